Source: an optimization exercise on an open RTL-to-GDS flow (aim: a short achievable clock period and few clock cycles per item). Production flows keep margins and buffers that such runs may drop.
Function was checked by simulation only, so behaviour that the tests miss may differ from the original.
The runs stand in the order in which they began. Some may have run side by side, so a run need not build on the results above it, and the first need not be the original design.
Not every run is shown, and edits may drop behaviour that the tests do not exercise.
The flow treats the clock pin as an ideal source, which a real chip does not have.
No activity file was given, so power comes from the tool's default toggle rates.

$ cat design/flow/design.v
module rijndael_sbox_seq #(
  parameter int          NBYTES    = 16,
  parameter logic [15:0] LFSR_SEED = 16'hACE1
) (
  input  logic                clk,
  input  logic                rst,
  input  logic                in_valid,
  output logic                in_ready,
  input  logic [8*NBYTES-1:0] din,
  input  logic [8*NBYTES-1:0] key,
  input  logic                mask_en,
  input  logic                seed_load,
  input  logic [15:0]         seed,
  output logic                out_valid,
  input  logic                out_ready,
  output logic [8*NBYTES-1:0] dout,
  output logic                busy
);
  localparam int EW = 17;   
  function automatic logic [7:0] sp0(input logic [6:0] x);
    case (x)
      7'h00: sp0 = 8'h63;
      7'h01: sp0 = 8'h7c;
      7'h02: sp0 = 8'h77;
      7'h03: sp0 = 8'h7b;
      7'h04: sp0 = 8'hf2;
      7'h05: sp0 = 8'h6b;
      7'h06: sp0 = 8'h6f;
      7'h07: sp0 = 8'hc5;
      7'h08: sp0 = 8'h30;
      7'h09: sp0 = 8'h01;
      7'h0a: sp0 = 8'h67;
      7'h0b: sp0 = 8'h2b;
      7'h0c: sp0 = 8'hfe;
      7'h0d: sp0 = 8'hd7;
      7'h0e: sp0 = 8'hab;
      7'h0f: sp0 = 8'h76;
      7'h10: sp0 = 8'hca;
      7'h11: sp0 = 8'h82;
      7'h12: sp0 = 8'hc9;
      7'h13: sp0 = 8'h7d;
      7'h14: sp0 = 8'hfa;
      7'h15: sp0 = 8'h59;
      7'h16: sp0 = 8'h47;
      7'h17: sp0 = 8'hf0;
      7'h18: sp0 = 8'had;
      7'h19: sp0 = 8'hd4;
      7'h1a: sp0 = 8'ha2;
      7'h1b: sp0 = 8'haf;
      7'h1c: sp0 = 8'h9c;
      7'h1d: sp0 = 8'ha4;
      7'h1e: sp0 = 8'h72;
      7'h1f: sp0 = 8'hc0;
      7'h20: sp0 = 8'hb7;
      7'h21: sp0 = 8'hfd;
      7'h22: sp0 = 8'h93;
      7'h23: sp0 = 8'h26;
      7'h24: sp0 = 8'h36;
      7'h25: sp0 = 8'h3f;
      7'h26: sp0 = 8'hf7;
      7'h27: sp0 = 8'hcc;
      7'h28: sp0 = 8'h34;
      7'h29: sp0 = 8'ha5;
      7'h2a: sp0 = 8'he5;
      7'h2b: sp0 = 8'hf1;
      7'h2c: sp0 = 8'h71;
      7'h2d: sp0 = 8'hd8;
      7'h2e: sp0 = 8'h31;
      7'h2f: sp0 = 8'h15;
      7'h30: sp0 = 8'h04;
      7'h31: sp0 = 8'hc7;
      7'h32: sp0 = 8'h23;
      7'h33: sp0 = 8'hc3;
      7'h34: sp0 = 8'h18;
      7'h35: sp0 = 8'h96;
      7'h36: sp0 = 8'h05;
      7'h37: sp0 = 8'h9a;
      7'h38: sp0 = 8'h07;
      7'h39: sp0 = 8'h12;
      7'h3a: sp0 = 8'h80;
      7'h3b: sp0 = 8'he2;
      7'h3c: sp0 = 8'heb;
      7'h3d: sp0 = 8'h27;
      7'h3e: sp0 = 8'hb2;
      7'h3f: sp0 = 8'h75;
      7'h40: sp0 = 8'h09;
      7'h41: sp0 = 8'h83;
      7'h42: sp0 = 8'h2c;
      7'h43: sp0 = 8'h1a;
      7'h44: sp0 = 8'h1b;
      7'h45: sp0 = 8'h6e;
      7'h46: sp0 = 8'h5a;
      7'h47: sp0 = 8'ha0;
      7'h48: sp0 = 8'h52;
      7'h49: sp0 = 8'h3b;
      7'h4a: sp0 = 8'hd6;
      7'h4b: sp0 = 8'hb3;
      7'h4c: sp0 = 8'h29;
      7'h4d: sp0 = 8'he3;
      7'h4e: sp0 = 8'h2f;
      7'h4f: sp0 = 8'h84;
      7'h50: sp0 = 8'h53;
      7'h51: sp0 = 8'hd1;
      7'h52: sp0 = 8'h00;
      7'h53: sp0 = 8'hed;
      7'h54: sp0 = 8'h20;
      7'h55: sp0 = 8'hfc;
      7'h56: sp0 = 8'hb1;
      7'h57: sp0 = 8'h5b;
      7'h58: sp0 = 8'h6a;
      7'h59: sp0 = 8'hcb;
      7'h5a: sp0 = 8'hbe;
      7'h5b: sp0 = 8'h39;
      7'h5c: sp0 = 8'h4a;
      7'h5d: sp0 = 8'h4c;
      7'h5e: sp0 = 8'h58;
      7'h5f: sp0 = 8'hcf;
      7'h60: sp0 = 8'hd0;
      7'h61: sp0 = 8'hef;
      7'h62: sp0 = 8'haa;
      7'h63: sp0 = 8'hfb;
      7'h64: sp0 = 8'h43;
      7'h65: sp0 = 8'h4d;
      7'h66: sp0 = 8'h33;
      7'h67: sp0 = 8'h85;
      7'h68: sp0 = 8'h45;
      7'h69: sp0 = 8'hf9;
      7'h6a: sp0 = 8'h02;
      7'h6b: sp0 = 8'h7f;
      7'h6c: sp0 = 8'h50;
      7'h6d: sp0 = 8'h3c;
      7'h6e: sp0 = 8'h9f;
      7'h6f: sp0 = 8'ha8;
      7'h70: sp0 = 8'h51;
      7'h71: sp0 = 8'ha3;
      7'h72: sp0 = 8'h40;
      7'h73: sp0 = 8'h8f;
      7'h74: sp0 = 8'h92;
      7'h75: sp0 = 8'h9d;
      7'h76: sp0 = 8'h38;
      7'h77: sp0 = 8'hf5;
      7'h78: sp0 = 8'hbc;
      7'h79: sp0 = 8'hb6;
      7'h7a: sp0 = 8'hda;
      7'h7b: sp0 = 8'h21;
      7'h7c: sp0 = 8'h10;
      7'h7d: sp0 = 8'hff;
      7'h7e: sp0 = 8'hf3;
      7'h7f: sp0 = 8'hd2;
      default: sp0 = 8'h00;
    endcase
  endfunction
  function automatic logic [7:0] sp1(input logic [6:0] x);
    case (x)
      7'h00: sp1 = 8'hcd;
      7'h01: sp1 = 8'h0c;
      7'h02: sp1 = 8'h13;
      7'h03: sp1 = 8'hec;
      7'h04: sp1 = 8'h5f;
      7'h05: sp1 = 8'h97;
      7'h06: sp1 = 8'h44;
      7'h07: sp1 = 8'h17;
      7'h08: sp1 = 8'hc4;
      7'h09: sp1 = 8'ha7;
      7'h0a: sp1 = 8'h7e;
      7'h0b: sp1 = 8'h3d;
      7'h0c: sp1 = 8'h64;
      7'h0d: sp1 = 8'h5d;
      7'h0e: sp1 = 8'h19;
      7'h0f: sp1 = 8'h73;
      7'h10: sp1 = 8'h60;
      7'h11: sp1 = 8'h81;
      7'h12: sp1 = 8'h4f;
      7'h13: sp1 = 8'hdc;
      7'h14: sp1 = 8'h22;
      7'h15: sp1 = 8'h2a;
      7'h16: sp1 = 8'h90;
      7'h17: sp1 = 8'h88;
      7'h18: sp1 = 8'h46;
      7'h19: sp1 = 8'hee;
      7'h1a: sp1 = 8'hb8;
      7'h1b: sp1 = 8'h14;
      7'h1c: sp1 = 8'hde;
      7'h1d: sp1 = 8'h5e;
      7'h1e: sp1 = 8'h0b;
      7'h1f: sp1 = 8'hdb;
      7'h20: sp1 = 8'he0;
      7'h21: sp1 = 8'h32;
      7'h22: sp1 = 8'h3a;
      7'h23: sp1 = 8'h0a;
      7'h24: sp1 = 8'h49;
      7'h25: sp1 = 8'h06;
      7'h26: sp1 = 8'h24;
      7'h27: sp1 = 8'h5c;
      7'h28: sp1 = 8'hc2;
      7'h29: sp1 = 8'hd3;
      7'h2a: sp1 = 8'hac;
      7'h2b: sp1 = 8'h62;
      7'h2c: sp1 = 8'h91;
      7'h2d: sp1 = 8'h95;
      7'h2e: sp1 = 8'he4;
      7'h2f: sp1 = 8'h79;
      7'h30: sp1 = 8'he7;
      7'h31: sp1 = 8'hc8;
      7'h32: sp1 = 8'h37;
      7'h33: sp1 = 8'h6d;
      7'h34: sp1 = 8'h8d;
      7'h35: sp1 = 8'hd5;
      7'h36: sp1 = 8'h4e;
      7'h37: sp1 = 8'ha9;
      7'h38: sp1 = 8'h6c;
      7'h39: sp1 = 8'h56;
      7'h3a: sp1 = 8'hf4;
      7'h3b: sp1 = 8'hea;
      7'h3c: sp1 = 8'h65;
      7'h3d: sp1 = 8'h7a;
      7'h3e: sp1 = 8'hae;
      7'h3f: sp1 = 8'h08;
      7'h40: sp1 = 8'hba;
      7'h41: sp1 = 8'h78;
      7'h42: sp1 = 8'h25;
      7'h43: sp1 = 8'h2e;
      7'h44: sp1 = 8'h1c;
      7'h45: sp1 = 8'ha6;
      7'h46: sp1 = 8'hb4;
      7'h47: sp1 = 8'hc6;
      7'h48: sp1 = 8'he8;
      7'h49: sp1 = 8'hdd;
      7'h4a: sp1 = 8'h74;
      7'h4b: sp1 = 8'h1f;
      7'h4c: sp1 = 8'h4b;
      7'h4d: sp1 = 8'hbd;
      7'h4e: sp1 = 8'h8b;
      7'h4f: sp1 = 8'h8a;
      7'h50: sp1 = 8'h70;
      7'h51: sp1 = 8'h3e;
      7'h52: sp1 = 8'hb5;
      7'h53: sp1 = 8'h66;
      7'h54: sp1 = 8'h48;
      7'h55: sp1 = 8'h03;
      7'h56: sp1 = 8'hf6;
      7'h57: sp1 = 8'h0e;
      7'h58: sp1 = 8'h61;
      7'h59: sp1 = 8'h35;
      7'h5a: sp1 = 8'h57;
      7'h5b: sp1 = 8'hb9;
      7'h5c: sp1 = 8'h86;
      7'h5d: sp1 = 8'hc1;
      7'h5e: sp1 = 8'h1d;
      7'h5f: sp1 = 8'h9e;
      7'h60: sp1 = 8'he1;
      7'h61: sp1 = 8'hf8;
      7'h62: sp1 = 8'h98;
      7'h63: sp1 = 8'h11;
      7'h64: sp1 = 8'h69;
      7'h65: sp1 = 8'hd9;
      7'h66: sp1 = 8'h8e;
      7'h67: sp1 = 8'h94;
      7'h68: sp1 = 8'h9b;
      7'h69: sp1 = 8'h1e;
      7'h6a: sp1 = 8'h87;
      7'h6b: sp1 = 8'he9;
      7'h6c: sp1 = 8'hce;
      7'h6d: sp1 = 8'h55;
      7'h6e: sp1 = 8'h28;
      7'h6f: sp1 = 8'hdf;
      7'h70: sp1 = 8'h8c;
      7'h71: sp1 = 8'ha1;
      7'h72: sp1 = 8'h89;
      7'h73: sp1 = 8'h0d;
      7'h74: sp1 = 8'hbf;
      7'h75: sp1 = 8'he6;
      7'h76: sp1 = 8'h42;
      7'h77: sp1 = 8'h68;
      7'h78: sp1 = 8'h41;
      7'h79: sp1 = 8'h99;
      7'h7a: sp1 = 8'h2d;
      7'h7b: sp1 = 8'h0f;
      7'h7c: sp1 = 8'hb0;
      7'h7d: sp1 = 8'h54;
      7'h7e: sp1 = 8'hbb;
      7'h7f: sp1 = 8'h16;
      default: sp1 = 8'h00;
    endcase
  endfunction
  function automatic logic [EW-1:0] pre(input logic [7:0] x);
    pre = {x[7:7], sp1(x[6:0]), sp0(x[6:0])};
  endfunction
  function automatic logic [7:0] post(input logic [EW-1:0] e);
    post = e[8*e[EW-1:EW-1] +: 8];
  endfunction
  logic [16*EW-1:0] pw, o_q, s_q;
  logic             o_v, s_v, acc, o_free;
  always_comb begin
    for (int i = 0; i < 16; i++)
      pw[EW*i +: EW] = pre(din[8*i +: 8] ^ key[8*i +: 8]);
  end
  always_comb begin
    for (int i = 0; i < 16; i++)
      dout[8*i +: 8] = post(o_q[EW*i +: EW]);
  end
  assign in_ready  = !s_v;
  assign out_valid = o_v;
  assign busy      = s_v;
  assign acc       = in_valid && !s_v;
  assign o_free    = !o_v || out_ready;    
  always_ff @(posedge clk or posedge rst) begin
    if (rst) begin
      o_v <= 1'b0;
      s_v <= 1'b0;
    end else if (o_free) begin
      o_v <= s_v || acc;
      s_v <= 1'b0;
    end else begin
      s_v <= s_v || acc;
    end
  end
  always_ff @(posedge clk) begin
    if (o_free) o_q <= s_v ? s_q : pw;
    if (!s_v)   s_q <= pw;
  end
endmodule
$ cat design/flow/flow/run.sh
#!/bin/bash
# Own flow: the standard layout (standard.sh, unchanged synthesis), with
# ORFS's timing repair asked for a larger setup margin, so that it keeps
# improving paths that already meet the design's clock period.
set -euo pipefail
MARGIN=16
bash standard.sh SETUP_SLACK_MARGIN=$MARGIN finish > standard_make.log 2>&1
$ cat design/flow/standard.sh
#!/bin/bash
# synth_recipe.tcl (not shown) runs the flow's synth.tcl, then flattens the netlist and writes it again
# the make line also repeats each setting of config.mk as NAME=value (left out here)
make -C /OpenROAD-flow-scripts/flow DESIGN_CONFIG=/design/flow/config.mk WORK_HOME=/design/flow/orfs CLKGATE_MAP_FILE= SYNTH_SCRIPT=/design/flow/synth_recipe.tcl "${@:-finish}"
$ cat design/flow/config.mk
export PLATFORM = sky130hd
export DESIGN_NAME = rijndael_sbox_seq
export DESIGN_NICKNAME = rijndael_sbox_seq
export VERILOG_FILES = /design/flow/design.v
export SDC_FILE = /design/flow/constraint.sdc
export NUM_CORES = 4
export LEC_CHECK = 0
export CAP_MARGIN = 20
export CORE_MARGIN = 2
export CORE_UTILIZATION = 35
export SLEW_MARGIN = 20
$ cat design/flow/constraint.sdc
create_clock -name core_clock -period 22.0 [get_ports {clk}]
set_input_delay 4.4000 -clock core_clock [delete_from_list [all_inputs] [get_ports {clk}]]
set_output_delay 4.4000 -clock core_clock [all_outputs]
set_load 0.01 [all_outputs]
==> impl_metrics.py, run 1 <==
metrics = {
    "die": {
        "io_pins": 409,
        "rows": 165,
        "core_area_um2": 203000,
        "die_area_um2": 208000,
        "die_h_um": 456,
        "start_util_pct": 35.3,
        "die_width_um": 456,
    },
    "pwr": {
        "power_density_nw_per_um2": 72.3,
        "peakVddDrop_mv": 0.0609,
        "power_leakage_nw": 39.9,
    },
    "setup_path": {
        "r2r_cells": 10,
        "cp.depth": 11,
        "crit_chain": "buf_8 > xor2_4 > buf_12 > ha_4 > buf_4 > buf_4 > nand2_1 > o211ai_1 > a21oi_1 > o41ai_1 > a21oi_2",
        "cp_slowest_stage_delay_ps": 560,
        "timing.critical_path.arrival_ps": 6680,
        "worstSetupEndpointType": "flop",
        "crit_top_cell": "buf_4",
        "critPathKind": "input port to flop",
        "crit_slowest_cell": "o41ai_1",
        "crit_family": "compound AO/OA/AOI/OAI gates",
        "critPathRequiredTime_ps": 22440,
        "path_max_fanout": 8,
        "crit_buf_inv": 4,
        "start_kind": "input port",
    },
    "detailed_routing": {
        "wl_per_cell_um": 32.3,
        "postRouteWirelength_um": 427000,
        "num_vias": 98400,
        "drc": 0,
        "ant_nets": 0,
        "viasPerCell": 7.45,
        "drt_iter0_drc": 20100,
        "first_pass_iters": 17,
    },
    "grt": {
        "antenna_found_initial": 13,
        "grt_busiest_layer": "met2",
        "grt.total_usage_pct": 37.4,
        "grtUsageMet1_pct": 48.0,
        "grt-ovfl-total": 0,
        "grt_max_degree": 92,
        "met3_usage_pct": 12.1,
        "met2_usage_pct": 54.5,
        "grt_pass1_vias": 88900,
        "grt_pass1_wl_um": 608000,
    },
    "synth": {
        "synthDistinctLibCells": 97,
        "yosys_warnings": 1,
        "synth_edf_count": 272,
        "synthCells": 9642,
        "synthArstFlopShare_pct": 0.366,
        "netlist_area_um2": 71500,
        "synth_ff_type": "edfxtp_1",
        "ys_ff_latch": 546,
        "syn_area_per_cell_um2": 7.42,
        "synth_nets": 10200,
        "seq_area_frac_synth_pct": 19.1,
    },
    "clock_tree": {
        "cts_tree": "done",
        "cts_buffer_depth": 3,
        "cts.sinks": 546,
        "clk_pin_slew_ps": 50,
        "root_buffer": "clkbuf_16",
        "htree_num_levels": 3,
        "cts-buffers-inserted": 76,
        "clk_latency_ps": 730,
    },
    "place": {
        "gp_congestion": 0.987,
        "io_buffers": 390,
        "hpwl_um": 220000,
        "dp.cells": 11800,
    },
    "hold_path": {
        "min_path_cells": 2,
        "hp-class": "flop to flop",
    },
    "sta": {
        "fin_crit_sh_pct": 28.4,
        "rsz0062_at_grt": "yes",
        "clock.fmax_mhz": 160,
        "setup_viol": 0,
        "maxSlewHeadroom_pct": 15.7,
        "skew_ps": 30.1,
        "drv_slew": 0,
        "min_period_ps": 6250,
        "tightest_slew_ps": 1250,
        "finalHoldViolCount": 0,
        "finalSetupTns_ps": 0,
    },
    "layout": {
        "fin_nets": 11000,
        "post-route-util_pct": 53.1,
        "drive_gt1_share_pct": 35.0,
        "areaGrowthSynthToFinish_pct": 50.5,
        "nFillCells": 18400,
        "layout.cells.non_filler": 13200,
    },
    "run": {
        "drv_cap": 0,
    },
    "status": {
        "outcome": "finished clean",
    },
}
## state kept, by name, indices dropped and copies added, names as in the netlist
signal / flops
s_q: 272
o_q: 272
o_v: 1
s_v: 1
## Yosys cell counts, drive strengths merged, types with 69 or more instances
| master | count | area share, % |
|---|---|---|
| xnor2 | 166 | 2.3 |
| a311oi | 210 | 2.6 |
| o221ai | 116 | 1.4 |
| buf | 482 | 3.5 |
| nor2 | 946 | 5.0 |
| o22ai | 90 | 0.79 |
| dfxtp | 272 | 7.6 |
| mux2i | 163 | 2.3 |
| mux2 | 134 | 2.1 |
| o211ai | 247 | 2.6 |
| clkbuf | 680 | 3.6 |
| a221oi | 172 | 2.1 |
| mux4 | 162 | 5.1 |
| nand3 | 346 | 2.4 |
| edfxtp | 272 | 11 |
| inv | 165 | 0.87 |
| a21oi | 563 | 3.9 |
| nor3 | 479 | 3.4 |
| xor2 | 80 | 1.2 |
| a2111oi | 69 | 0.87 |
| o31ai | 113 | 1.2 |
| a31oi | 209 | 1.8 |
| ha | 240 | 4.2 |
| nand2 | 1044 | 5.5 |
| o21ai | 710 | 5.0 |
| o311ai | 225 | 2.8 |
| o2111ai | 89 | 1.1 |
| a211oi | 205 | 2.2 |
## kinds of logic (layout without fill, tap and decap cells)
| logic type | count (synthesis) | count (layout) | share of synthesized area (%) |
|---|---|---|---|
| AO/OA/AOI/OAI | 3623 | 3623 | 36.0 |
| XOR/XNOR | 249 | 253 | 3.56 |
| adder cells (fa/ha/maj) | 240 | 240 | 4.20 |
| buffers and inverters | 1335 | 2221 | 8.01 |
| flip-flops | 546 | 546 | 19.1 |
| multiplexers | 459 | 459 | 9.49 |
| other | 0 | 8 | 0 |
| AND/OR/NAND/NOR | 3190 | 3193 | 19.7 |
## metal layers
layer | wire, um | part of all wire, % | vias up
met1 | 150000 | 35 | 45700
li1 | - | - | 39400
met5 | 149 | 0.035 | -
met3 | 66500 | 16 | 3069
met4 | 37800 | 8.9 | 8
met2 | 172000 | 40 | 10200
## power breakdown
part | leakage (nW) | switching (mW) | total, mW | internal (mW)
Sequential | 5.02 | 0.0744 | 1.45 | 1.37
Combinational | 33.5 | 2.88 | 4.95 | 2.07
Clock | 1.33 | 0.553 | 1.39 | 0.837
Total | 39.9 | 3.51 | 7.79 | 4.28
## final cells by class
cell class              instances  area [um^2]  share of cell area, %
clock buffers                 103         2180                   2.02
multi-input cells            7768        62800                   58.3
inverters                     173         1590                   1.47
clock inverters                37          554                  0.515
repair buffers               1883        23300                   21.7
well taps                    2672         3340                   3.10
diodes                          8         20.0                 0.0186
flip-flops and latches        546        13700                   12.7
repair inverters               25          251                  0.234
## worst register-to-register path: stages (launching register included)
cell and delay [ps]:
dfrtp_4 490, buf_12 150, inv_16 80, buf_4 120, buf_4 290, buf_4 470
buf_4 720, buf_4 580, nand2_1 530, a311oi_1 580, a311oi_2 110
## cell usage in the layout (no fill, tap or decap), types with 107 or more instances in the layout
| master | n |
|---|---|
| buf_4 | 914 |
| nand2_1 | 904 |
| nor2_1 | 668 |
| o21ai_0 | 554 |
| a21oi_1 | 513 |
| nor3_1 | 408 |
| nand3_1 | 331 |
| edfxtp_1 | 272 |
| dfxtp_1 | 272 |
| buf_6 | 256 |
| o211ai_1 | 247 |
| buf_12 | 235 |
| a31oi_1 | 198 |
| mux4_2 | 162 |
| a211oi_1 | 155 |
| nor2_4 | 154 |
| a311oi_1 | 149 |
| mux2i_1 | 148 |
| bufbuf_16 | 134 |
| o21ai_1 | 133 |
| ha_4 | 129 |
| nor2_2 | 126 |
| clkbuf_16 | 115 |
| a221oi_1 | 110 |
| o221ai_1 | 109 |
| ha_1 | 107 |
## stage by stage
stage	cell area (um^2)	hold slack [ps]	setup WS [ps]	total power [mW]
6_report	108000	450	15750	7.79
5_1_grt	108000	470	15720	8.01
4_1_cts	101000	452	15690	7.21
3_5_place_dp	80900	435	13300	4.86
3_3_place_gp	80900	435	13220	4.88
2_1_floorplan	79200	415	15240	3.87
## path summary, 6_finish.rpt
path                            end     start  slack (ps)
setup / recovery            o_q[95]   din[41]       15750
hold / removal             s_q[171]  s_q[171]         450
setup reg to reg           o_q[247]       s_v       17580
hold reg to reg            s_q[171]  s_q[171]         450
max in group asynchronous       s_v       rst       18060
min in group asynchronous       s_v       rst        3820
## repair_timing
item,in CTS,in global routing
hold buffers,0,0
setup endpoints to repair,707,587
pin swaps,300,364
cloned,171,42
gates resized for setup,2470,900
setup buffers,773,306
Testbench counts, summed over its fixed seeds: cycles 392, blocks 384.
==> inputs of run 2 (changes only) <==
==> design/flow/design.v (replaced) <==
module sbox_bit #(
  parameter logic [127:0] TT = '0,    
  parameter int KV = 0
) (
  input  logic [7:0] d,
  input  logic [7:0] k,
  input  logic       o_q,
  input  logic       s_q,
  input  logic       o_new,
  input  logic       o_skid,
  input  logic       o_hold,
  input  logic       s_v,
  output logic       o_d,
  output logic       s_d
);
  logic [7:0] x;
  logic       t;
  assign x   = d ^ k;
  assign t   = ~((x[7:7] == 1'(KV)) & TT[x[6:0]]);
  assign o_d = (o_new & t) | (o_skid & s_q) | (o_hold & o_q);
  assign s_d = (~s_v & t) | (s_v & s_q);
endmodule
module rijndael_sbox_seq #(
  parameter int          NBYTES    = 16,
  parameter logic [15:0] LFSR_SEED = 16'hACE1
) (
  input  logic                clk,
  input  logic                rst,
  input  logic                in_valid,
  output logic                in_ready,
  input  logic [8*NBYTES-1:0] din,
  input  logic [8*NBYTES-1:0] key,
  input  logic                mask_en,
  input  logic                seed_load,
  input  logic [15:0]         seed,
  output logic                out_valid,
  input  logic                out_ready,
  output logic [8*NBYTES-1:0] dout,
  output logic                busy
);
  localparam int EW = 16;   
  localparam logic [2047:0] TT = {
    128'h52379de7b844e3e14cb3770196ca0329,
    128'h21e0b833255917823f6bcb91b30db559,
    128'h54b248130b4f256f7d8dcc4706319e08,
    128'hf210a3aece472e532624b286bc48ecb4,
    128'h4e9ddb76c892fb1be9da849cf6ac6c1b,
    128'hac39b6c0d6ce2efc577d64e03b0c3ffb,
    128'hc870974094ead8a96a450b2ef33486b4,
    128'h4f1ead396f247a0410bdb210c006eab5,
    128'he7bac28f866aac825caa2ec7bf977090,
    128'he4851b3bf3ab2560980a3cc2c2fdb4ff,
    128'h6bc2aa4e0d787aa4f8045f7b6d98dd7f,
    128'hf7f17a494ce30f58c2b0f97752b8b11e,
    128'h2568ea2effa8527d109020a2193d586a,
    128'h23a869a2a428c424a16387fb3b48b4c6,
    128'he61a4c5e97816f7a7bae007d4c53fc7d,
    128'h68ab4bfa8acb7a13b14ede67096c6eed
  };
  logic [16*EW-1:0] o_q, s_q, o_d, s_d;
  logic             o_v, s_v, acc, o_free;
  logic             o_new, o_skid, o_hold;    
  assign in_ready  = !s_v;
  assign out_valid = o_v;
  assign busy      = s_v;
  assign acc       = in_valid && !s_v;
  assign o_free    = !o_v || out_ready;    
  assign o_new     = o_free && !s_v;       
  assign o_skid    = o_free &&  s_v;       
  assign o_hold    = !o_free;              
  for (genvar i = 0; i < 16; i++) begin : g_byte
    for (genvar kk = 0; kk < 2; kk++) begin : g_slice
      for (genvar j = 0; j < 8; j++) begin : g_bit
        localparam int B = EW*i + 8*kk + j;
        sbox_bit #(.TT(TT[(8*kk+j)*128 +: 128]), .KV(kk)) u_bit (
          .d(din[8*i +: 8]), .k(key[8*i +: 8]), .o_q(o_q[B]), .s_q(s_q[B]),
          .o_new(o_new), .o_skid(o_skid), .o_hold(o_hold), .s_v(s_v),
          .o_d(o_d[B]), .s_d(s_d[B]));
      end
    end
  end
  always_comb begin
    for (int i = 0; i < 16; i++)
      for (int j = 0; j < 8; j++)
        dout[8*i + j] = ~(o_q[EW*i + 0 + j] & o_q[EW*i + 8 + j]);
  end
  always_ff @(posedge clk or posedge rst) begin
    if (rst) begin
      o_v <= 1'b0;
      s_v <= 1'b0;
    end else if (o_free) begin
      o_v <= s_v || acc;
      s_v <= 1'b0;
    end else begin
      s_v <= s_v || acc;
    end
  end
  always_ff @(posedge clk) begin
    o_q <= o_d;
    s_q <= s_d;
  end
endmodule
==> design/flow/flow/run.sh (replaced) <==
#!/bin/bash
# Own flow: the standard layout (standard.sh, unchanged synthesis) with
#  - ORFS's timing repair asked for a larger setup margin, so that it keeps
#    improving paths that already meet the design's clock period;
#  - global routing told to leave more of met1 free (flow/fastroute.tcl).
# make's output goes to standard_make.log; each ORFS step logs under orfs/logs.
set -euo pipefail
MARGIN=16
bash standard.sh SETUP_SLACK_MARGIN=$MARGIN FASTROUTE_TCL="$PWD/flow/fastroute.tcl" finish > standard_make.log 2>&1
==> design/flow/flow/fastroute.tcl (new file) <==
# Global routing capacity: keep more of met1 free than the platform's
# default (0.2 on every layer) so the global router moves signal wiring up to
# met2/met3, which the detailed router then finishes with fewer conflicts.
set_global_routing_layer_adjustment met1 0.45
set_global_routing_layer_adjustment met2-met5 0.2

set_routing_layers -clock $::env(MIN_CLK_ROUTING_LAYER)-$::env(MAX_ROUTING_LAYER)
set_routing_layers -signal $::env(MIN_ROUTING_LAYER)-$::env(MAX_ROUTING_LAYER)
--- a/design/flow/config.mk
+++ b/design/flow/config.mk
@@ -7,5 +7,7 @@
 export LEC_CHECK = 0
 export CAP_MARGIN = 20
 export CORE_MARGIN = 2
-export CORE_UTILIZATION = 35
+export CORE_UTILIZATION = 40
 export SLEW_MARGIN = 20
+export SYNTH_HIERARCHICAL = 1
+export SYNTH_MINIMUM_KEEP_SIZE = 0
==> run 2 against run 1 <==
Compared with the run above: cell area rose by 48%; non-clock buffer count fell by 1147; clock power rose by 9%; sequential power fell by 8%.
==> impl_metrics.py, run 2 <==
metrics = {
    "grt": {
        "grt-ovfl-total": 0,
        "grt_max_degree": 137,
        "antenna_found_initial": 14,
        "grt_pass1_vias": 119000,
        "grt.total_usage_pct": 24.7,
        "grt_pass1_wl_um": 639000,
    },
    "sta": {
        "min_period_ps": 6170,
        "maxSlewHeadroom_pct": 24.8,
        "rsz0062_at_grt": "yes",
        "setup_viol": 0,
        "skew_ps": 50.7,
        "fin_ws_ps": 15830,
        "tightest_slew_ps": 1130,
        "finalHoldViolCount": 0,
        "finalSetupTns_ps": 0,
        "clock.fmax_mhz": 162,
        "drv_slew": 0,
        "fin_crit_sh_pct": 28.0,
    },
    "pwr": {
        "power_density_nw_per_um2": 49.0,
        "intPower_mw": 4.17,
        "finalPower_mw": 7.83,
        "power.switching_mw": 3.66,
        "peakVddDrop_mv": 0.0595,
        "power_leakage_nw": 59.7,
        "comb_power_share_pct": 63.5,
        "netSwitchingFraction_pct": 46.8,
        "pwr-share-seq_pct": 17.1,
        "clockPowerShare_pct": 19.4,
    },
    "setup_path": {
        "cp_slowest_stage_delay_ps": 600,
        "cp.depth": 3,
        "critPathRequiredTime_ps": 17600,
        "crit_buf_inv": 3,
        "crit_family": "flip-flops",
        "worstSetupEndpointType": "output port",
        "timing.critical_path.arrival_ps": 1770,
        "path_max_fanout": 3,
        "start_kind": "flop",
        "cp-startpoint": "s_v",
        "crit_chain": "buf_6 > inv_6 > buf_8",
        "rr_startpoint": "s_v",
        "critPathKind": "flop to output port",
        "crit_slowest_cell": "dfrtp_4",
        "r2r_cells": 6,
    },
    "detailed_routing": {
        "viasPerCell": 5.95,
        "ant_nets": 0,
        "postRouteWirelength_um": 406000,
        "drt_iter0_drc": 8702,
        "first_pass_iters": 6,
        "wl_per_cell_um": 19.3,
        "num_vias": 126000,
        "drc": 0,
    },
    "layout": {
        "final_common_cell": "ha_1",
        "fin_nets": 18300,
        "nFillCells": 32400,
        "drive_gt1_share_pct": 21.9,
        "mostFrequentLayoutCells": "1360 x ha_1, 1050 x xnor2_1, 1033 x nand2_1",
        "reg.largest.list": "o_q x256, s_q x256",
        "areaGrowthSynthToFinish_pct": 16.5,
        "design_area_um2": 160000,
    },
    "hold_path": {
        "hp-class": "flop to flop",
        "hp-start": "s_q[178]",
        "min_path_cells": 2,
    },
    "synth": {
        "synth_ff_type": "dfxtp_1",
        "synthCells": 15900,
        "synthArstFlopShare_pct": 0.389,
        "syn_area_per_cell_um2": 8.63,
        "netlist_area_um2": 137000,
        "netlist.area_leader.share_pct": 13.6,
        "yosys_warnings": 7,
        "seq_area_frac_synth_pct": 7.52,
        "synthTopCellsByCount": "1488 x ha_1, 1216 x xnor2_1, 1073 x nand2_1, 864 x nor3_1, 864 x xor2_1",
        "synth_edf_count": 0,
        "ys_ff_latch": 514,
        "synth.most_common_cell": "ha_1",
        "synthDistinctLibCells": 93,
        "yosysTopAreaCell": "ha_1",
        "synth.area.top_cells": "ha_1 14%, xnor2_1 7.8%, dfxtp_1 7.5%",
        "synth_nets": 17600,
    },
    "place": {
        "dp_slack_ps": 14140,
        "postPlaceCellArea_um2": 153000,
        "gp_congestion": 0.917,
        "hpwl_um": 255000,
        "io_buffers": 390,
    },
    "die": {
        "rows": 214,
        "core_area_um2": 340000,
        "io_pins": 409,
        "die_h_um": 589,
        "die_width_um": 589,
        "die_area_um2": 347000,
        "start_util_pct": 40.3,
    },
    "clock_tree": {
        "cts_tree": "done",
        "cts.sinks": 514,
        "clk_latency_ps": 830,
        "htree_num_levels": 3,
        "cts_buffer_depth": 4,
        "cts-buffers-inserted": 87,
        "root_buffer": "clkbuf_16",
        "clk_pin_slew_ps": 60,
    },
    "run": {
        "drv_cap": 0,
    },
    "status": {
        "outcome": "finished clean",
    },
}
-- run 2: cell count changes after synthesis, sizes merged, moves of 272 or more --
cell	previous run	this run
buf	482	192
xor2	80	1488
ha	240	1488
clkbuf	680	16
xnor2	166	1520
inv	165	963
nor3	479	944
edfxtp	272	0
-- run 2: per-stage QoR --
stage	utilization, %	hold slack (ps)	instances
after global placement	44.9	437	20900
after CTS	46.1	453	21000
after floorplan	-	426	15900
after detailed placement	44.9	440	20900
after global routing	46.9	472	21100
final	46.9	453	21100
-- run 2: final timing paths --
path,slack (ps),endpoint
min in group asynchronous,3780,o_v
max in group asynchronous,18090,s_v
min reg2reg,450,s_q[178]
max,15830,in_ready
min,450,s_q[178]
max reg2reg,18600,s_q[233]
-- run 2: area by class of cell --
cell class	instances	area [um^2]	share of cell area, %
inverters	963	3770	2.36
flip-flops and latches	514	10400	6.52
multi-input cells	14200	130000	81.3
repair buffers	736	7000	4.39
diodes	8	20.0	0.0125
clock inverters	39	588	0.368
clock buffers	112	2420	1.52
well taps	4536	5680	3.56
-- run 2: logic make-up after synthesis --
logic type / share of synthesized area (%)
multiplexers: 9.29
XOR/XNOR: 25.8
buffers and inverters: 3.65
flip-flops: 7.52
AND/OR/NAND/NOR: 15.2
AO/OA/AOI/OAI: 25.0
adder cells (fa/ha/maj): 13.6
-- run 2: repair_timing --
item,4_1_cts,5_1_grt
setup endpoints to repair,518,449
setup buffers,3,67
gates resized for setup,619,455
gates cloned,1,10
pin swaps,5,18
hold buffers,0,0
endpoints found under the hold margin,0,0
-- run 2: power by group through the flow --
stage          Combinational, mW  Sequential [mW]  Clock, mW
2_1_floorplan               3.54             1.30          0
3_3_place_gp                4.84             1.33          0
5_1_grt                     5.48             1.37       1.60
3_5_place_dp                4.85             1.33          0
4_1_cts                     4.87             1.34       1.57
6_report                    4.97             1.33       1.52
-- run 2: tightest hold or removal path: stages (launching register included) --
cell and delay (ps):
dfxtp_1 320, nand2_1 50, o31ai_1 50
-- run 2: per-layer routing --
metal / GRT usage [%] / part of all wire [%]
met1: 40.8 / 43
met2: 36.2 / 46
met3: 6.29 / 7.6
met4: 6.49 / 2.7
met5: 0 / 0.0032
Testbench counts for the RTL of run 2, summed over its fixed seeds: cycles 392, blocks 384.
==> inputs of run 3 (changes only) <==
--- a/design/flow/design.v
+++ b/design/flow/design.v
@@ -58,15 +58,15 @@
     128'h68ab4bfa8acb7a13b14ede67096c6eed
   };
   logic [16*EW-1:0] o_q, s_q, o_d, s_d;
-  logic             o_v, s_v, acc, o_free;
+  logic             o_v, s_v, s_v_d, sn_q, acc, o_free;
   logic             o_new, o_skid, o_hold;    
   assign in_ready  = !s_v;
   assign out_valid = o_v;
   assign busy      = s_v;
-  assign acc       = in_valid && !s_v;
+  assign acc       = in_valid && sn_q;
   assign o_free    = !o_v || out_ready;    
-  assign o_new     = o_free && !s_v;       
-  assign o_skid    = o_free &&  s_v;       
+  assign o_new     = o_free &&  sn_q;      
+  assign o_skid    = o_free && !sn_q;      
   assign o_hold    = !o_free;              
   for (genvar i = 0; i < 16; i++) begin : g_byte
     for (genvar kk = 0; kk < 2; kk++) begin : g_slice
@@ -74,7 +74,7 @@
         localparam int B = EW*i + 8*kk + j;
         sbox_bit #(.TT(TT[(8*kk+j)*128 +: 128]), .KV(kk)) u_bit (
           .d(din[8*i +: 8]), .k(key[8*i +: 8]), .o_q(o_q[B]), .s_q(s_q[B]),
-          .o_new(o_new), .o_skid(o_skid), .o_hold(o_hold), .s_v(s_v),
+          .o_new(o_new), .o_skid(o_skid), .o_hold(o_hold), .s_v(!sn_q),
           .o_d(o_d[B]), .s_d(s_d[B]));
       end
     end
@@ -84,15 +84,16 @@
       for (int j = 0; j < 8; j++)
         dout[8*i + j] = ~(o_q[EW*i + 0 + j] & o_q[EW*i + 8 + j]);
   end
+  assign s_v_d = !o_free && (!sn_q || acc);
   always_ff @(posedge clk or posedge rst) begin
     if (rst) begin
-      o_v <= 1'b0;
-      s_v <= 1'b0;
-    end else if (o_free) begin
-      o_v <= s_v || acc;
-      s_v <= 1'b0;
+      o_v  <= 1'b0;
+      s_v  <= 1'b0;
+      sn_q <= 1'b1;
     end else begin
-      s_v <= s_v || acc;
+      if (o_free) o_v <= !sn_q || acc;
+      s_v  <= s_v_d;
+      sn_q <= !s_v_d;
     end
   end
   always_ff @(posedge clk) begin
==> run 3 against run 2 <==
Compared with the run above: routed wire length is 1.0% higher; sequential share of layout area is 0.052 points higher; clock power is 5% lower; die area hardly changed; via count is 0.77% higher; cell count is 0.50% higher; register-to-register slack worse by 160 ps; cell area is 0.63% lower; critical endpoint is now o_q[66].
==> impl_metrics.py, run 3 <==
metrics = {
    "status": {
        "outcome": "finished clean",
    },
    "layout": {
        "post-route-util_pct": 46.6,
        "nFillCells": 32300,
        "fin_nets": 18400,
        "reg.largest.list": "o_q x256, s_q x256",
        "mostFrequentLayoutCells": "1445 x ha_1, 1072 x xnor2_1, 1039 x nand2_1",
        "drive_gt1_share_pct": 20.5,
        "areaGrowthSynthToFinish_pct": 15.7,
        "final_common_cell": "ha_1",
    },
    "synth": {
        "ys_ff_latch": 515,
        "synth-simple-area-share_pct": 15.2,
        "synth_compound_area_share_pct": 25.0,
        "seq_area_frac_synth_pct": 7.53,
        "synth_nets": 17600,
        "synth_edf_count": 0,
        "synth.most_common_cell": "ha_1",
        "synth_comb_area_leader": "XOR/XNOR gates",
        "yosys_warnings": 7,
        "synth.area.top_cells": "ha_1 14%, xnor2_1 7.8%, dfxtp_1 7.5%",
        "synthAdderAreaFrac_pct": 13.6,
        "synthTopCellsByCount": "1488 x ha_1, 1216 x xnor2_1, 1073 x nand2_1, 864 x nor3_1, 864 x xor2_1",
        "synthCells": 15900,
        "synthDistinctLibCells": 93,
        "synthArstFlopShare_pct": 0.583,
        "netlist.area_leader.share_pct": 13.6,
        "yosysTopAreaCell": "ha_1",
        "synth_xor_area_share_pct": 25.8,
        "muxShareOfSynthArea_pct": 9.29,
        "syn_area_per_cell_um2": 8.64,
        "synth_ff_type": "dfxtp_1",
        "netlist_area_um2": 137000,
    },
    "die": {
        "die_h_um": 589,
        "io_pins": 409,
        "rows": 214,
        "start_util_pct": 40.3,
        "die_width_um": 589,
        "die_area_um2": 347000,
        "core_area_um2": 340000,
    },
    "hold_path": {
        "hp-start": "s_q[182]",
        "hp-class": "flop to flop",
    },
    "sta": {
        "skew_ps": 47.3,
        "drv_slew": 0,
        "min_period_ps": 6020,
        "rsz0062_at_grt": "yes",
        "maxSlewHeadroom_pct": 33.0,
        "finalSetupTns_ps": 0,
        "tightest_slew_ps": 1000,
        "clock.fmax_mhz": 166,
        "holdWs_ps": 450,
        "fin_crit_sh_pct": 27.4,
        "finalHoldViolCount": 0,
        "setup_viol": 0,
    },
    "setup_path": {
        "path_max_fanout": 7,
        "critPathRequiredTime_ps": 22700,
        "crit_buf_inv": 4,
        "cp_slowest_stage_delay_ps": 510,
        "crit_family": "buffers and inverters",
        "critPathKind": "input port to flop",
        "crit_slowest_cell": "mux4_1",
        "timing.critical_path.arrival_ps": 6720,
        "cp-startpoint": "din[33]",
        "start_kind": "input port",
        "rr_startpoint": "sn_q",
        "crit_chain": "clkdlybuf4s15_1 > buf_12 > buf_16 > buf_4 > xor2_4 > ha_1 > mux4_1 > o21ai_1 > a2111oi_4 > o31ai_1",
        "worstSetupEndpointType": "flop",
    },
    "place": {
        "gp_congestion": 0.924,
        "io_buffers": 390,
        "hpwl_um": 249000,
    },
    "detailed_routing": {
        "first_pass_iters": 8,
        "wl_per_cell_um": 19.4,
        "postRouteWirelength_um": 410000,
        "viasPerCell": 5.97,
        "num_vias": 127000,
        "drc": 0,
        "drt_iter0_drc": 8844,
        "ant_nets": 0,
    },
    "grt": {
        "antenna_found_initial": 14,
        "grt_pass1_vias": 119000,
        "grt.total_usage_pct": 24.9,
        "grt_max_degree": 126,
        "grt-ovfl-total": 0,
        "grt_pass1_wl_um": 643000,
    },
    "clock_tree": {
        "cts_tree": "done",
        "hold_buffers": 0,
        "htree_num_levels": 3,
        "clk_latency_ps": 830,
        "cts-buffers-inserted": 87,
        "cts.sinks": 515,
        "clk_pin_slew_ps": 60,
        "cts_buffer_depth": 4,
        "root_buffer": "clkbuf_16",
    },
    "pwr": {
        "power_leakage_nw": 60.2,
        "power_density_nw_per_um2": 48.7,
        "peakVddDrop_mv": 0.0591,
        "finalPower_mw": 7.73,
    },
    "run": {
        "drv_cap": 0,
    },
}
run 3: area by class of cell:
| cell class | instances | area (um^2) | share of cell area, % |
|---|---|---|---|
| sequential | 515 | 10400 | 6.57 |
| clock inverter | 39 | 403 | 0.254 |
| timing repair inverter | 2 | 32.5 | 0.0205 |
| tap | 4536 | 5680 | 3.58 |
| inverter | 964 | 3730 | 2.35 |
| antenna | 5 | 12.5 | 0.00789 |
| timing repair buffer | 836 | 8350 | 5.26 |
| multi-input combinational | 14200 | 128000 | 80.4 |
| clock buffer | 115 | 2450 | 1.54 |
run 3: cells by family (layout without fill, tap and decap cells):
| family | count (synthesis) | in the layout |
|---|---|---|
| AO/OA/AOI/OAI | 4657 | 4657 |
| AND/OR/NAND/NOR | 4166 | 4167 |
| XOR/XNOR | 3008 | 3008 |
| buffers and inverters | 1172 | 1956 |
| flip-flops | 515 | 515 |
| adder cells (fa/ha/maj) | 1488 | 1488 |
| multiplexers | 864 | 864 |
| other | 0 | 5 |
run 3: stage by stage:
stage | instance area (um^2) | instances | setup WS (ps)
4_1_cts | 154000 | 21000 | 15960
2_1_floorplan | 139000 | 15900 | 6560
3_5_place_dp | 148000 | 20800 | 13210
6_report | 159000 | 21200 | 15980
3_3_place_gp | 148000 | 20800 | 13230
5_1_grt | 159000 | 21200 | 15830
run 3: worst paths after layout:
kind	end	cells past startpoint	slack, ps
max	o_q[66]	10	15980
min	s_q[182]	2	450
max reg2reg	s_q[169]	8	18440
min reg2reg	s_q[182]	2	450
max in group asynchronous	sn_q	2	18010
min in group asynchronous	o_v	2	3780
run 3: layer usage:
layer  GRT usage (%)  part of all wire, %
met4            6.69                  2.6
met1            40.6                   43
met5               0                0.032
met3            6.52                  8.0
met2            36.7                   46
run 3: what timing repair did:
action / CTS / global route
cloned: 12 / 12
pin swaps: 14 / 49
hold endpoints to repair: 0 / 0
setup buffers: 38 / 137
endpoints found under the setup margin: 616 / 414
gates resized for setup: 794 / 626
run 3: tightest hold or removal path, stage by stage, from the launching register on:
cell	delay [ps]
dfxtp_1	320
nand2_1	50
o31ai_1	50
run 3: report_power, final:
group          leakage [nW]  switching (mW)  internal [mW]
combinational          54.5            2.91           2.03
clock                  1.38           0.596          0.850
sequential             4.34           0.147           1.19
Testbench counts for the RTL of run 3, summed over its fixed seeds: cycles 392, blocks 384.
==> inputs of run 4 (changes only) <==
==> design/flow/flow/run.sh (replaced) <==
#!/bin/bash
# Own flow: the standard layout (standard.sh, unchanged synthesis) with
#  - ORFS's timing repair asked for a larger setup margin, so that it keeps
#    improving paths that already meet the design's clock period, and run
#    again after CTS with rising margins (flow/post_cts.tcl);
#  - global routing told to leave more of met1 free (flow/fastroute.tcl).
# make's output goes to standard_make.log; each ORFS step logs under orfs/logs.
set -euo pipefail
MARGIN=16
bash standard.sh SETUP_SLACK_MARGIN=$MARGIN FASTROUTE_TCL="$PWD/flow/fastroute.tcl" \
  POST_CTS_TCL="$PWD/flow/post_cts.tcl" finish > standard_make.log 2>&1
==> design/flow/flow/post_cts.tcl (new file) <==
# Sourced by ORFS's cts.tcl (POST_CTS_TCL) after its own timing repair.
# ORFS's repair_timing stops once it finds no move that improves the worst
# path; asking again with a slowly rising setup margin lets it keep working
# on the next paths. The SDC and clock period are untouched.
foreach margin {15.9 16.0 16.1 16.2 16.3 16.4 16.5 16.6} {
  log_cmd repair_timing -setup -setup_margin $margin -repair_tns 100 -match_cell_footprint
  puts "post_cts: margin $margin worst slack [worst_slack -max]"
}
set result [catch { detailed_placement } msg]
if { $result != 0 } {
  error "Detailed placement failed after extra repair: $msg"
}
check_placement -verbose
estimate_parasitics -placement
puts "post_cts: final worst slack [worst_slack -max]"
--- a/design/flow/config.mk
+++ b/design/flow/config.mk
@@ -7,7 +7,7 @@
 export LEC_CHECK = 0
 export CAP_MARGIN = 20
 export CORE_MARGIN = 2
-export CORE_UTILIZATION = 40
+export CORE_UTILIZATION = 50
 export SLEW_MARGIN = 20
 export SYNTH_HIERARCHICAL = 1
 export SYNTH_MINIMUM_KEEP_SIZE = 0
==> run 4 against run 3 <==
Compared with the run above: first-iteration DRC count up 26%; cell area up 31%; cell count up 6.4%; sequential power up 3%; combinational power up 38%; still clean; global-route usage up 19 points; count of clock-buffer cells in the layout down 4; die area down 20%; total power up 26%; utilization up 29 points; non-clock buffer count up 2287.
==> impl_metrics.py, run 4 <==
metrics = {
    "status": {
        "outcome": "finished clean",
    },
    "sta": {
        "fin_crit_sh_pct": 26.8,
        "rsz0062_at_grt": "no",
        "tightest_slew_ps": 988,
        "finalSetupTns_ps": 0,
        "min_period_ps": 5890,
        "maxSlewHeadroom_pct": 34.2,
        "drv_slew": 0,
        "setup_viol": 0,
        "finalHoldViolCount": 0,
        "clock.fmax_mhz": 170,
        "skew_ps": 35.5,
    },
    "setup_path": {
        "worstSetupEndpointType": "flop",
        "r2r_setup_slack_ps": 18180,
        "path_max_fanout": 8,
        "timing.critical_path.arrival_ps": 6560,
        "critPathKind": "input port to flop",
        "reg2reg_to": "s_q[175]",
        "critPathRequiredTime_ps": 22670,
        "start_kind": "input port",
        "r2r_cells": 7,
        "rr_startpoint": "sn_q",
    },
    "layout": {
        "nFillCells": 17200,
        "final_common_cell": "buf_4",
        "mostFrequentLayoutCells": "1714 x buf_4, 945 x nand2_1, 897 x ha_1",
        "drive_gt1_share_pct": 40.8,
        "reg.largest.list": "o_q x256, s_q x256",
        "fin_nets": 20700,
        "areaGrowthSynthToFinish_pct": 51.6,
    },
    "die": {
        "die_area_um2": 278000,
        "core_area_um2": 273000,
        "rows": 192,
        "die_h_um": 528,
        "io_pins": 409,
        "start_util_pct": 50.2,
        "die_width_um": 528,
    },
    "synth": {
        "synth_nets": 17600,
        "netlist.area_leader.share_pct": 13.6,
        "synthCells": 15900,
        "synthDistinctLibCells": 93,
        "seq_area_frac_synth_pct": 7.53,
        "yosys_warnings": 7,
        "synth.area.top_cells": "ha_1 14%, xnor2_1 7.8%, dfxtp_1 7.5%",
        "ys_ff_latch": 515,
        "synthArstFlopShare_pct": 0.583,
        "syn_area_per_cell_um2": 8.64,
        "synth.most_common_cell": "ha_1",
        "synth_ff_type": "dfxtp_1",
        "netlist_area_um2": 137000,
        "yosysTopAreaCell": "ha_1",
        "synthTopCellsByCount": "1488 x ha_1, 1216 x xnor2_1, 1073 x nand2_1, 864 x nor3_1, 864 x xor2_1",
        "synth_edf_count": 0,
    },
    "run": {
        "drv_cap": 0,
    },
    "detailed_routing": {
        "postRouteWirelength_um": 554000,
        "num_vias": 147000,
        "ant_nets": 0,
        "wl_per_cell_um": 24.5,
        "drc": 0,
        "drt_iter0_drc": 11100,
        "viasPerCell": 6.52,
        "first_pass_iters": 9,
    },
    "pwr": {
        "clockPowerShare_pct": 15.7,
        "power_leakage_nw": 79.5,
        "comb_power_share_pct": 70.1,
        "peakVddDrop_mv": 0.0560,
        "pwr-share-seq_pct": 14.2,
        "power.switching_mw": 4.47,
        "finalPower_mw": 9.72,
        "intPower_mw": 5.25,
        "netSwitchingFraction_pct": 46.0,
        "power_density_nw_per_um2": 46.8,
    },
    "hold_path": {
        "min_path_cells": 2,
        "min_to": "s_q[146]",
        "hp-class": "flop to flop",
        "hp-start": "s_q[146]",
    },
    "grt": {
        "antenna_found_initial": 21,
        "grt_max_degree": 122,
        "grt-ovfl-total": 0,
        "grt_pass1_wl_um": 864000,
        "grt_pass1_vias": 150000,
        "grt.total_usage_pct": 43.5,
    },
    "clock_tree": {
        "cts.sinks": 515,
        "cts_tree": "done",
        "clk_latency_ps": 790,
        "clk_pin_slew_ps": 60,
    },
    "place": {
        "gp_congestion": 0.922,
        "hpwl_um": 248000,
        "io_buffers": 390,
    },
}
[run 4: cell counts after synthesis]
No cell type changed its count.
[run 4: layer usage]
layer / GRT usage [%] / up-vias / part of all wire (%)
li1: - / 66100 / -
met1: 59.7 / 70100 / 35
met4: 24.6 / 26 / 7.2
met2: 61.7 / 8217 / 45
met5: 0 / - / 0.026
met3: 19.2 / 2605 / 12
[run 4: layout make-up]
type / instances / area [um^2] / area share [%]
multi-input combinational: 14200 / 147000 / 70.9
timing repair buffer: 3123 / 38400 / 18.5
sequential: 515 / 10600 / 5.12
tap: 3589 / 4490 / 2.16
inverter: 964 / 3910 / 1.88
clock buffer: 111 / 2370 / 1.14
clock inverter: 44 / 584 / 0.281
timing repair inverter: 2 / 32.5 / 0.0157
antenna: 6 / 15.0 / 0.00722
[run 4: metrics by stage]
step / util, % / area (um^2) / setup WS [ps] / instances / hold slack (ps)
2_1_floorplan: - / 139000 / 6560 / 15900 / 426
3_3_place_gp: 53.7 / 147000 / 13730 / 19900 / 438
3_5_place_dp: 53.7 / 147000 / 13710 / 19900 / 441
5_1_grt: 76.1 / 208000 / 16010 / 22500 / 472
6_report: 76.1 / 208000 / 16110 / 22600 / 451
[run 4: power by group through the flow]
stage                     clock, mW  combinational [mW]  sequential, mW
after floorplan                   0                3.48            1.29
after global placement            0                4.69            1.33
after detailed placement          0                4.67            1.33
final                          1.53                6.82            1.38
after global routing           1.58                7.28            1.40
[run 4: critical path, stage by stage]
cell	delay, ps
buf_12	110
buf_16	190
xor2_4	290
buf_4	180
inv_1	90
ha_1	260
a2111oi_0	580
nor3_1	170
o31ai_1	280
[run 4: worst max-delay path by stage]
stage	startpoint	to	slack (ps)	cells past startpoint
final	key[9]	s_q[18]	16110	9
after global placement	out_ready	o_q[185]	13730	11
after floorplan	sn_q	o_q[108]	6560	5
after global routing	din[75]	s_q[147]	16010	9
after detailed placement	out_ready	o_q[185]	13710	11
[run 4: cells by family after synthesis]
| group | Yosys count | share of synthesized area [%] |
|---|---|---|
| flops | 515 | 7.53 |
| compound gates | 4657 | 25.0 |
| xor+xnor | 3008 | 25.8 |
| fa+ha+maj | 1488 | 13.6 |
| buf+inv | 1172 | 3.65 |
| simple gates | 4166 | 15.2 |
| mux | 864 | 9.29 |
==> inputs of run 5 (changes only) <==
--- a/design/flow/design.v
+++ b/design/flow/design.v
@@ -6,10 +6,8 @@
   input  logic [7:0] k,
   input  logic       o_q,
   input  logic       s_q,
-  input  logic       o_new,
-  input  logic       o_skid,
-  input  logic       o_hold,
-  input  logic       s_v,
+  input  logic       o_free,    
+  input  logic       s_v,       
   output logic       o_d,
   output logic       s_d
 );
@@ -17,7 +15,7 @@
   logic       t;
   assign x   = d ^ k;
   assign t   = ~((x[7:7] == 1'(KV)) & TT[x[6:0]]);
-  assign o_d = (o_new & t) | (o_skid & s_q) | (o_hold & o_q);
+  assign o_d = o_free ? (s_v ? s_q : t) : o_q;
   assign s_d = (~s_v & t) | (s_v & s_q);
 endmodule
 module rijndael_sbox_seq #(
@@ -59,22 +57,18 @@
   };
   logic [16*EW-1:0] o_q, s_q, o_d, s_d;
   logic             o_v, s_v, s_v_d, sn_q, acc, o_free;
-  logic             o_new, o_skid, o_hold;    
   assign in_ready  = !s_v;
   assign out_valid = o_v;
   assign busy      = s_v;
   assign acc       = in_valid && sn_q;
   assign o_free    = !o_v || out_ready;    
-  assign o_new     = o_free &&  sn_q;      
-  assign o_skid    = o_free && !sn_q;      
-  assign o_hold    = !o_free;              
   for (genvar i = 0; i < 16; i++) begin : g_byte
     for (genvar kk = 0; kk < 2; kk++) begin : g_slice
       for (genvar j = 0; j < 8; j++) begin : g_bit
         localparam int B = EW*i + 8*kk + j;
         sbox_bit #(.TT(TT[(8*kk+j)*128 +: 128]), .KV(kk)) u_bit (
           .d(din[8*i +: 8]), .k(key[8*i +: 8]), .o_q(o_q[B]), .s_q(s_q[B]),
-          .o_new(o_new), .o_skid(o_skid), .o_hold(o_hold), .s_v(!sn_q),
+          .o_free(o_free), .s_v(!sn_q),
           .o_d(o_d[B]), .s_d(s_d[B]));
       end
     end
==> run 5 against run 4 <==
Compared with the run above: critical endpoint is now o_q[254]; maximum frequency down 1.0%; highest routed layer unchanged; register-to-register slack lost 760 ps; clock skew increased by 7.9 ps.
==> impl_metrics.py, run 5 <==
metrics = {
    "layout": {
        "areaGrowthSynthToFinish_pct": 57.6,
        "layout.cells.non_filler": 23100,
        "fin_nets": 21300,
        "final_common_cell": "buf_4",
        "mostFrequentLayoutCells": "1897 x buf_4, 939 x nor2_1, 896 x nand2_1",
        "design_area_um2": 212000,
        "reg.largest.list": "o_q x256, s_q x256",
        "drive_gt1_share_pct": 41.6,
    },
    "pwr": {
        "power.switching_mw": 4.48,
        "pwr-share-seq_pct": 13.5,
        "peakVddDrop_mv": 0.0595,
        "power_leakage_nw": 82.2,
        "intPower_mw": 5.29,
        "finalPower_mw": 9.77,
        "clockPowerShare_pct": 16.8,
        "power_density_nw_per_um2": 46.1,
        "netSwitchingFraction_pct": 45.8,
        "comb_power_share_pct": 69.7,
    },
    "detailed_routing": {
        "num_vias": 149000,
        "first_pass_iters": 9,
        "ant_nets": 0,
        "wl_per_cell_um": 23.8,
        "viasPerCell": 6.46,
        "drc": 0,
        "postRouteWirelength_um": 551000,
        "drt_iter0_drc": 11200,
    },
    "setup_path": {
        "worstSetupEndpointType": "flop",
        "critPathRequiredTime_ps": 22650,
        "rr_startpoint": "sn_q",
        "reg2reg_to": "o_q[143]",
        "path_max_fanout": 8,
        "crit_chain": "buf_12 > buf_16 > buf_8 > xnor2_4 > inv_2 > ha_4 > nor3b_1 > a221oi_1 > o32ai_1 > o22ai_2 > a31o_1",
        "critPathKind": "input port to flop",
        "timing.critical_path.arrival_ps": 6600,
        "crit_slowest_cell": "o32ai_1",
        "r2r_setup_slack_ps": 17420,
        "start_kind": "input port",
        "r2r_cells": 10,
        "cp_slowest_stage_delay_ps": 400,
    },
    "sta": {
        "min_period_ps": 5950,
        "drv_slew": 0,
        "finalHoldViolCount": 0,
        "clock.fmax_mhz": 168,
        "setup_viol": 0,
        "finalSetupTns_ps": 0,
        "skew_ps": 43.4,
        "maxSlewHeadroom_pct": 41.8,
        "fin_crit_sh_pct": 27.0,
        "tightest_slew_ps": 867,
        "rsz0062_at_grt": "no",
    },
    "synth": {
        "ys_ff_latch": 515,
        "synthArstFlopShare_pct": 0.583,
        "seq_area_frac_synth_pct": 7.69,
        "synth_ff_type": "dfxtp_1",
        "syn_area_per_cell_um2": 8.43,
        "synthAdderAreaFrac_pct": 13.9,
        "synthDistinctLibCells": 95,
        "synth_comb_area_leader": "XOR/XNOR gates",
        "synth-simple-area-share_pct": 15.3,
        "muxShareOfSynthArea_pct": 8.19,
        "synthCells": 15900,
        "synth_compound_area_share_pct": 25.3,
        "synth_xor_area_share_pct": 26.0,
        "netlist.area_leader.share_pct": 13.9,
        "synth.area.top_cells": "ha_1 14%, xor2_1 7.7%, dfxtp_1 7.6%",
        "yosysTopAreaCell": "ha_1",
        "synth_edf_count": 0,
        "synthTopCellsByCount": "1488 x ha_1, 1184 x xor2_1, 1072 x xnor2_1, 995 x inv_1",
        "synth.most_common_cell": "ha_1",
        "synth_nets": 17700,
        "yosys_warnings": 7,
        "netlist_area_um2": 134000,
    },
    "hold_path": {
        "min_to": "s_q[29]",
        "hp-class": "flop to flop",
        "hp-start": "s_q[29]",
        "min_path_cells": 2,
    },
    "grt": {
        "grt-ovfl-total": 0,
        "antenna_found_initial": 5,
        "grt_max_degree": 92,
        "grt.total_usage_pct": 44.0,
        "grt_pass1_vias": 155000,
        "grt_pass1_wl_um": 866000,
    },
    "die": {
        "core_area_um2": 268000,
        "die_h_um": 522,
        "start_util_pct": 50.2,
        "io_pins": 409,
        "rows": 190,
        "die_width_um": 522,
        "die_area_um2": 273000,
    },
    "place": {
        "gp_congestion": 0.932,
        "postPlaceCellArea_um2": 144000,
        "hpwl_um": 244000,
        "io_buffers": 390,
        "dp.cells": 20000,
    },
    "clock_tree": {
        "clk_pin_slew_ps": 60,
        "cts.sinks": 515,
        "clk_latency_ps": 760,
        "cts_tree": "done",
    },
    "run": {
        "drv_cap": 0,
    },
    "status": {
        "outcome": "finished clean",
    },
}
==> run 5: changes by cell type in the layout (fill, tap and decap cells not counted), moves of 112 or more <==
| cell | previous run | this run |
|---|---|---|
| xor2_1 | 459 | 736 |
| buf_4 | 1714 | 1897 |
| ha_1 | 897 | 714 |
| buf_6 | 401 | 568 |
| ha_4 | 415 | 574 |
| inv_1 | 480 | 634 |
| nor3_1 | 748 | 596 |
| buf_12 | 430 | 570 |
| a22oi_1 | 155 | 17 |
| nor3_2 | 193 | 69 |
| o21ai_0 | 517 | 637 |
| o22ai_1 | 55 | 167 |
==> run 5: through the flow <==
| stage | setup WS (ps) | utilization [%] | hold slack [ps] |
|---|---|---|---|
| after floorplan | 13110 | - | 422 |
| after global placement | 14290 | 53.7 | 429 |
| after detailed placement | 14290 | 53.7 | 434 |
| after global routing | 16000 | 79.1 | 451 |
| final | 16050 | 79.1 | 440 |
==> run 5: cell type report <==
| class | instances | area (um^2) |
|---|---|---|
| multi-input cells | 14200 | 146000 |
| fillers | 15600 | 55900 |
| repair buffers | 3597 | 42700 |
| flip-flops and latches | 515 | 10600 |
| inverters | 1139 | 4570 |
| well taps | 3552 | 4440 |
| clock buffers | 124 | 2630 |
| clock inverters | 35 | 563 |
| repair inverters | 3 | 22.5 |
| diodes | 2 | 5.00 |
==> run 5: cells by family after synthesis <==
logic type / Yosys count
compound gates: 4576
xor+xnor: 3104
fa+ha+maj: 1488
buf+inv: 1251
flops: 515
mux: 752
simple gates: 4245
==> run 5: power by group through the flow <==
stage               Combinational [mW]  Sequential [mW]  Clock (mW)
floorplan                         3.27             1.26           0
global placement                  4.50             1.28           0
detailed placement                4.48             1.29           0
global route                      7.24             1.35        1.69
finish                            6.80             1.32        1.64
==> run 5: per-layer routing <==
metal	up-vias	GRT usage [%]	share of wire, %
li1	67000	-	-
met1	71300	60.5	36
met2	8514	63.8	46
met3	2677	17.9	12
met4	8	24.3	7.0
met5	-	0.176	0.013
==> run 5: worst max path at each step <==
stage | endpoint | slack, ps | start | cells past startpoint
final | o_q[254] | 16050 | key[120] | 11
after detailed placement | o_q[130] | 14290 | out_ready | 8
after global routing | o_q[41] | 16000 | din[16] | 13
after floorplan | o_q[101] | 13110 | sn_q | 5
after global placement | o_q[130] | 14290 | out_ready | 8
==> run 5: worst max-delay path, delay by kind of cell <==
family          cells  cell delay (ps)
xor+xnor            1              160
fa+ha+maj           1              220
simple gates        1              350
compound gates      4              880
buf+inv             4              540
Testbench counts for the RTL of run 5, summed over its fixed seeds: cycles 392, blocks 384.
==> inputs of run 6 (changes only) <==
--- a/design/flow/design.v
+++ b/design/flow/design.v
@@ -6,8 +6,10 @@
   input  logic [7:0] k,
   input  logic       o_q,
   input  logic       s_q,
-  input  logic       o_free,    
-  input  logic       s_v,       
+  input  logic       o_new,
+  input  logic       o_skid,
+  input  logic       o_hold,
+  input  logic       s_v,
   output logic       o_d,
   output logic       s_d
 );
@@ -15,7 +17,7 @@
   logic       t;
   assign x   = d ^ k;
   assign t   = ~((x[7:7] == 1'(KV)) & TT[x[6:0]]);
-  assign o_d = o_free ? (s_v ? s_q : t) : o_q;
+  assign o_d = (o_new & t) | (o_skid & s_q) | (o_hold & o_q);
   assign s_d = (~s_v & t) | (s_v & s_q);
 endmodule
 module rijndael_sbox_seq #(
@@ -57,18 +59,22 @@
   };
   logic [16*EW-1:0] o_q, s_q, o_d, s_d;
   logic             o_v, s_v, s_v_d, sn_q, acc, o_free;
+  logic             o_new, o_skid, o_hold;    
   assign in_ready  = !s_v;
   assign out_valid = o_v;
   assign busy      = s_v;
   assign acc       = in_valid && sn_q;
   assign o_free    = !o_v || out_ready;    
+  assign o_new     = o_free &&  sn_q;      
+  assign o_skid    = o_free && !sn_q;      
+  assign o_hold    = !o_free;              
   for (genvar i = 0; i < 16; i++) begin : g_byte
     for (genvar kk = 0; kk < 2; kk++) begin : g_slice
       for (genvar j = 0; j < 8; j++) begin : g_bit
         localparam int B = EW*i + 8*kk + j;
         sbox_bit #(.TT(TT[(8*kk+j)*128 +: 128]), .KV(kk)) u_bit (
           .d(din[8*i +: 8]), .k(key[8*i +: 8]), .o_q(o_q[B]), .s_q(s_q[B]),
-          .o_free(o_free), .s_v(!sn_q),
+          .o_new(o_new), .o_skid(o_skid), .o_hold(o_hold), .s_v(!sn_q),
           .o_d(o_d[B]), .s_d(s_d[B]));
       end
     end
==> design/flow/flow/run.sh (replaced) <==
#!/bin/bash
# Own flow: the standard layout (standard.sh) with
#  - ORFS's timing repair asked for a larger setup margin, so that it keeps
#    improving paths that already meet the design's clock period, and run
#    again after CTS with rising margins (flow/post_cts.tcl);
#  - global routing told to leave more of met1 free (flow/fastroute.tcl);
#  - the platform's don't-use list extended with the weakest (_0) drive
#    strengths of a few logic cells, which the mapper picks but the timing
#    repair then fails to upsize. Only combinational cells are affected, so
#    synthesis gives the same registers (names and cell types).
# make's output goes to standard_make.log; each ORFS step logs under orfs/logs.
set -euo pipefail
MARGIN=16
PLATFORM_DONT_USE="sky130_fd_sc_hd__probe_p_8 sky130_fd_sc_hd__probec_p_8 sky130_fd_sc_hd__lpflow_bleeder_1 sky130_fd_sc_hd__lpflow_clkbufkapwr_1 sky130_fd_sc_hd__lpflow_clkbufkapwr_16 sky130_fd_sc_hd__lpflow_clkbufkapwr_2 sky130_fd_sc_hd__lpflow_clkbufkapwr_4 sky130_fd_sc_hd__lpflow_clkbufkapwr_8 sky130_fd_sc_hd__lpflow_clkinvkapwr_1 sky130_fd_sc_hd__lpflow_clkinvkapwr_16 sky130_fd_sc_hd__lpflow_clkinvkapwr_2 sky130_fd_sc_hd__lpflow_clkinvkapwr_4 sky130_fd_sc_hd__lpflow_clkinvkapwr_8 sky130_fd_sc_hd__lpflow_decapkapwr_12 sky130_fd_sc_hd__lpflow_decapkapwr_3 sky130_fd_sc_hd__lpflow_decapkapwr_4 sky130_fd_sc_hd__lpflow_decapkapwr_6 sky130_fd_sc_hd__lpflow_decapkapwr_8 sky130_fd_sc_hd__lpflow_inputiso0n_1 sky130_fd_sc_hd__lpflow_inputiso0p_1 sky130_fd_sc_hd__lpflow_inputiso1n_1 sky130_fd_sc_hd__lpflow_inputiso1p_1 sky130_fd_sc_hd__lpflow_inputisolatch_1 sky130_fd_sc_hd__lpflow_isobufsrc_1 sky130_fd_sc_hd__lpflow_isobufsrc_16 sky130_fd_sc_hd__lpflow_isobufsrc_2 sky130_fd_sc_hd__lpflow_isobufsrc_4 sky130_fd_sc_hd__lpflow_isobufsrc_8 sky130_fd_sc_hd__lpflow_isobufsrckapwr_16 sky130_fd_sc_hd__lpflow_lsbuf_lh_hl_isowell_tap_1 sky130_fd_sc_hd__lpflow_lsbuf_lh_hl_isowell_tap_2 sky130_fd_sc_hd__lpflow_lsbuf_lh_hl_isowell_tap_4 sky130_fd_sc_hd__lpflow_lsbuf_lh_isowell_4 sky130_fd_sc_hd__lpflow_lsbuf_lh_isowell_tap_1 sky130_fd_sc_hd__lpflow_lsbuf_lh_isowell_tap_2 sky130_fd_sc_hd__lpflow_lsbuf_lh_isowell_tap_4 "
EXTRA_DONT_USE="sky130_fd_sc_hd__a2111oi_0 sky130_fd_sc_hd__a21boi_0 sky130_fd_sc_hd__and2_0 sky130_fd_sc_hd__o21ai_0 sky130_fd_sc_hd__o311ai_0 sky130_fd_sc_hd__or2_0"
bash standard.sh SETUP_SLACK_MARGIN=$MARGIN FASTROUTE_TCL="$PWD/flow/fastroute.tcl" \
  POST_CTS_TCL="$PWD/flow/post_cts.tcl" DONT_USE_CELLS="$PLATFORM_DONT_USE $EXTRA_DONT_USE" \
  finish > standard_make.log 2>&1
==> run 6 against run 5 <==
Compared with the run above: sequential power grew 5%; clock power decreased by 6%; via count down 4.0%; combinational power shrank 2%; critical path depth did not move; largest cell class unchanged.
==> impl_metrics.py, run 6 <==
metrics = {
    "detailed_routing": {
        "viasPerCell": 6.37,
        "wl_met1_um": 194000,
        "ant_nets": 0,
        "wl_per_cell_um": 23.3,
        "drc": 0,
        "maxUsedRoutingLayer": "met5",
        "wl_met3_um": 58500,
        "num_vias": 143000,
        "postRouteWirelength_um": 524000,
        "wl_met2_um": 240000,
        "first_pass_iters": 7,
        "drt_iter0_drc": 10600,
    },
    "setup_path": {
        "rr_startpoint": "sn_q",
        "critPathRequiredTime_ps": 22650,
        "path_max_fanout": 8,
        "timing.critical_path.arrival_ps": 6630,
        "reg2reg_to": "s_q[137]",
        "start_kind": "input port",
        "worstSetupEndpointType": "flop",
        "r2r_cells": 6,
        "r2r_setup_slack_ps": 19020,
        "critPathKind": "input port to flop",
    },
    "die": {
        "start_util_pct": 50.2,
        "rows": 192,
        "io_pins": 409,
        "die_area_um2": 278000,
        "die_h_um": 528,
        "core_area_um2": 273000,
        "die_width_um": 528,
    },
    "synth": {
        "synth.most_common_cell": "ha_1",
        "synth_nets": 17700,
        "netlist.area_leader.share_pct": 13.6,
        "synth_xor_area_share_pct": 26.1,
        "seq_area_frac_synth_pct": 7.53,
        "synth_comb_area_leader": "XOR/XNOR gates",
        "syn_area_per_cell_um2": 8.60,
        "synthDistinctLibCells": 95,
        "yosys_warnings": 7,
        "yosysTopAreaCell": "ha_1",
        "synth_ff_type": "dfxtp_1",
        "netlist_area_um2": 137000,
        "muxShareOfSynthArea_pct": 9.16,
        "synthTopCellsByCount": "1488 x ha_1, 1264 x xnor2_1, 1137 x nand2_1, 912 x nor3_1, 912 x xor2_1",
        "ys_ff_latch": 515,
        "synth_edf_count": 0,
        "synthAdderAreaFrac_pct": 13.6,
        "synth-simple-area-share_pct": 15.4,
        "synthCells": 15900,
        "synth_compound_area_share_pct": 24.6,
        "synth.area.top_cells": "ha_1 14%, xnor2_1 8.1%, dfxtp_1 7.5%",
        "synthArstFlopShare_pct": 0.583,
    },
    "clock_tree": {
        "cts_tree": "done",
        "clk_latency_ps": 780,
        "cts.sinks": 515,
        "clk_pin_slew_ps": 60,
    },
    "hold_path": {
        "min_path_cells": 2,
        "hp-class": "flop to flop",
        "min_to": "s_q[214]",
        "hp-start": "s_q[214]",
    },
    "pwr": {
        "peakVddDrop_mv": 0.0617,
        "power_density_nw_per_um2": 47.0,
        "power_leakage_nw": 77.8,
    },
    "sta": {
        "finalSetupTns_ps": 0,
        "fin_crit_sh_pct": 27.2,
        "skew_ps": 34.1,
        "setup_viol": 0,
        "holdWs_ps": 452,
        "rsz0062_at_grt": "no",
        "drv_slew": 0,
        "clock.fmax_mhz": 167,
        "min_period_ps": 5970,
        "tightest_slew_ps": 995,
        "finalHoldViolCount": 0,
        "fin_ws_ps": 16030,
        "maxSlewHeadroom_pct": 33.7,
    },
    "layout": {
        "reg.largest.list": "o_q x256, s_q x256",
        "mostFrequentLayoutCells": "1586 x buf_4, 1008 x xnor2_1, 1002 x nand2_1",
        "final_common_cell": "buf_4",
        "drive_gt1_share_pct": 40.0,
        "fin_nets": 20600,
        "areaGrowthSynthToFinish_pct": 49.2,
    },
    "grt": {
        "antenna_found_initial": 32,
        "grt_max_degree": 102,
        "grt-ovfl-total": 0,
        "grt_pass1_wl_um": 821000,
        "grt_pass1_vias": 145000,
        "grt.total_usage_pct": 41.1,
    },
    "place": {
        "dp_slack_ps": 13560,
        "io_buffers": 390,
        "gp_congestion": 0.929,
        "hpwl_um": 251000,
    },
    "run": {
        "drv_cap": 0,
    },
    "status": {
        "outcome": "finished clean",
    },
}
## run 6: cell types whose count changed in the layout (fill, tap and decap cells not counted), sizes merged, moves of 111 or more
cell,change
nand2b,-114
a22oi,+176
o22ai,-144
inv,-171
nor3,+304
xor2,-208
xnor2,+196
buf,-620
nor2,-270
a311oi,-128
o21ai,-111
nand2,+144
## run 6: logic make-up after synthesis
| kind of cell | Yosys count |
|---|---|
| AO/OA/AOI/OAI | 4593 |
| XOR/XNOR | 3072 |
| multiplexers | 864 |
| buffers and inverters | 1172 |
| adder cells (fa/ha/maj) | 1488 |
| flip-flops | 515 |
| AND/OR/NAND/NOR | 4230 |
## run 6: layer usage
metal  track usage [%]  vias to the layer above
met5                 0                        -
met4              19.8                       38
met3              16.0                     1957
met2              59.2                     6985
met1              59.2                    68300
li1                  -                    66200
## run 6: cell type report
| cell class | instances | area, um^2 |
|---|---|---|
| sequential | 515 | 10600 |
| timing repair inverter | 2 | 32.5 |
| antenna | 14 | 35.0 |
| multi-input combinational | 14300 | 145000 |
| inverter | 964 | 3930 |
| clock buffer | 120 | 2470 |
| fill | 18300 | 68700 |
| timing repair buffer | 3020 | 36900 |
| clock inverter | 35 | 541 |
| tap | 3589 | 4490 |
## run 6: worst max-delay path: stages
cell	delay, ps
buf_12	120
buf_16	170
xor2_4	200
buf_4	150
buf_4	140
ha_1	210
mux2i_1	260
o31ai_2	150
a311oi_2	420
nor3_1	160
o31ai_1	240
## run 6: worst max path at each step
stage / from / slack, ps / endpoint / depth (start not counted)
6_report: din[112] / 16030 / s_q[226] / 11
5_1_grt: din[112] / 16010 / s_q[226] / 11
3_5_place_dp: out_ready / 13560 / o_q[171] / 11
3_3_place_gp: out_ready / 13580 / o_q[163] / 10
2_1_floorplan: out_ready / 7130 / o_q[108] / 6
## run 6: through the flow
step,util (%),total power [mW],cells,instance area (um^2)
floorplan,-,4.87,15900,143000
global placement,55.2,6.18,20000,151000
detailed placement,55.2,6.17,20000,151000
global route,74.8,10.2,22500,204000
finish,74.8,9.61,22500,204000
## run 6: report_power, final
part	internal, mW	leakage, nW	switching, mW
sequential	1.21	4.34	0.167
clock	0.921	1.46	0.619
combinational	3.09	72.1	3.60
total	5.22	77.8	4.38
Testbench counts for the RTL of run 6, summed over its fixed seeds: cycles 392, blocks 384.
==> inputs of run 7 (changes only) <==
==> design/flow/flow/run.sh (replaced) <==
#!/bin/bash
# Own flow: the standard layout (standard.sh, unchanged synthesis) with
#  - ORFS's timing repair asked for a larger setup margin, so that it keeps
#    improving paths that already meet the design's clock period, and run
#    again after CTS with rising margins (flow/post_cts.tcl);
#  - global routing told to leave more of met1 free (flow/fastroute.tcl).
# make's output goes to standard_make.log; each ORFS step logs under orfs/logs.
set -euo pipefail
MARGIN=16
bash standard.sh SETUP_SLACK_MARGIN=$MARGIN FASTROUTE_TCL="$PWD/flow/fastroute.tcl" \
  POST_CTS_TCL="$PWD/flow/post_cts.tcl" finish > standard_make.log 2>&1
--- a/design/flow/config.mk
+++ b/design/flow/config.mk
@@ -7,7 +7,7 @@
 export LEC_CHECK = 0
 export CAP_MARGIN = 20
 export CORE_MARGIN = 2
-export CORE_UTILIZATION = 50
+export CORE_UTILIZATION = 55
 export SLEW_MARGIN = 20
 export SYNTH_HIERARCHICAL = 1
 export SYNTH_MINIMUM_KEEP_SIZE = 0
==> run 7 against run 6 <==
Compared with the run above: first-iteration DRC count rose by 26%; critical path depth grew 1; via count is 7.2% higher; non-clock buffer count up 195; global-route usage is 10 points higher; flip-flop and latch count did not move; maximum frequency down 0.56%; utilization is 9.7 points higher; die area decreased by 9.0%; area after synthesis about the same; sequential power hardly changed; critical endpoint is now s_q[218]; setup slack got worse by 34 ps; still clean.
==> impl_metrics.py, run 7 <==
metrics = {
    "grt": {
        "grt_pass1_vias": 162000,
        "grt_max_degree": 157,
        "antenna_found_initial": 16,
        "grt-ovfl-total": 0,
        "grt_pass1_wl_um": 923000,
        "grt.total_usage_pct": 51.3,
    },
    "layout": {
        "nFillCells": 12700,
        "seq_area_um2": 10600,
        "reg.largest.list": "o_q x256, s_q x256",
        "multi_input_area_um2": 148000,
        "areaGrowthSynthToFinish_pct": 53.0,
        "drive_gt1_share_pct": 41.8,
        "final_common_cell": "buf_4",
        "fin_nets": 20700,
        "mostFrequentLayoutCells": "1663 x buf_4, 946 x nand2_1, 868 x xnor2_1",
    },
    "setup_path": {
        "start_kind": "input port",
        "r2r_cells": 7,
        "crit_buf_inv": 5,
        "crit_top_cell": "buf_12",
        "critPathKind": "input port to flop",
        "path_max_fanout": 6,
        "worstSetupEndpointType": "flop",
        "timing.critical_path.arrival_ps": 6640,
        "critPathRequiredTime_ps": 22630,
        "cp_slowest_stage_delay_ps": 510,
        "crit_slowest_cell": "a2111oi_0",
        "crit_family": "compound AO/OA/AOI/OAI gates",
        "crit_chain": "buf_12 > buf_16 > buf_12 > buf_6 > xnor2_4 > inv_2 > ha_4 > mux2i_2 > o2111ai_2 > o41ai_2 > a2111oi_0 > a21oi_1",
        "cp.depth": 12,
    },
    "die": {
        "core_area_um2": 248000,
        "io_pins": 409,
        "die_area_um2": 253000,
        "die_width_um": 503,
        "die_h_um": 503,
        "rows": 183,
        "start_util_pct": 55.2,
    },
    "synth": {
        "synth_compound_area_share_pct": 25.0,
        "netlist_area_um2": 137000,
        "syn_area_per_cell_um2": 8.64,
        "synth_ff_type": "dfxtp_1",
        "synth_comb_area_leader": "XOR/XNOR gates",
        "synthDistinctLibCells": 93,
        "synthCells": 15900,
        "synthArstFlopShare_pct": 0.583,
        "ys_ff_latch": 515,
        "synth_nets": 17600,
        "synth.area.top_cells": "ha_1 14%, xnor2_1 7.8%, dfxtp_1 7.5%",
        "yosys_warnings": 7,
        "synth_xor_area_share_pct": 25.8,
        "seq_area_frac_synth_pct": 7.53,
        "synthTopCellsByCount": "1488 x ha_1, 1216 x xnor2_1, 1073 x nand2_1, 864 x nor3_1, 864 x xor2_1",
        "synth.most_common_cell": "ha_1",
        "synth-simple-area-share_pct": 15.2,
        "synthAdderAreaFrac_pct": 13.6,
        "yosysTopAreaCell": "ha_1",
        "muxShareOfSynthArea_pct": 9.29,
        "synth_edf_count": 0,
        "netlist.area_leader.share_pct": 13.6,
    },
    "place": {
        "io_buffers": 390,
        "hpwl_um": 266000,
        "dp_slack_ps": 12320,
        "gp_congestion": 0.944,
    },
    "detailed_routing": {
        "first_pass_iters": 10,
        "ant_nets": 0,
        "viasPerCell": 6.87,
        "drt_iter0_drc": 13300,
        "postRouteWirelength_um": 597000,
        "drc": 0,
        "wl_per_cell_um": 26.7,
        "num_vias": 154000,
    },
    "sta": {
        "tightest_slew_ps": 1100,
        "fin_crit_sh_pct": 27.3,
        "skew_ps": 33.3,
        "finalSetupTns_ps": 0,
        "fin_ws_ps": 15990,
        "holdWs_ps": 455,
        "drv_slew": 0,
        "min_period_ps": 6010,
        "rsz0062_at_grt": "no",
        "setup_viol": 0,
        "finalHoldViolCount": 0,
        "clock.fmax_mhz": 166,
        "maxSlewHeadroom_pct": 26.4,
    },
    "pwr": {
        "clockPowerShare_pct": 14.4,
        "power_density_nw_per_um2": 47.3,
        "peakVddDrop_mv": 0.0620,
        "comb_power_share_pct": 71.6,
        "intPower_mw": 5.24,
        "power.switching_mw": 4.67,
        "pwr-share-seq_pct": 14.0,
        "power_leakage_nw": 80.3,
        "netSwitchingFraction_pct": 47.1,
    },
    "clock_tree": {
        "clk_pin_slew_ps": 60,
        "cts_tree": "done",
        "clk_latency_ps": 770,
        "cts.sinks": 515,
    },
    "status": {
        "outcome": "finished clean",
    },
    "hold_path": {
        "hp-class": "flop to flop",
        "min_path_cells": 2,
    },
    "run": {
        "drv_cap": 0,
    },
}
## run 7: changes by cell type after synthesis, moves of 80 or more
cell,previous run,this run
o311ai_0,0,96
o21ai_0,0,560
nor2_1,739,851
o21ai_1,753,128
a21oi_1,736,816
## run 7: kinds of logic after synthesis
| logic type | count (synthesis) |
|---|---|
| mux | 864 |
| fa+ha+maj | 1488 |
| buf+inv | 1172 |
| xor+xnor | 3008 |
| flops | 515 |
| compound gates | 4657 |
| simple gates | 4166 |
## run 7: worst paths after layout
check	start	endpoint	slack, ps
hold reg to reg	s_q[166]	s_q[166]	450
setup / recovery	key[105]	s_q[218]	15990
max in group asynchronous	rst	sn_q	17990
hold / removal	s_q[166]	s_q[166]	450
min in group asynchronous	rst	s_v	3800
setup reg to reg	sn_q	s_q[233]	17860
## run 7: per-layer routing
metal | vias to the layer above | wire, um | GRT usage [%]
li1 | 66300 | - | -
met1 | 73300 | 195000 | 64.6
met2 | 10300 | 267000 | 72.7
met3 | 3778 | 85400 | 27.0
met4 | 24 | 49200 | 32.8
met5 | - | 174 | 0.381
## run 7: cell type report
class / instances / share of cell area (%)
diodes: 14 / 0.0167
inverters: 964 / 1.87
well taps: 3330 / 1.99
flip-flops and latches: 515 / 5.07
multi-input cells: 14200 / 70.7
repair inverters: 2 / 0.00835
clock inverters: 23 / 0.124
repair buffers: 3215 / 19.1
clock buffers: 118 / 1.15
## run 7: metrics by stage
step	util, %	area (um^2)	std cells	power [mW]
2_1_floorplan	-	139000	15900	4.77
3_3_place_gp	58.9	146000	19600	5.90
3_5_place_dp	58.9	146000	19600	6.06
5_1_grt	84.5	210000	22400	10.4
6_report	84.5	210000	22400	9.91
## run 7: worst register-to-register path, delay by kind of cell, from the launching register on
family                 cells  cell delay, ps
buffers and inverters      4            3070
DFF                        1             470
AOI/OAI and AO/OA          2             320
and+or+nand+nor            1             120
## run 7: power by group through the flow
stage,registers [mW],clock network (mW),logic [mW]
2_1_floorplan,1.29,0,3.48
3_3_place_gp,1.32,0,4.58
3_5_place_dp,1.34,0,4.72
5_1_grt,1.42,1.46,7.49
6_report,1.39,1.42,7.10

what the ideal ports hide:
Ports are ideal in the flow. The routed layouts listed here were re-timed in OpenROAD.
Step 1: set_driving_cell puts a clkbuf_16 on clk and a buf_2 on each other input, an assumption about the parent block.
Step 2 moves the port delays by t, midway between the first and last clock arrival at a register: inputs arrive t later, outputs are due t later. That takes back most of the time a late clock gives input paths.
Three values: ideal, step 1, step 2; two values: the first two.
run | t (ns) | setup WS [ns] | worst data-port slew with drivers (ns)
run 1 | 0.807 | 15.753 / 15.672 / 14.990 | 0.14
run 2 | 0.892 | 15.833 / 15.736 / 15.149 | 0.23
run 3 | 0.900 | 15.980 / 15.976 / 15.150 | 0.12
run 4 | 0.877 | 16.114 / 15.988 / 15.111 | 0.34
run 5 | 0.847 | 16.053 / 16.072 / 15.243 | 0.27
run 6 | 0.870 | 16.026 / 16.094 / 15.224 | 0.31
run 7 | 0.851 | 15.992 / 16.006 / 15.155 | 0.37
After both steps setup and hold are still met in every run listed. The setup slack of run 4, which loses most, moves by -0.126 ns with the drivers and by -1.003 ns with both steps.
